This design comes from an exercise in tuning for a short achievable clock period and few clock cycles on the open sky130 flow, not from production work.
The RTL was checked by simulation tests, not by an equivalence proof against the original design.
Order is by start time. A run may have started before the one above it ended, and the first run may already hold edits.
Some runs may be left out. An edit can pass the tests and still lose a function that they never use.
No activity file was given, so power comes from the tool's default toggle rates.

$ cat config.mk
export PLATFORM = sky130hd
export DESIGN_NAME = risc8_core
export DESIGN_NICKNAME = risc8_core
export VERILOG_FILES = /design/flow/design.v
export SDC_FILE = /design/flow/constraint.sdc
export NUM_CORES = 4
export LEC_CHECK = 0
export CAP_MARGIN = 20
export CORE_MARGIN = 2
export CORE_UTILIZATION = 40
export SLEW_MARGIN = 20
$ cat constraint.sdc
create_clock -name core_clock -period 10.0 [get_ports {clk}]
set_input_delay 2.0000 -clock core_clock [delete_from_list [all_inputs] [get_ports {clk}]]
set_output_delay 2.0000 -clock core_clock [all_outputs]
set_load 0.01 [all_outputs]
$ cat design.v
package risc8_pkg;
	typedef logic [15:0] opcode_t;
	typedef logic [4:0] reg_sel_t;
	typedef enum logic [3:0] {
		ALU_ADD,
		ALU_SUB,
		ALU_AND,
		ALU_OR,
		ALU_EOR,
		ALU_MOVR,
		ALU_NEG,
		ALU_SWAP,
		ALU_ASR,
		ALU_LSR,
		ALU_ROR
	} alu_op_e;
	typedef struct packed {
		logic i;
		logic t;
		logic h;
		logic s;
		logic v;
		logic n;
		logic z;
		logic c;
	} sreg_t;
	typedef enum logic [2:0] {
		INSN_ALU,
		INSN_BRANCH,
		INSN_RJMP,
		INSN_LDS,
		INSN_STS,
		INSN_NOP
	} insn_class_e;
	typedef struct packed {
		alu_op_e op;
		logic use_carry;
		logic use_const;
		logic [8-1:0] const_value;
		logic store;
		reg_sel_t dest;
		logic keep_flags;
	} alu_req_t;
	typedef struct packed {
		logic [16-1:0] addr;
		logic [8-1:0] wdata;
		logic wen;
		logic ren;
	} mem_req_t;
endpackage
`timescale 1ns/1ps
module risc8_decoder (
	input risc8_pkg::opcode_t opcode,
	input logic [1:0] cycle,
	output risc8_pkg::insn_class_e insn_class,
	output risc8_pkg::alu_req_t alu_req,
	output risc8_pkg::reg_sel_t sel_a,
	output risc8_pkg::reg_sel_t sel_b
);
	risc8_pkg::reg_sel_t op_rd;
	risc8_pkg::reg_sel_t op_rr;
	risc8_pkg::reg_sel_t op_rdi;
	logic [7:0] op_k;
	logic imm_form;
	assign op_rd = opcode[8:4];
	assign op_rr = {opcode[9], opcode[3:0]};
	assign op_rdi = {1'b1, opcode[7:4]};
	assign op_k = {opcode[11:8], opcode[3:0]};
	assign imm_form = (opcode[15:12] >= 4'h3 && opcode[15:12] <= 4'h7)
		|| opcode[15:12] == 4'he;
	function automatic logic [20:0] make_req(input risc8_pkg::alu_op_e op,
			input logic carry, input logic use_k, input logic [7:0] k, input logic store,
			input logic keep, input risc8_pkg::reg_sel_t dest);
		make_req = {op, carry, use_k, k, store, dest, keep};
	endfunction
	always_comb begin
		insn_class = risc8_pkg::INSN_NOP;
		sel_a = op_rd;
		sel_b = op_rr;
		alu_req = make_req(risc8_pkg::ALU_MOVR, 1'b0, 1'b0, 8'h00, 1'b0, 1'b1, op_rd);
		casez ({opcode[15:9], opcode[3:0]})
		11'b0000_01?_????: alu_req = make_req(risc8_pkg::ALU_SUB, 1'b1, 1'b0, 8'h00, 1'b0, 1'b0, op_rd);
		11'b0000_10?_????: alu_req = make_req(risc8_pkg::ALU_SUB, 1'b1, 1'b0, 8'h00, 1'b1, 1'b0, op_rd);
		11'b0000_11?_????: alu_req = make_req(risc8_pkg::ALU_ADD, 1'b0, 1'b0, 8'h00, 1'b1, 1'b0, op_rd);
		11'b0001_01?_????: alu_req = make_req(risc8_pkg::ALU_SUB, 1'b0, 1'b0, 8'h00, 1'b0, 1'b0, op_rd);
		11'b0001_10?_????: alu_req = make_req(risc8_pkg::ALU_SUB, 1'b0, 1'b0, 8'h00, 1'b1, 1'b0, op_rd);
		11'b0001_11?_????: alu_req = make_req(risc8_pkg::ALU_ADD, 1'b1, 1'b0, 8'h00, 1'b1, 1'b0, op_rd);
		11'b0010_00?_????: alu_req = make_req(risc8_pkg::ALU_AND, 1'b0, 1'b0, 8'h00, 1'b1, 1'b0, op_rd);
		11'b0010_01?_????: alu_req = make_req(risc8_pkg::ALU_EOR, 1'b0, 1'b0, 8'h00, 1'b1, 1'b0, op_rd);
		11'b0010_10?_????: alu_req = make_req(risc8_pkg::ALU_OR, 1'b0, 1'b0, 8'h00, 1'b1, 1'b0, op_rd);
		11'b0010_11?_????: alu_req = make_req(risc8_pkg::ALU_MOVR, 1'b0, 1'b0, 8'h00, 1'b1, 1'b1, op_rd);
		11'b0011_???_????: alu_req = make_req(risc8_pkg::ALU_SUB, 1'b0, 1'b1, op_k, 1'b0, 1'b0, op_rdi);
		11'b0100_???_????: alu_req = make_req(risc8_pkg::ALU_SUB, 1'b1, 1'b1, op_k, 1'b1, 1'b0, op_rdi);
		11'b0101_???_????: alu_req = make_req(risc8_pkg::ALU_SUB, 1'b0, 1'b1, op_k, 1'b1, 1'b0, op_rdi);
		11'b0110_???_????: alu_req = make_req(risc8_pkg::ALU_OR, 1'b0, 1'b1, op_k, 1'b1, 1'b0, op_rdi);
		11'b0111_???_????: alu_req = make_req(risc8_pkg::ALU_AND, 1'b0, 1'b1, op_k, 1'b1, 1'b0, op_rdi);
		11'b1110_???_????: alu_req = make_req(risc8_pkg::ALU_MOVR, 1'b0, 1'b1, op_k, 1'b1, 1'b1, op_rdi);
		11'b1001_010_0000: alu_req = make_req(risc8_pkg::ALU_EOR, 1'b0, 1'b1, 8'hff, 1'b1, 1'b0, op_rd);
		11'b1001_010_0001: alu_req = make_req(risc8_pkg::ALU_NEG, 1'b0, 1'b0, 8'h00, 1'b1, 1'b0, op_rd);
		11'b1001_010_0010: alu_req = make_req(risc8_pkg::ALU_SWAP, 1'b0, 1'b0, 8'h00, 1'b1, 1'b1, op_rd);
		11'b1001_010_0011: alu_req = make_req(risc8_pkg::ALU_ADD, 1'b0, 1'b1, 8'h01, 1'b1, 1'b0, op_rd);
		11'b1001_010_0101: alu_req = make_req(risc8_pkg::ALU_ASR, 1'b0, 1'b0, 8'h00, 1'b1, 1'b0, op_rd);
		11'b1001_010_0110: alu_req = make_req(risc8_pkg::ALU_LSR, 1'b0, 1'b0, 8'h00, 1'b1, 1'b0, op_rd);
		11'b1001_010_0111: alu_req = make_req(risc8_pkg::ALU_ROR, 1'b0, 1'b0, 8'h00, 1'b1, 1'b0, op_rd);
		11'b1001_010_1010: alu_req = make_req(risc8_pkg::ALU_SUB, 1'b0, 1'b1, 8'h01, 1'b1, 1'b0, op_rd);
		11'b1001_000_0000: begin
			insn_class = risc8_pkg::INSN_LDS;
			if (cycle == 2'd2)
				alu_req = make_req(risc8_pkg::ALU_MOVR, 1'b0, 1'b1, 8'h00, 1'b1, 1'b1, op_rd);
		end
		11'b1001_001_0000: begin
			insn_class = risc8_pkg::INSN_STS;
			sel_b = op_rd;
		end
		11'b1100_???_????: insn_class = risc8_pkg::INSN_RJMP;
		11'b1111_0??_????: insn_class = risc8_pkg::INSN_BRANCH;
		default: ;
		endcase
		if (imm_form)
			sel_a = op_rdi;
		if (insn_class == risc8_pkg::INSN_NOP && (alu_req.store || !alu_req.keep_flags))
			insn_class = risc8_pkg::INSN_ALU;
	end
endmodule
`timescale 1ns/1ps
module risc8_control (
	input logic clk,
	input logic reset,
	input risc8_pkg::opcode_t cdata,
	input logic [8-1:0] data_read,
	input risc8_pkg::insn_class_e insn_class,
	input risc8_pkg::alu_req_t alu_req,
	input logic [8-1:0] alu_result,
	input risc8_pkg::sreg_t alu_sreg,
	output risc8_pkg::opcode_t opcode,
	output logic [1:0] cycle,
	output logic [16-1:0] pc,
	output risc8_pkg::mem_req_t mem_req,
	output risc8_pkg::alu_req_t stage2_req,
	output risc8_pkg::sreg_t sreg,
	output logic wr_en,
	output risc8_pkg::reg_sel_t wr_sel,
	output logic [8-1:0] wr_data
);
	localparam risc8_pkg::alu_req_t IDLE_REQ = {risc8_pkg::ALU_MOVR, 1'b0, 1'b0, 8'h00, 1'b0, 5'd0, 1'b1};
	logic [16-1:0] reg_pc;
	logic [16-1:0] next_pc;
	logic [1:0] next_cycle;
	logic force_pc;
	risc8_pkg::opcode_t prev_opcode;
	logic running;
	risc8_pkg::insn_class_e cls;
	risc8_pkg::alu_req_t s1_req;
	risc8_pkg::sreg_t next_sreg;
	logic [7:0] flag_bits;
	logic [16-1:0] simm7;
	logic [16-1:0] simm12;
	logic br_taken;
	assign opcode = (cycle == 2'd0) ? cdata : prev_opcode;
	assign pc = next_pc;
	assign next_sreg = stage2_req.keep_flags ? sreg : alu_sreg;
	assign flag_bits = next_sreg;
	assign br_taken = flag_bits[opcode[2:0]] == !opcode[10];
	assign simm7 = {{9{opcode[9]}}, opcode[9:3]};
	assign simm12 = {{4{opcode[11]}}, opcode[11:0]};
	assign cls = running ? insn_class : risc8_pkg::INSN_NOP;
	always_comb begin
		next_pc = reg_pc + 16'd1;
		next_cycle = 2'd0;
		force_pc = 1'b0;
		mem_req = '0;
		s1_req = running ? alu_req : IDLE_REQ;
		case (cls)
		risc8_pkg::INSN_BRANCH: begin
			if (br_taken)
				next_pc = reg_pc + simm7 + 16'd1;
		end
		risc8_pkg::INSN_RJMP: next_pc = reg_pc + simm12 + 16'd1;
		risc8_pkg::INSN_STS: begin
			if (cycle == 2'd0) begin
				force_pc = 1'b1;
				next_cycle = 2'd1;
			end else begin
				mem_req.addr = cdata;
				mem_req.wdata = alu_result;
				mem_req.wen = 1'b1;
			end
		end
		risc8_pkg::INSN_LDS: begin
			case (cycle)
			2'd0: begin
				force_pc = 1'b1;
				next_cycle = 2'd1;
			end
			2'd1: begin
				mem_req.addr = cdata;
				mem_req.ren = 1'b1;
				next_cycle = 2'd2;
			end
			default: s1_req.const_value = data_read;
			endcase
		end
		default: begin
			if (!running)
				next_pc = reg_pc;
		end
		endcase
	end
	always_ff @(posedge clk) begin
		if (reset) begin
			reg_pc <= 16'h0000;
			cycle <= 2'd0;
			running <= 1'b0;
			stage2_req <= IDLE_REQ;
			sreg <= '0;
		end else begin
			running <= 1'b1;
			cycle <= next_cycle;
			if (force_pc || next_cycle == 2'd0)
				reg_pc <= next_pc;
			prev_opcode <= opcode;
			stage2_req <= s1_req;
			sreg <= next_sreg;
		end
	end
	assign wr_en = stage2_req.store;
	assign wr_sel = stage2_req.dest;
	assign wr_data = alu_result;
endmodule
`timescale 1ns/1ps
module risc8_regfile (
	input logic clk,
	input logic reset,
	input risc8_pkg::reg_sel_t sel_a,
	input risc8_pkg::reg_sel_t sel_b,
	input logic wr_en,
	input risc8_pkg::reg_sel_t wr_sel,
	input logic [8-1:0] wr_data,
	output logic [8-1:0] rd_a,
	output logic [8-1:0] rd_b
);
	logic [8-1:0] regs [32];
	always_ff @(posedge clk) begin
		if (reset) begin
			for (int i = 0; i < 32; i++)
				regs[i] <= '0;
			rd_a <= '0;
			rd_b <= '0;
		end else begin
			if (wr_en)
				regs[wr_sel] <= wr_data;
			if (wr_en && wr_sel == sel_a)
				rd_a <= wr_data;
			else
				rd_a <= regs[sel_a];
			if (wr_en && wr_sel == sel_b)
				rd_b <= wr_data;
			else
				rd_b <= regs[sel_b];
		end
	end
endmodule
`timescale 1ns/1ps
module risc8_alu (
	input risc8_pkg::alu_req_t req,
	input logic [8-1:0] rd_a,
	input logic [8-1:0] rd_b,
	input risc8_pkg::sreg_t sreg_in,
	output logic [8-1:0] result,
	output risc8_pkg::sreg_t sreg_out
);
	logic [7:0] opb;
	logic cin;
	logic [7:0] sub_x;
	logic [7:0] sub_y;
	logic [8:0] wide;
	logic [4:0] nib;
	logic [7:0] f;
	assign opb = req.use_const ? req.const_value : rd_b;
	assign cin = req.use_carry & sreg_in.c;
	assign sub_x = (req.op == risc8_pkg::ALU_NEG) ? 8'h00 : rd_a;
	assign sub_y = (req.op == risc8_pkg::ALU_NEG) ? rd_a : opb;
	always_comb begin
		f = sreg_in;
		wide = '0;
		nib = '0;
		result = opb;
		case (req.op)
		risc8_pkg::ALU_ADD: begin
			wide = {1'b0, rd_a} + {1'b0, opb} + {8'd0, cin};
			nib = {1'b0, rd_a[3:0]} + {1'b0, opb[3:0]} + {4'd0, cin};
			result = wide[7:0];
			f[0] = wide[8];
			f[5] = nib[4];
			f[3] = (rd_a[7] == opb[7]) && (result[7] != rd_a[7]);
		end
		risc8_pkg::ALU_SUB, risc8_pkg::ALU_NEG: begin
			wide = {1'b0, sub_x} - {1'b0, sub_y} - {8'd0, cin};
			nib = {1'b0, sub_x[3:0]} - {1'b0, sub_y[3:0]} - {4'd0, cin};
			result = wide[7:0];
			f[0] = wide[8];
			f[5] = nib[4];
			f[3] = (sub_x[7] != sub_y[7]) && (result[7] != sub_x[7]);
		end
		risc8_pkg::ALU_AND: result = rd_a & opb;
		risc8_pkg::ALU_OR: result = rd_a | opb;
		risc8_pkg::ALU_EOR: result = rd_a ^ opb;
		risc8_pkg::ALU_SWAP: result = {rd_a[3:0], rd_a[7:4]};
		risc8_pkg::ALU_ASR: result = {rd_a[7], rd_a[7:1]};
		risc8_pkg::ALU_LSR: result = {1'b0, rd_a[7:1]};
		risc8_pkg::ALU_ROR: result = {sreg_in.c, rd_a[7:1]};
		default: ;
		endcase
		if (req.op == risc8_pkg::ALU_AND || req.op == risc8_pkg::ALU_OR || req.op == risc8_pkg::ALU_EOR)
			f[3] = 1'b0;
		if (req.op == risc8_pkg::ALU_ASR || req.op == risc8_pkg::ALU_LSR || req.op == risc8_pkg::ALU_ROR) begin
			f[0] = rd_a[0];
			f[3] = result[7] ^ rd_a[0];
		end
		f[2] = result[7];
		if (req.op == risc8_pkg::ALU_SUB && req.use_carry)
			f[1] = (result == 8'h00) && sreg_in.z;
		else
			f[1] = (result == 8'h00);
		f[4] = f[2] ^ f[3];
		sreg_out = f;
	end
endmodule
`timescale 1ns/1ps
module risc8_core (
	input logic clk,
	input logic reset,
	output logic [16-1:0] pc,
	input logic [15:0] cdata,
	output logic [16-1:0] data_addr,
	output logic data_wen,
	output logic data_ren,
	input logic [8-1:0] data_read,
	output logic [8-1:0] data_write
);
	risc8_pkg::opcode_t opcode;
	logic [1:0] cycle;
	risc8_pkg::insn_class_e insn_class;
	risc8_pkg::alu_req_t alu_req;
	risc8_pkg::alu_req_t stage2_req;
	risc8_pkg::reg_sel_t sel_a;
	risc8_pkg::reg_sel_t sel_b;
	logic [8-1:0] rd_a;
	logic [8-1:0] rd_b;
	logic [8-1:0] alu_result;
	risc8_pkg::sreg_t alu_sreg;
	risc8_pkg::sreg_t sreg;
	risc8_pkg::mem_req_t mem_req;
	logic wr_en;
	risc8_pkg::reg_sel_t wr_sel;
	logic [8-1:0] wr_data;
	risc8_control control_i (
		.clk(clk),
		.reset(reset),
		.cdata(cdata),
		.data_read(data_read),
		.insn_class(insn_class),
		.alu_req(alu_req),
		.alu_result(alu_result),
		.alu_sreg(alu_sreg),
		.opcode(opcode),
		.cycle(cycle),
		.pc(pc),
		.mem_req(mem_req),
		.stage2_req(stage2_req),
		.sreg(sreg),
		.wr_en(wr_en),
		.wr_sel(wr_sel),
		.wr_data(wr_data)
	);
	risc8_decoder decoder_i (
		.opcode(opcode),
		.cycle(cycle),
		.insn_class(insn_class),
		.alu_req(alu_req),
		.sel_a(sel_a),
		.sel_b(sel_b)
	);
	risc8_regfile regfile_i (
		.clk(clk),
		.reset(reset),
		.sel_a(sel_a),
		.sel_b(sel_b),
		.wr_en(wr_en),
		.wr_sel(wr_sel),
		.wr_data(wr_data),
		.rd_a(rd_a),
		.rd_b(rd_b)
	);
	risc8_alu alu_i (
		.req(stage2_req),
		.rd_a(rd_a),
		.rd_b(rd_b),
		.sreg_in(sreg),
		.result(alu_result),
		.sreg_out(alu_sreg)
	);
	assign data_addr = mem_req.addr;
	assign data_wen = mem_req.wen;
	assign data_ren = mem_req.ren;
	assign data_write = mem_req.wdata;
endmodule
$ cat run.sh
#!/bin/bash
# synth_recipe.tcl (not shown) runs the flow's synth.tcl, then flattens the netlist and writes it again
# the make line also repeats each setting of config.mk as NAME=value (left out here)
make -C /OpenROAD-flow-scripts/flow DESIGN_CONFIG=/design/flow/config.mk WORK_HOME=/design/flow/orfs CLKGATE_MAP_FILE= SYNTH_SCRIPT=/design/flow/synth_recipe.tcl finish
==> out/results.tsv, run 1 <==
metric	value	unit
status	complete, no violations	
syn_area	22400	µm²
worstMarginPinSlew	989	ps
hpwl	48100	µm
yosysTopAreaCellShare	36.5	%
grt_pass1_vias	19000	
fmax	0.112	GHz
crit_family	compound AO/OA/AOI/OAI gates	
setup-tns-final	0	ps
antenna_found_initial	1	
layout-drive-gt1-share	5.58	%
remaining_drc_errors	0	
synth_edf_count	272	
clock_skew	30.5	ps
num_rows	86	
avgSynthCellArea	8.52	µm²
p_leak	0.00926	µW
start_kind	register	
synth_ff_type	edfxtp_1	
cts.repair.resized	0	
yosys.area.top_type	edfxtp_1	
wl_per_cell	21.7	µm
grt_overflow	0	
grt_usage	24.9	%
setup_viol_count_final	0	
period_share	89.5	%
whs	495	ps
root_buffer	clkbuf_16	
cp_cell_sequence	nand4bb_1, buf_4, nand2_1, fa_1, inv_1, ha_1, and3_1, a221oi_2, mux2i_1, nor2_1, xnor2_1, a222oi_1, o21ai_1, mux2i_1, o32ai_2, xnor2_2, buf_4, mux2i_1, nand2_1, a21boi_0, clkdlybuf4s50_1	
path_depth	21	
synthArstFlopShare	0	%
hold_path_class	reg2reg	
die_area	57800	µm²
h-tree-depth	2	
hold_violations	0	
min_period	8950	ps
cp_num_buf_inv	4	
cp_slowest_cell	dfxtp_1	
rsz0062_at_grt	false	
start_util	40.5	%
ir_worst_vdd	0.000146	V
drt-initial-drc-count	2070	
clk_path_buf_depth	3	
portBuffers	67	
n_antenna_cell	0	
grt_pass1_wl	111000	µm
whs_path_depth	2	
ios	68	
syn_nets	2717	
layout_common_cells	nand2_1 (433), nor2_1 (363), edfxtp_1 (272), nand3_1 (163), a211oi_1 (163)	
slew_violations	0	
dpl_cell_area	23700	µm²
cts_buffers	40	
die_w	241	µm
path_common_cell	mux2i_1	
dr_total_vias	20200	
finalInstanceArea	25000	µm²
yosysSeqAreaShare	42.1	%
antenna_left	0	
synthTopCellsByArea	edfxtp_1 (37%), nand2_1 (7.3%), nor2_1 (6.1%)	
power_density	150	nW/µm²
insertion_delay	590	ps
endpoint_kind	output pin	
postSynthCellCount	2627	
post_cts_buffers	0	
cap_violations	0	
final_net_count	2675	
yosys_warnings	4	
synth-seq-cells	334	
cts_sinks	334	
die_h	241	µm
cpPeakStageDelay	930	ps
ys_types	91	
critPathKind	reg2out	
cts_tree	built	
worstRegToRegCells	20	
cts_hold_buffers	0	
coreArea	55200	µm²
crit_fanout	28	
gp_congestion	0.956	
worstPathRequired	8000	ps
first_pass_iters	6	
cts.clk_slew.worst_paths	60	ps
n_fill_cell	5356	
final_common_cell	nand2_1	
drt-total-wl	72900	µm
viasPerCell	6.01	
grt_max_degree	157	
relSlewSlack	33.5	%
area_delta_synth_final	11.9	%
arrival	6950	ps
worst paths after layout:
check	start	endpoint	slack (ps)
worst max register to register	control_i.stage2_req[17]	control_i.reg_pc[13]	3980
worst max-delay path	control_i.stage2_req[17]	pc[7]	1050
worst min-delay path	control_i.sreg[4]	control_i.sreg[4]	490
worst min register to register	control_i.sreg[4]	control_i.sreg[4]	490
where the power goes:
part	internal [µW]	switching [µW]	leakage, µW
Clock	887	614	0.000651
Combinational	217	453	0.00529
Sequential	1550	43.1	0.00332
cell type report:
cell class | instances | area [µm²] | share of cell area [%]
flip-flops and latches | 334 | 9410 | 37.6
multi-input cells | 2033 | 12100 | 48.2
inverters | 66 | 250 | 1.00
repair buffers | 110 | 1030 | 4.12
clock inverters | 19 | 229 | 0.915
well taps | 748 | 936 | 3.74
clock buffers | 54 | 1100 | 4.41
synth_stat cells (22+ instances only):
| cell type | number |
|---|---|
| a211oi_1 | 163 |
| a21oi_1 | 151 |
| a311oi_1 | 42 |
| and3_1 | 35 |
| buf_2 | 28 |
| clkbuf_1 | 140 |
| dfxtp_1 | 62 |
| edfxtp_1 | 272 |
| ha_1 | 58 |
| inv_1 | 64 |
| mux2i_1 | 103 |
| nand2_1 | 433 |
| nand2b_1 | 22 |
| nand3_1 | 163 |
| nor2_1 | 364 |
| nor2b_1 | 78 |
| nor3_1 | 36 |
| o21ai_0 | 61 |
| xnor2_1 | 41 |
| xor2_1 | 23 |
per-layer routing:
layer	vias up	wire [µm]	GRT usage, %
met2	882	34300	41.5
met5	-	12	0
met4	2	2600	9.98
li1	9385	-	-
met3	175	5100	2.90
met1	9760	30800	33.1
flip-flops by register name, indices dropped and copies added, names as in the netlist:
name,cells
regfile_i.regs,256
control_i.stage2_req,21
control_i.prev_opcode,16
control_i.reg_pc,16
regfile_i.rd_a,8
regfile_i.rd_b,8
control_i.sreg,6
control_i.cycle,2
control_i.running,1
through the flow:
stage	instances	worst slack [ps]	total power (µW)	util, %
2_1_floorplan	2627	2760	2050	-
3_3_place_gp	3291	1290	2270	42.9
3_5_place_dp	3291	1200	2280	42.9
4_1_cts	3364	1010	3780	45.3
5_1_grt	3364	724	3900	45.3
6_report	3364	1050	3770	45.3
worst min-delay path, stage by stage, from the launching register on:
cell	delay (ps)
dfxtp_1	300
nand2_1	90
a21oi_1	60
cell families after synthesis:
group | Yosys count | share of synthesized area (%)
and+or+nand+nor | 1230 | 24.8
AOI/OAI and AO/OA | 565 | 17.2
DFF | 334 | 42.1
buffers and inverters | 260 | 4.69
muxes | 109 | 4.91
xor gates and xnor gates | 65 | 2.58
adders and majority gates | 64 | 3.78
Testbench counts, summed over its fixed seeds: cycles 20,295.
==> inputs of run 2 (changes only) <==
==> design.v (replaced) <==
`timescale 1ns/1ps
module risc8_core (
	input logic clk,
	input logic reset,
	output logic [16-1:0] pc,
	input logic [15:0] cdata,
	output logic [16-1:0] data_addr,
	output logic data_wen,
	output logic data_ren,
	input logic [8-1:0] data_read,
	output logic [8-1:0] data_write
);
	localparam int NB = 4;
	logic [15:0] fpc;
	logic c_valid, c_pred;
	logic [NB-1:0] c_hv;
	logic [15:0] c_pc;
	logic d_valid, d_pred, d_addrw;
	logic [NB-1:0] d_hv;
	logic [15:0] d_pc, d_pc1;
	logic [15:0] ir;
	logic e_valid, e_pred;
	logic [NB-1:0] e_hv;
	logic [15:0] e_pc, e_pc1, e_target;
	logic e_isbr, e_isjmp, e_skipcls, e_brset;
	logic [2:0] e_brbit;
	logic [1:0] e_k;
	logic [7:0] e_a, e_b;
	logic e_we;
	logic [4:0] e_rd;
	logic e_arith, e_sub, e_usec, e_zkeep;
	logic e_and, e_or, e_eor, e_movb, e_swap, e_shift;
	logic [1:0] e_sht;  
	logic e_fl_arith, e_fl_logic, e_fl_shift;
	logic ld1, ld2;
	logic [4:0] ld1_rd, ld2_rd;
	logic [7:0] regs [32];
	logic [7:0] sreg;
	logic [NB-1:0] bv;
	logic [15:0] btag [NB];
	logic [15:0] btgt [NB];
	logic [1:0] brr;
	assign pc = fpc;
	logic [7:0] bx;
	logic cin, ci;
	logic [8:0] s9;
	logic [4:0] n5;
	logic [7:0] e_result;
	logic [7:0] e_sreg;
	logic fc, fh, fv, fz, fn;
	always_comb begin
		cin = e_usec & sreg[0];
		bx = e_sub ? ~e_b : e_b;
		ci = e_sub ? ~cin : cin;
		s9 = {1'b0, e_a} + {1'b0, bx} + {8'd0, ci};
		n5 = {1'b0, e_a[3:0]} + {1'b0, bx[3:0]} + {4'd0, ci};
		e_result = e_b;
		if (e_arith)
			e_result = s9[7:0];
		else if (e_and)
			e_result = e_a & e_b;
		else if (e_or)
			e_result = e_a | e_b;
		else if (e_eor)
			e_result = e_a ^ e_b;
		else if (e_swap)
			e_result = {e_a[3:0], e_a[7:4]};
		else if (e_shift)
			e_result = {(e_sht == 2'd0) ? e_a[7] : (e_sht == 2'd2) ? sreg[0] : 1'b0, e_a[7:1]};
	end
	always_comb begin
		fn = e_result[7];
		fz = (e_result == 8'h00) & (~e_zkeep | sreg[1]);
		fc = s9[8] ^ e_sub;
		fh = n5[4] ^ e_sub;
		fv = (e_a[7] == bx[7]) & (s9[7] != e_a[7]);
		e_sreg = sreg;
		if (e_fl_arith) begin
			e_sreg[0] = fc;
			e_sreg[5] = fh;
			e_sreg[3] = fv;
			e_sreg[1] = fz;
			e_sreg[2] = fn;
			e_sreg[4] = fn ^ fv;
		end else if (e_fl_logic) begin
			e_sreg[3] = 1'b0;
			e_sreg[1] = fz;
			e_sreg[2] = fn;
			e_sreg[4] = fn;
		end else if (e_fl_shift) begin
			e_sreg[0] = e_a[0];
			e_sreg[3] = fn ^ e_a[0];
			e_sreg[1] = fz;
			e_sreg[2] = fn;
			e_sreg[4] = e_a[0];
		end
	end
	logic e_taken;
	logic e_skip;
	logic e_redirect;
	logic [15:0] e_redirect_pc;
	logic annul_d, annul_c, annul_f;
	logic skip_ok;
	assign e_taken = e_isjmp | (e_isbr & (sreg[e_brbit] == e_brset));
	always_comb begin
		case (e_k)
		2'd0: skip_ok = 1'b1;
		2'd1: skip_ok = d_valid & c_valid & ~e_pred & ~d_pred;
		default: skip_ok = d_valid & c_valid & ~e_pred & ~d_pred & ~c_pred;
		endcase
	end
	assign e_skip = e_valid & e_isbr & e_skipcls & e_taken & ~e_pred & skip_ok;
	assign e_redirect = e_valid & ~e_skip & (e_taken != e_pred);
	assign e_redirect_pc = e_taken ? e_target : e_pc1;
	assign annul_d = e_skip & (e_k != 2'd0);
	assign annul_c = e_skip & e_k[1];
	assign annul_f = e_skip & (e_k == 2'd3);
	logic [3:0] hi4;
	logic [5:0] hi6;
	logic one;
	logic i_cpc, i_sbc, i_add, i_cp, i_sub, i_adc, i_and, i_eor, i_or, i_mov;
	logic i_cpi, i_sbci, i_subi, i_ori, i_andi, i_ldi;
	logic i_com, i_neg, i_swap, i_inc, i_asr, i_lsr, i_ror, i_dec;
	logic i_lds, i_sts, i_rjmp, i_br;
	logic imm_form;
	logic [4:0] sel_a, sel_b;
	logic [7:0] kval;
	always_comb begin
		hi4 = ir[15:12];
		hi6 = ir[15:10];
		one = (ir[15:9] == 7'b1001010) & ~d_addrw;
		i_cpc = (hi6 == 6'b000001) & ~d_addrw;
		i_sbc = (hi6 == 6'b000010) & ~d_addrw;
		i_add = (hi6 == 6'b000011) & ~d_addrw;
		i_cp  = (hi6 == 6'b000101) & ~d_addrw;
		i_sub = (hi6 == 6'b000110) & ~d_addrw;
		i_adc = (hi6 == 6'b000111) & ~d_addrw;
		i_and = (hi6 == 6'b001000) & ~d_addrw;
		i_eor = (hi6 == 6'b001001) & ~d_addrw;
		i_or  = (hi6 == 6'b001010) & ~d_addrw;
		i_mov = (hi6 == 6'b001011) & ~d_addrw;
		i_cpi  = (hi4 == 4'h3) & ~d_addrw;
		i_sbci = (hi4 == 4'h4) & ~d_addrw;
		i_subi = (hi4 == 4'h5) & ~d_addrw;
		i_ori  = (hi4 == 4'h6) & ~d_addrw;
		i_andi = (hi4 == 4'h7) & ~d_addrw;
		i_ldi  = (hi4 == 4'he) & ~d_addrw;
		i_com  = one & (ir[3:0] == 4'h0);
		i_neg  = one & (ir[3:0] == 4'h1);
		i_swap = one & (ir[3:0] == 4'h2);
		i_inc  = one & (ir[3:0] == 4'h3);
		i_asr  = one & (ir[3:0] == 4'h5);
		i_lsr  = one & (ir[3:0] == 4'h6);
		i_ror  = one & (ir[3:0] == 4'h7);
		i_dec  = one & (ir[3:0] == 4'ha);
		i_lds = (ir[15:9] == 7'b1001000) & (ir[3:0] == 4'h0) & ~d_addrw;
		i_sts = (ir[15:9] == 7'b1001001) & (ir[3:0] == 4'h0) & ~d_addrw;
		i_rjmp = (hi4 == 4'hc) & ~d_addrw;
		i_br = (ir[15:11] == 5'b11110) & ~d_addrw;
		imm_form = (hi4 == 4'h3) | (hi4 == 4'h4) | (hi4 == 4'h5) | (hi4 == 4'h6)
			| (hi4 == 4'h7) | (hi4 == 4'he);
		sel_a = imm_form ? {1'b1, ir[7:4]} : ir[8:4];
		sel_b = {ir[9], ir[3:0]};
		kval = {ir[11:8], ir[3:0]};
	end
	logic [7:0] rf_a, rf_b, val_a, val_b;
	logic fwd_ea, fwd_eb, fwd_la, fwd_lb;
	assign rf_a = regs[sel_a];
	assign rf_b = regs[sel_b];
	assign fwd_ea = e_valid & e_we & (e_rd == sel_a);
	assign fwd_eb = e_valid & e_we & (e_rd == sel_b);
	assign fwd_la = ld2 & (ld2_rd == sel_a);
	assign fwd_lb = ld2 & (ld2_rd == sel_b);
	assign val_a = fwd_ea ? e_result : fwd_la ? data_read : rf_a;
	assign val_b = fwd_eb ? e_result : fwd_lb ? data_read : rf_b;
	logic [15:0] d_off, d_target;
	logic d_back;
	logic d_redirect;
	logic d_skipcls;
	assign d_off = i_rjmp ? {{4{ir[11]}}, ir[11:0]} : {{9{ir[9]}}, ir[9:3]};
	assign d_target = d_pc1 + d_off;
	assign d_back = ir[9];
	assign d_skipcls = ~ir[9] & (ir[8:5] == 4'd0);
	assign d_redirect = d_valid & ~d_pred & (i_rjmp | (i_br & d_back)) & ~e_redirect & ~annul_d;
	logic [NB-1:0] hv;
	logic btb_hit;
	logic [15:0] btb_target;
	always_comb begin
		btb_target = 16'h0000;
		for (int i = 0; i < NB; i++) begin
			hv[i] = bv[i] & (btag[i] == fpc);
			btb_target = btb_target | (hv[i] ? btgt[i] : 16'h0000);
		end
		btb_hit = |hv;
	end
	logic [15:0] fpc_next;
	logic f_pred;
	always_comb begin
		f_pred = 1'b0;
		if (e_redirect)
			fpc_next = e_redirect_pc;
		else if (d_redirect)
			fpc_next = d_target;
		else if (btb_hit & ~annul_f) begin
			fpc_next = btb_target;
			f_pred = 1'b1;
		end else
			fpc_next = fpc + 16'd1;
	end
	logic c_addrw;
	assign c_addrw = d_valid & (i_lds | i_sts) & ~e_redirect & ~annul_d;
	always_ff @(posedge clk) begin
		if (reset) begin
			fpc <= 16'h0000;
			c_valid <= 1'b0;
			c_pred <= 1'b0;
			d_valid <= 1'b0;
			d_pred <= 1'b0;
			d_addrw <= 1'b0;
			e_valid <= 1'b0;
			e_pred <= 1'b0;
			ld1 <= 1'b0;
			ld2 <= 1'b0;
			data_wen <= 1'b0;
			data_ren <= 1'b0;
			sreg <= 8'h00;
			bv <= '0;
			brr <= 2'd0;
		end else begin
			fpc <= fpc_next;
			c_pc <= fpc;
			c_valid <= ~e_redirect & ~d_redirect & ~annul_f;
			c_pred <= f_pred;
			c_hv <= f_pred ? hv : '0;
			ir <= cdata;
			d_pc <= c_pc;
			d_pc1 <= c_pc + 16'd1;
			d_valid <= c_valid & ~e_redirect & ~d_redirect & ~annul_c;
			d_pred <= c_pred;
			d_hv <= c_hv;
			d_addrw <= c_addrw;
			data_ren <= c_addrw & i_lds;
			data_wen <= c_addrw & i_sts;
			e_valid <= d_valid & ~e_redirect & ~annul_d;
			e_pred <= d_pred | d_redirect;
			e_hv <= d_hv;
			ld1 <= c_addrw & i_lds;
			ld2 <= ld1;
			if (e_valid)
				sreg <= e_sreg;
			if (e_valid & (e_isbr | e_isjmp) & ~e_skipcls) begin
				if (e_taken & (e_hv == '0)) begin
					bv[brr] <= 1'b1;
					brr <= brr + 2'd1;
				end else if (~e_taken)
					bv <= bv & ~e_hv;
			end
		end
	end
	always_ff @(posedge clk) begin
		data_addr <= cdata;
		data_write <= val_a;
		ld1_rd <= ir[8:4];
		ld2_rd <= ld1_rd;
		e_pc <= d_pc;
		e_pc1 <= d_pc1;
		e_target <= d_target;
		e_isbr <= i_br;
		e_isjmp <= i_rjmp;
		e_skipcls <= i_br & d_skipcls;
		e_brset <= ~ir[10];
		e_brbit <= ir[2:0];
		e_k <= ir[4:3];
		e_a <= i_neg ? 8'h00 : val_a;
		e_b <= (i_inc | i_dec) ? 8'h01 : i_com ? 8'hff
			: (i_cpi | i_sbci | i_subi | i_ori | i_andi | i_ldi) ? kval
			: i_neg ? val_a : val_b;
		e_rd <= sel_a;
		e_we <= i_sbc | i_add | i_sub | i_adc | i_and | i_eor | i_or | i_mov
			| i_sbci | i_subi | i_ori | i_andi | i_ldi
			| i_com | i_neg | i_swap | i_inc | i_asr | i_lsr | i_ror | i_dec;
		e_arith <= i_cpc | i_sbc | i_add | i_cp | i_sub | i_adc | i_cpi | i_sbci | i_subi
			| i_neg | i_inc | i_dec;
		e_sub <= i_cpc | i_sbc | i_cp | i_sub | i_cpi | i_sbci | i_subi | i_neg | i_dec;
		e_usec <= i_cpc | i_sbc | i_adc | i_sbci;
		e_zkeep <= i_cpc | i_sbc | i_sbci;
		e_and <= i_and | i_andi;
		e_or <= i_or | i_ori;
		e_eor <= i_eor | i_com;
		e_movb <= i_mov | i_ldi;
		e_swap <= i_swap;
		e_shift <= i_asr | i_lsr | i_ror;
		e_sht <= i_asr ? 2'd0 : i_lsr ? 2'd1 : 2'd2;
		e_fl_arith <= i_cpc | i_sbc | i_add | i_cp | i_sub | i_adc | i_cpi | i_sbci | i_subi
			| i_neg | i_inc | i_dec;
		e_fl_logic <= i_and | i_eor | i_or | i_ori | i_andi | i_com;
		e_fl_shift <= i_asr | i_lsr | i_ror;
	end
	always_ff @(posedge clk) begin
		if (e_valid & (e_isbr | e_isjmp) & ~e_skipcls & e_taken & (e_hv == '0)) begin
			btag[brr] <= e_pc;
			btgt[brr] <= e_target;
		end
	end
	always_ff @(posedge clk) begin
		if (reset) begin
			for (int i = 0; i < 32; i++)
				regs[i] <= 8'h00;
		end else begin
			if (e_valid & e_we)
				regs[e_rd] <= e_result;
			else if (ld2)
				regs[ld2_rd] <= data_read;
		end
	end
endmodule
--- a/config.mk
+++ b/config.mk
@@ -6,6 +6,8 @@
 export NUM_CORES = 4
 export LEC_CHECK = 0
+export ABC_CLOCK_PERIOD_IN_PS = 3000
 export CAP_MARGIN = 20
 export CORE_MARGIN = 2
 export CORE_UTILIZATION = 40
+export SETUP_SLACK_MARGIN = 5
 export SLEW_MARGIN = 20
==> run 2 against run 1 <==
Die area is 29% higher. Design area is 30% higher. Final cell count is 3.9% lower. Critical endpoint is now regs[16][1]. Count of clock-buffer cells in the layout is 24 higher. Area after synthesis is 29% higher. Combinational power is 57% higher. Power is 71% higher. First-iteration DRC count is 1.4% higher.
==> out/results.tsv, run 2 <==
metric	value	unit
status	complete, no violations	
cts_tree	built	
avgSynthCellArea	13.1	µm²
whs	331	ps
die_w	273	µm
die_area	74500	µm²
num_rows	98	
remaining_drc_errors	0	
critPathKind	in2reg	
clock_skew	31.3	ps
syn_area	28900	µm²
final_net_count	2303	
setup_viol_count_final	0	
insertion_delay	640	ps
ir_worst_vdd	0.000133	V
antenna_found_initial	4	
dpl_cell_area	30500	µm²
synthTopCellsByCount	edfxtp_1 (460), nor2_1 (337), dfxtp_1 (163)	
layout-drive-gt1-share	14.4	%
cap_violations	0	
m1WireLength	33600	µm
arrival	5070	ps
drt-total-wl	79900	µm
worstMarginPinSlew	1120	ps
cts_buffers	61	
start_kind	primary input	
setup-tns-final	0	ps
cts_sinks	623	
grt_overflow	0	
p_leak	0.0113	µW
root_buffer	clkbuf_16	
start_util	40.4	%
yosysTopAreaCellShare	47.7	%
fmax	0.209	GHz
finalInstanceArea	32500	µm²
hold_violations	0	
power_density	198	nW/µm²
cp_cell_sequence	buf_2, buf_4, inv_8, nand3_1, buf_4, mux2i_1, and3_2, nand2_1, nand2_1	
synth_edf_count	460	
gp_congestion	0.868	
crit_family	simple AND/OR/NAND/NOR gates	
final_common_cell	edfxtp_1	
first_pass_iters	7	
viasPerCell	5.81	
postSynthCellCount	2214	
n_antenna_cell	0	
area_delta_synth_final	12.4	%
crit_fanout	62	
relSlewSlack	25.2	%
h-tree-depth	2	
cp_slowest_cell	and3_2	
wl_per_cell	24.7	µm
grt_pass1_wl	119000	µm
dr_total_vias	18800	
hold_path_class	reg2reg	
syn_nets	2287	
ys_types	78	
layout_common_cells	edfxtp_1 (460), nor2_1 (337), dfxtp_1 (161), mux4_2 (153), nand2_1 (148)	
endpoint_kind	register	
cp_num_buf_inv	4	
largest_register_ffs	256	
cts_hold_buffers	0	
min_period	4780	ps
maxUsedRoutingLayer	met4	
synth_ff_type	edfxtp_1	
rsz0062_at_grt	false	
worstPathRequired	10290	ps
synth_most_common_cell	edfxtp_1	
top_regs	regs: 256 flops, btag: 64 flops, btgt: 64 flops	
post_cts_buffers	0	
synthTopCellsByArea	edfxtp_1 (48%), mux4_2 (12%), dfxtp_1 (11%)	
top_register	regs	
synth-seq-cells	623	
grt_pass1_vias	18100	
grt_usage	21.4	%
dr_wl_met2	37200	µm
portBuffers	67	
period_share	47.8	%
die_h	273	µm
power	6450	µW
drt-initial-drc-count	2099	
cpPeakStageDelay	510	ps
yosysSeqAreaShare	59.0	%
final_cells	3233	
yosys_warnings	1	
hpwl	53000	µm
ios	68	
wl_met3	6850	µm
clk_path_buf_depth	3	
placed_cells_incl_taps	3117	
grt_max_degree	63	
cts.clk_slew.worst_paths	60	ps
yosys.area.top_type	edfxtp_1	
coreArea	71600	µm²
antenna_left	0	
slew_violations	0	
synthArstFlopShare	0	%
## run 2: cells by family after synthesis
family,after synthesis,synth area share [%]
multiplexers,213,14.0
flip-flops,623,59.0
AO/OA/AOI/OAI,311,7.21
XOR/XNOR,141,4.27
AND/OR/NAND/NOR,674,10.4
adder cells (fa/ha/maj),47,2.11
buffers and inverters,205,2.98
## run 2: what timing repair did
action,4_1_cts,5_1_grt
pin swaps,0,0
setup endpoints to repair,128,192
resized for setup,2,2
## run 2: routing by layer
metal,up-vias,track usage [%]
li1,8278,-
met3,143,3.65
met1,9467,30.4
met5,-,0
met2,894,34.0
met4,0,6.10
## run 2: worst paths after layout
| path | from | endpoint | slack, ps | depth (start not counted) |
|---|---|---|---|---|
| hold reg to reg | ld1_rd[4] | ld2_rd[4] | 330 | 0 |
| setup / recovery | reset | regs[16][1] | 5220 | 9 |
| setup reg to reg | e_sub | regs[16][4] | 5540 | 10 |
| hold / removal | ld1_rd[4] | ld2_rd[4] | 330 | 0 |
## run 2: metrics by stage
stage	worst slack, ps	util [%]
5_1_grt	5110	45.4
3_3_place_gp	4290	42.6
3_5_place_dp	4170	42.6
6_report	5220	45.4
2_1_floorplan	5450	-
4_1_cts	5120	45.4
## run 2: report_power, final
part           total [µW]  internal [µW]  switching, µW
Clock                2320           1310           1000
Combinational        1050            392            659
Sequential           3080           2920            156
## run 2: layout make-up
class / instances / area (µm²)
Sequential cell: 623 / 17100
Timing Repair Buffer: 100 / 913
Inverter: 58 / 225
Clock inverter: 38 / 358
Clock buffer: 78 / 1670
Fill cell: 6340 / 39100
Tap cell: 950 / 1190
Multi-Input combinational cell: 1386 / 11100
Testbench counts for the RTL of run 2, summed over its fixed seeds: cycles 23,596.
==> inputs of run 3 (changes only) <==
--- a/config.mk
+++ b/config.mk
@@ -6,8 +6,6 @@
 export NUM_CORES = 4
 export LEC_CHECK = 0
-export ABC_CLOCK_PERIOD_IN_PS = 3000
 export CAP_MARGIN = 20
 export CORE_MARGIN = 2
 export CORE_UTILIZATION = 40
-export SETUP_SLACK_MARGIN = 5
 export SLEW_MARGIN = 20
==> run 3 against run 2 <==
Count of clock-buffer cells in the layout is the same. Sequential share of layout area down 0.18 points. Critical endpoint is now regs[16][6]. Synthesized cell count is the same. Design area rose by 0.34%. Non-clock buffer count is 6 higher. Via count is 0.29% lower. Combinational power about the same. Fmax fell by 13%.
==> out/results.tsv, run 3 <==
metric	value	unit
comb_power_share	16.4	%
cp_cell_sequence	buf_2, inv_4, nand3_1, buf_4, mux2i_1, and3_1, nand2_1, nand2_1	
rsz0062_at_grt	false	
area_delta_synth_final	12.8	%
worstRegToRegCells	10	
critPathKind	in2reg	
yosysSeqAreaShare	59.0	%
clock_skew	51.4	ps
grt_max_degree	64	
postSynthCellCount	2214	
largest_register_ffs	256	
hold_violations	0	
post_cts_buffers	0	
cts_tree	built	
cts.repair.resized	0	
path_depth	8	
power_density	200	nW/µm²
path_common_cell	nand2_1	
num_rows	98	
crit_family	simple AND/OR/NAND/NOR gates	
grt_usage	21.4	%
worstPathRequired	10280	ps
wl_per_cell	24.7	µm
cts.clk_slew.worst_paths	60	ps
synth_most_common_cell	edfxtp_1	
coreArea	71600	µm²
grt_overflow	0	
drt-total-wl	80000	µm
remaining_drc_errors	0	
avgSynthCellArea	13.1	µm²
die_area	74500	µm²
synthArstFlopShare	0	%
dr_total_vias	18700	
yosys.area_share.simple	10.4	%
wl_met3	6850	µm
root_buffer	clkbuf_16	
maxUsedRoutingLayer	met5	
syn_nets	2287	
layout_common_cells	edfxtp_1 (460), nor2_1 (337), dfxtp_1 (161), mux4_2 (153), nand2_1 (148)	
cp_num_buf_inv	3	
cts_sinks	623	
relSlewSlack	23.4	%
yosys_warnings	1	
period_share	54.9	%
synthTopCellsByArea	edfxtp_1 (48%), mux4_2 (12%), dfxtp_1 (11%)	
insertion_delay	650	ps
layout-drive-gt1-share	14.6	%
viasPerCell	5.78	
ios	68	
status	complete, no violations	
gp_congestion	0.858	
r2r-start	e_sub	
ys_types	78	
start_util	40.4	%
yosysTopAreaCellShare	47.7	%
antenna_found_initial	1	
synth_ff_type	edfxtp_1	
utilization	45.6	%
endpoint_kind	register	
r2r_end	regs[10][4]	
top_regs	regs: 256 flops, btag: 64 flops, btgt: 64 flops	
drt-initial-drc-count	2008	
synth-seq-cells	623	
swShare	28.3	%
setup-tns-final	0	ps
synthTopCellsByCount	edfxtp_1 (460), nor2_1 (337), dfxtp_1 (163)	
cts_buffers	61	
synth_compound_area_share	7.21	%
arrival	5770	ps
syn_area	28900	µm²
slew_violations	0	
p_clk_share	36.5	%
ir_worst_vdd	0.000137	V
fmax	0.182	GHz
synth_xor_area_share	4.27	%
worstMarginPinSlew	1150	ps
dr_wl_met2	36900	µm
die_h	273	µm
portBuffers	67	
synth_mux_area_share	14.0	%
grt_pass1_wl	119000	µm
final_net_count	2309	
p_leak	0.0113	µW
cp_slowest_cell	buf_2	
crit_fanout	63	
m1WireLength	33600	µm
hold_path_class	reg2reg	
antenna_left	0	
cpPeakStageDelay	720	ps
synth_edf_count	460	
rrSetupSlack	5510	ps
h-tree-depth	2	
whs	332	ps
min_period	5490	ps
hpwl	53200	µm
p_int	4680	µW
cap_violations	0	
pwr-share-seq	47.0	%
synth_comb_area_leader	multiplexers	
critPathCapture	regs[16][6]	
yosys.area.top_type	edfxtp_1	
die_w	273	µm
setup_viol_count_final	0	
startpoint	reset	
n_antenna_cell	0	
top_register	regs	
first_pass_iters	6	
grt_pass1_vias	18400	
start_kind	primary input	
clk_path_buf_depth	3	
synth_adder_area_share	2.11	%
final_common_cell	edfxtp_1	
cts_hold_buffers	0	
power_switching	1850	µW
[run 3: cell types whose count changed in the layout (fill, tap and decap cells not counted), sizes merged]
| cell | before | now |
|---|---|---|
| inv | 58 | 61 |
| buf | 34 | 40 |
| clkinvlp | 5 | 6 |
| bufinv | 5 | 6 |
| clkinv | 28 | 23 |
[run 3: metal layers]
metal | up-vias | global-route usage, %
li1 | 8273 | -
met1 | 9446 | 29.3
met2 | 833 | 33.5
met3 | 174 | 4.99
met4 | 2 | 7.64
met5 | - | 0
[run 3: kinds of logic (layout without fill, tap and decap cells)]
kind of cell,count (synthesis),after routing
compound gates,311,311
xor+xnor,141,141
fa+ha+maj,47,47
buf+inv,205,280
flops,623,623
mux,213,213
simple gates,674,674
[run 3: stage by stage]
stage / cell area [µm²] / setup WS, ps / std cells / power [µW]
final: 32600 / 4510 / 3239 / 6530
after global routing: 32600 / 4360 / 3239 / 6750
after floorplan: 28900 / 3940 / 2214 / 3740
after detailed placement: 30500 / 3910 / 3122 / 4180
after CTS: 32600 / 4590 / 3238 / 6550
after global placement: 30500 / 3970 / 3122 / 4170
[run 3: worst reg2reg max path, cell delays in order (launching register included)]
cell	delay [ps]
dfxtp_1	840
xor2_1	190
fa_1	500
fa_1	460
nor2b_1	120
o21ai_0	120
a21boi_1	340
nor2_1	100
o21ai_1	400
mux2_2	1040
nor2_1	110
[run 3: area by class of cell]
type                       instances  area [µm²]
fill                            6347       39000
sequential                       623       17100
multi-input combinational       1386       11100
clock buffer                      78        1690
tap                              950        1190
timing repair buffer             106         962
clock inverter                    38         412
inverter                          58         220
[run 3: how the worst min path moves through the flow]
| stage | startpoint | to | cells after the start |
|---|---|---|---|
| floorplan | ld1_rd[4] | ld2_rd[4] | 0 |
| global placement | ld1_rd[4] | ld2_rd[4] | 0 |
| detailed placement | ld1_rd[4] | ld2_rd[4] | 0 |
| CTS | ld1_rd[4] | ld2_rd[4] | 0 |
| global route | ld1_rd[4] | ld2_rd[4] | 0 |
| finish | ld1_rd[4] | ld2_rd[4] | 0 |
[run 3: power by group through the flow]
stage	Combinational (µW)	Sequential (µW)	Clock (µW)
after floorplan	685	3050	0
after global placement	1050	3120	0
after detailed placement	1060	3120	0
after CTS	1060	3070	2420
after global routing	1140	3090	2520
final	1070	3070	2390
==> inputs of run 4 (changes only) <==
==> flow/run.sh (new file) <==
#!/bin/bash
set -euo pipefail
bash standard.sh SETUP_SLACK_MARGIN=7 finish > standard_flow.log 2>&1
==> standard.sh (new file) <==
#!/bin/bash
# synth_recipe.tcl (not shown) runs the flow's synth.tcl, then flattens the netlist and writes it again
# the make line also repeats each setting of config.mk as NAME=value (left out here)
make -C /OpenROAD-flow-scripts/flow DESIGN_CONFIG=/design/flow/config.mk WORK_HOME=/design/flow/orfs CLKGATE_MAP_FILE= SYNTH_SCRIPT=/design/flow/synth_recipe.tcl "${@:-finish}"
--- a/config.mk
+++ b/config.mk
@@ -6,4 +6,5 @@
 export NUM_CORES = 4
 export LEC_CHECK = 0
+export ABC_CLOCK_PERIOD_IN_PS = 3000
 export CAP_MARGIN = 20
 export CORE_MARGIN = 2
removed: run.sh
==> run 4 against run 3 <==
Sequential power barely moved. Count of clock-buffer cells in the layout rose by 16. Routed wire length rose by 25%. Combinational power rose by 86%. Register-to-register slack improved by 1300 ps. Global-route usage rose by 3.3 points. Clock power rose by 5%. Utilization rose by 10 points. Power rose by 16%. Design area rose by 22%. Worst hold slack improved by 3.2 ps. Sequential cell count did not move.
==> out/results.tsv, run 4 <==
metric	value	unit
fin_ws	6720	ps
crit_family	simple AND/OR/NAND/NOR gates	
dpl_cell_area	31000	µm²
ir_worst_vdd	0.000126	V
start_kind	primary input	
grt_overflow	0	
area_delta_synth_final	37.7	%
grt_max_degree	59	
hpwl	53400	µm
endpoint_kind	register	
cts_buffers	69	
yosys_warnings	1	
worstMarginPinSlew	1060	ps
pwr-share-seq	40.5	%
p_clk_share	33.3	%
rrSetupSlack	6840	ps
cp_cell_sequence	buf_8, buf_12, inv_16, nand3_4, mux2i_4, nor2b_4, buf_6, nand2_8, nand2_8	
synth-seq-cells	623	
setup-tns-final	0	ps
ys_types	78	
relSlewSlack	29.3	%
critPathKind	in2reg	
grt_pass1_wl	135000	µm
min_period	3280	ps
hold_violations	0	
rsz0062_at_grt	true	
worstRegToRegCells	13	
die_area	74500	µm²
synth_mux_area_share	14.0	%
comb_power_share	26.2	%
setup_viol_count_final	0	
yosysTopAreaCellShare	47.7	%
worstPathRequired	10320	ps
fmax	0.304	GHz
cp_slowest_cell	mux2i_4	
dr_total_vias	21400	
path_common_cell	nand2_8	
first_pass_iters	6	
r2r_end	regs[5][6]	
path_depth	9	
synthArstFlopShare	0	%
critPathCapture	regs[1][7]	
yosys.area.top_type	edfxtp_1	
finalInstanceArea	39900	µm²
cpPeakStageDelay	470	ps
slew_violations	0	
wl_per_cell	28.2	µm
cap_violations	0	
drt-total-wl	99700	µm
synth_compound_area_share	7.21	%
cts_tree	built	
synth_xor_area_share	4.27	%
synthTopCellsByCount	edfxtp_1 (460), nor2_1 (337), dfxtp_1 (163)	
root_buffer	clkbuf_16	
layout-drive-gt1-share	40.9	%
arrival	3610	ps
synth_edf_count	460	
h-tree-depth	3	
synthTopCellsByArea	edfxtp_1 (48%), mux4_2 (12%), dfxtp_1 (11%)	
grt_usage	24.8	%
syn_nets	2287	
start_util	40.4	%
clk_path_buf_depth	3	
viasPerCell	6.05	
synth_most_common_cell	edfxtp_1	
insertion_delay	630	ps
swShare	31.1	%
syn_area	28900	µm²
die_w	273	µm
startpoint	reset	
p_leak	0.0140	µW
antenna_left	0	
r2r-start	sreg[0]	
pre_cts_slack	4390	ps
synth_adder_area_share	2.11	%
cts_sinks	623	
synth_comb_area_leader	multiplexers	
gp_congestion	0.867	
postSynthCellCount	2214	
power_density	190	nW/µm²
drt-initial-drc-count	2570	
grt_pass1_vias	20000	
cp_num_buf_inv	4	
period_share	32.8	%
clock_skew	36.9	ps
n_antenna_cell	0	
whs	335	ps
power_switching	2360	µW
hold_path_class	reg2reg	
antenna_found_initial	3	
avgSynthCellArea	13.1	µm²
num_rows	98	
remaining_drc_errors	0	
yosysSeqAreaShare	59.0	%
die_h	273	µm
top_regs	regs: 256 flops, btag: 64 flops, btgt: 64 flops	
yosys.area_share.simple	10.4	%
synth_ff_type	edfxtp_1	
ios	68	
coreArea	71600	µm²
cts.clk_slew.worst_paths	60	ps
p_int	5220	µW
final_common_cell	edfxtp_1	
top_register	regs	
largest_register_ffs	256	
layout_common_cells	edfxtp_1 (460), mux4_2 (153), nor2_1 (143), buf_4 (140), dfxtp_1 (134)	
crit_fanout	8	
portBuffers	67	
final_net_count	2610	
n_fill_cell	5590	
status	complete, no violations	
## run 4: power by group through the flow
stage | Clock, µW | Sequential [µW] | Combinational (µW)
after floorplan | 0 | 3050 | 752
after global placement | 0 | 3130 | 1050
after detailed placement | 0 | 3130 | 1050
after CTS | 2540 | 3060 | 1530
after global routing | 2650 | 3080 | 2030
final | 2520 | 3070 | 1990
## run 4: how the worst min path moves through the flow
stage	endpoint	cells past startpoint	startpoint	slack [ps]
floorplan	ld2_rd[4]	0	ld1_rd[4]	310
global placement	ld2_rd[4]	0	ld1_rd[4]	320
detailed placement	ld2_rd[4]	0	ld1_rd[4]	320
CTS	ld2_rd[4]	0	ld1_rd[4]	330
global route	ld2_rd[4]	0	ld1_rd[4]	340
finish	e_pc[4]	0	d_pc[4]	340
## run 4: per-layer routing
metal	up-vias	track usage, %	share of wire (%)
li1	8998	-	-
met1	10800	32.7	38
met2	1321	39.6	47
met3	310	5.54	10
met4	6	10.2	5.0
met5	-	0	0.040
## run 4: what timing repair did
item,in CTS,in global routing
setup buffers,169,78
cloned,29,24
gates resized for setup,594,356
endpoints found under the setup margin,792,717
pin swaps,162,120
hold buffers,0,0
## run 4: kinds of logic (layout without fill, tap and decap cells)
logic type / Yosys count / in the layout
XOR/XNOR: 141 / 141
buffers and inverters: 205 / 556
flip-flops: 623 / 623
multiplexers: 213 / 215
adder cells (fa/ha/maj): 47 / 47
AND/OR/NAND/NOR: 674 / 698
AO/OA/AOI/OAI: 311 / 311
## run 4: final cells by class
type / instances / area, µm² / share of cell area [%]
repair inverters: 2 / 20.0 / 0.0502
clock buffers: 94 / 1870 / 4.70
multi-input cells: 1412 / 14400 / 36.2
repair buffers: 371 / 4550 / 11.4
inverters: 58 / 265 / 0.666
flip-flops and latches: 623 / 17200 / 43.1
clock inverters: 31 / 353 / 0.885
well taps: 950 / 1190 / 2.98
## run 4: through the flow
stage / cells / power, µW / utilization (%)
3_5_place_dp: 3116 / 4190 / 43.3
3_3_place_gp: 3116 / 4180 / 43.3
4_1_cts: 3439 / 7130 / 52.0
5_1_grt: 3541 / 7760 / 55.7
2_1_floorplan: 2214 / 3800 / -
6_report: 3541 / 7580 / 55.7
==> inputs of run 5 (changes only) <==
--- a/design.v
+++ b/design.v
@@ -23,5 +23,5 @@
 	logic [NB-1:0] e_hv;
 	logic [15:0] e_pc, e_pc1, e_target;
-	logic e_isbr, e_isjmp, e_skipcls, e_brset;
+	logic e_isbr, e_isjmp, e_skipcls, e_brset, e_back;
 	logic [2:0] e_brbit;
 	logic [1:0] e_k;
@@ -41,4 +41,9 @@
 	logic [15:0] btgt [NB];
 	logic [1:0] brr;
+	logic [3:0] bcnt [NB];
+	logic [NB-1:0] bloop;
+	logic [3:0] trip;
+	logic trip_v;
+	logic rst_q;
 	assign pc = fpc;
 	logic [7:0] bx;
@@ -182,6 +187,6 @@
 	assign d_back = ir[9];
 	assign d_skipcls = ~ir[9] & (ir[8:5] == 4'd0);
-	assign d_redirect = d_valid & ~d_pred & (i_rjmp | (i_br & d_back)) & ~e_redirect & ~annul_d;
-	logic [NB-1:0] hv;
+	assign d_redirect = d_valid & ~d_pred & (d_hv == '0) & (i_rjmp | (i_br & d_back)) & ~e_redirect & ~annul_d;
+	logic [NB-1:0] hv, hvt;
 	logic btb_hit;
 	logic [15:0] btb_target;
@@ -190,7 +195,8 @@
 		for (int i = 0; i < NB; i++) begin
 			hv[i] = bv[i] & (btag[i] == fpc);
-			btb_target = btb_target | (hv[i] ? btgt[i] : 16'h0000);
+			hvt[i] = hv[i] & ~(bloop[i] & trip_v & (bcnt[i] == trip));
+			btb_target = btb_target | (hvt[i] ? btgt[i] : 16'h0000);
 		end
-		btb_hit = |hv;
+		btb_hit = |hvt;
 	end
 	logic [15:0] fpc_next;
@@ -224,7 +230,7 @@
 			data_wen <= 1'b0;
 			data_ren <= 1'b0;
-			sreg <= 8'h00;
 			bv <= '0;
 			brr <= 2'd0;
+			trip_v <= 1'b0;
 		end else begin
 			fpc <= fpc_next;
@@ -232,5 +238,5 @@
 			c_valid <= ~e_redirect & ~d_redirect & ~annul_f;
 			c_pred <= f_pred;
-			c_hv <= f_pred ? hv : '0;
+			c_hv <= hv;
 			ir <= cdata;
 			d_pc <= c_pc;
@@ -247,12 +253,15 @@
 			ld1 <= c_addrw & i_lds;
 			ld2 <= ld1;
-			if (e_valid)
-				sreg <= e_sreg;
 			if (e_valid & (e_isbr | e_isjmp) & ~e_skipcls) begin
 				if (e_taken & (e_hv == '0)) begin
 					bv[brr] <= 1'b1;
 					brr <= brr + 2'd1;
-				end else if (~e_taken)
-					bv <= bv & ~e_hv;
+				end else if (~e_taken) begin
+					bv <= bv & ~(e_hv & ~bloop);
+					if ((e_hv & bloop) != '0) begin
+						trip <= e_hcnt;
+						trip_v <= (e_hcnt != 4'd15);
+					end
+				end
 			end
 		end
@@ -268,4 +277,5 @@
 		e_isbr <= i_br;
 		e_isjmp <= i_rjmp;
+		e_back <= d_back;
 		e_skipcls <= i_br & d_skipcls;
 		e_brset <= ~ir[10];
@@ -298,11 +308,33 @@
 	end
 	always_ff @(posedge clk) begin
-		if (e_valid & (e_isbr | e_isjmp) & ~e_skipcls & e_taken & (e_hv == '0)) begin
-			btag[brr] <= e_pc;
-			btgt[brr] <= e_target;
+		if (rst_q)
+			sreg <= 8'h00;
+		else if (e_valid)
+			sreg <= e_sreg;
+	end
+	logic [3:0] e_hcnt;
+	always_comb begin
+		e_hcnt = 4'd0;
+		for (int i = 0; i < NB; i++)
+			e_hcnt = e_hcnt | (e_hv[i] ? bcnt[i] : 4'd0);
+	end
+	always_ff @(posedge clk) begin
+		if (e_valid & (e_isbr | e_isjmp) & ~e_skipcls) begin
+			if (e_taken & (e_hv == '0)) begin
+				btag[brr] <= e_pc;
+				btgt[brr] <= e_target;
+				bcnt[brr] <= 4'd1;
+				bloop[brr] <= e_isbr & e_back;
+			end else begin
+				for (int i = 0; i < NB; i++)
+					if (e_hv[i])
+						bcnt[i] <= ~e_taken ? 4'd0 : (bcnt[i] == 4'd15) ? 4'd15 : bcnt[i] + 4'd1;
+			end
 		end
 	end
+	always_ff @(posedge clk)
+		rst_q <= reset;
 	always_ff @(posedge clk) begin
-		if (reset) begin
+		if (rst_q) begin
 			for (int i = 0; i < 32; i++)
 				regs[i] <= 8'h00;
==> run 5 against run 4 <==
Critical path depth is 3 higher. Utilization fell by 5.2 points. First-iteration DRC count is 0.43% lower. Design area is 3.5% lower. Clock power is 9.9% higher. Combinational power shrank 22%. Largest power group unchanged. Power is 0.82% lower. Clock skew decreased by 9.1 ps. Area after synthesis is 6.7% higher. Via count grew 0.17%.
==> out/results.tsv, run 5 <==
metric	value	unit
crit_fanout	8	
top_regs	regs: 256 flops, btag: 64 flops, btgt: 64 flops	
setup-tns-final	0	ps
cts_tree	built	
grt_max_degree	75	
avgSynthCellArea	13.1	µm²
antenna_found_initial	4	
ys_types	87	
p_leak	0.0137	µW
hold_violations	0	
dr_total_vias	21400	
root_buffer	clkbuf_16	
hold_path_class	reg2reg	
drt-total-wl	95700	µm
setup_viol_count_final	0	
arrival	4100	ps
clk_path_buf_depth	3	
grt_usage	22.9	%
syn_area	30900	µm²
yosys.area_share.simple	11.4	%
first_pass_iters	5	
status	complete, no violations	
rrSetupSlack	6410	ps
synthTopCellsByArea	edfxtp_1 (47%), mux4_2 (12%), dfxtp_1 (11%)	
cp_cell_sequence	nor3b_2, and2_4, mux2_4, fa_2, a211o_1, a2111oi_4, o31ai_2, o41a_1, a31oi_1, xnor2_1, and3b_1, o31a_1	
wl_per_cell	26.4	µm
cts_hold_buffers	0	
grt_pass1_wl	134000	µm
cts_sinks	650	
cp_slowest_cell	edfxtp_1	
rsz0062_at_grt	true	
antenna_left	0	
synth_mux_area_share	13.8	%
remaining_drc_errors	0	
swShare	28.7	%
power_switching	2160	µW
endpoint_kind	register	
synth_compound_area_share	7.49	%
critPathKind	reg2reg	
p_int	5360	µW
synth_adder_area_share	2.18	%
min_period	3590	ps
synth_ff_type	edfxtp_1	
utilization	50.5	%
relSlewSlack	22.3	%
period_share	35.9	%
grt_pass1_vias	20600	
syn_nets	2440	
h-tree-depth	3	
yosys_warnings	1	
worstMarginPinSlew	1160	ps
seq_area	17900	µm²
final_net_count	2616	
grt_overflow	0	
synth_xor_area_share	4.39	%
slew_violations	0	
pwr-share-seq	42.4	%
num_rows	101	
clock_skew	27.9	ps
gp_congestion	0.860	
cp_num_buf_inv	0	
layout-drive-gt1-share	32.3	%
yosysTopAreaCellShare	47.1	%
yosysSeqAreaShare	57.8	%
postSynthCellCount	2362	
final_common_cell	edfxtp_1	
yosys.area.top_type	edfxtp_1	
start_util	40.5	%
drt-initial-drc-count	2559	
start_kind	register	
n_fill_cell	6324	
portBuffers	67	
synth-seq-cells	650	
viasPerCell	5.91	
area_delta_synth_final	24.5	%
ir_worst_vdd	0.000126	V
fmax	0.278	GHz
synth_comb_area_leader	multiplexers	
synthArstFlopShare	0	%
comb_power_share	20.8	%
worstPathRequired	10510	ps
multi_input_area	13700	µm²
cap_violations	0	
power_density	196	nW/µm²
synth_edf_count	484	
p_clk_share	36.8	%
largest_register_ffs	256	
cpPeakStageDelay	400	ps
cts.clk_slew.worst_paths	60	ps
ios	68	
insertion_delay	620	ps
synthTopCellsByCount	edfxtp_1 (484), nor2_1 (348), dfxtp_1 (166)	
die_area	79400	µm²
top_register	regs	
die_h	282	µm
coreArea	76200	µm²
crit_family	compound AO/OA/AOI/OAI gates	
cts_buffers	74	
layout_common_cells	edfxtp_1 (484), nor2_1 (271), mux4_2 (159), dfxtp_1 (129), buf_4 (116)	
hpwl	57000	µm
synth_most_common_cell	edfxtp_1	
die_w	282	µm
## run 5: changes by cell type in the layout (fill, tap and decap cells not counted), sizes merged, moves of 24 or more
cell    before  now
a21oi       90   64
buf        330  217
edfxtp     460  484
nand2      170  134
nand2b      11   45
xnor2      103   72
xor2        38   82
## run 5: layer usage
metal / global-route usage (%) / share of wire (%)
met2: 35.6 / 46
met3: 5.15 / 11
met4: 6.81 / 3.1
met5: 0 / 0.014
met1: 32.0 / 40
## run 5: power by group through the flow
stage,clock [µW],sequential (µW),combinational (µW)
floorplan,0,3170,699
global placement,0,3250,941
detailed placement,0,3260,972
CTS,2800,3190,1210
global route,2900,3200,1630
finish,2770,3190,1560
## run 5: path summary, 6_finish.rpt
check | from | endpoint | depth (start not counted)
setup / recovery | ir[13] | fpc[14] | 12
hold / removal | ld1_rd[4] | ld2_rd[4] | 0
setup reg to reg | ir[13] | fpc[14] | 12
hold reg to reg | ld1_rd[4] | ld2_rd[4] | 0
## run 5: per-stage QoR
stage / instances / area (µm²) / setup WS [ps] / power [µW] / hold WS (ps)
2_1_floorplan: 2362 / 31100 / 6110 / 3860 / 310
3_3_place_gp: 3331 / 32500 / 5900 / 4190 / 315
3_5_place_dp: 3332 / 32600 / 5840 / 4230 / 319
4_1_cts: 3569 / 36700 / 6470 / 7190 / 333
5_1_grt: 3627 / 38400 / 6270 / 7730 / 341
6_report: 3630 / 38400 / 6410 / 7520 / 328
## run 5: timing repair
action / in CTS / in global routing
pin swaps: 30 / 56
endpoints found under the setup margin: 804 / 558
gates cloned: 8 / 13
resized for setup: 397 / 271
setup buffers: 94 / 45
## run 5: cell type report
type / count / share of cell area [%]
antenna: 3 / 0.0195
clock buffer: 97 / 5.37
clock inverter: 38 / 1.07
inverter: 51 / 0.527
multi-input combinational: 1505 / 35.6
sequential: 650 / 46.7
tap: 1030 / 3.35
timing repair buffer: 254 / 7.30
timing repair inverter: 2 / 0.0391
## run 5: kinds of logic (layout without fill, tap and decap cells)
kind of cell	count (synthesis)	after routing
other	0	3
multiplexers	224	227
buffers and inverters	210	442
XOR/XNOR	154	154
AO/OA/AOI/OAI	318	318
flip-flops	650	650
adder cells (fa/ha/maj)	52	52
AND/OR/NAND/NOR	754	754
## run 5: worst register-to-register path: cells and delay by family, from the launching register on
kind                     cells  cell delay, ps
XOR/XNOR                     1             110
adder cells (fa/ha/maj)      1             350
flip-flops                   1             400
multiplexers                 1             330
AND/OR/NAND/NOR              3             650
AO/OA/AOI/OAI                6            1640
Testbench counts for the RTL of run 5, summed over its fixed seeds: cycles 22,996.
==> inputs of run 6 (changes only) <==
--- a/design.v
+++ b/design.v
@@ -12,15 +12,15 @@
 );
 	localparam int NB = 4;
-	logic [15:0] fpc;
+	logic [15:0] fpc, fpc1;
 	logic c_valid, c_pred;
 	logic [NB-1:0] c_hv;
-	logic [15:0] c_pc;
+	logic [15:0] c_pc1, c_pc2;
 	logic d_valid, d_pred, d_addrw;
 	logic [NB-1:0] d_hv;
-	logic [15:0] d_pc, d_pc1;
+	logic [15:0] d_pc1, d_pc2;
 	logic [15:0] ir;
 	logic e_valid, e_pred;
 	logic [NB-1:0] e_hv;
-	logic [15:0] e_pc, e_pc1, e_target;
+	logic [15:0] e_pc1, e_pc2, e_target, e_target1;
 	logic e_isbr, e_isjmp, e_skipcls, e_brset, e_back;
 	logic [2:0] e_brbit;
@@ -38,6 +38,7 @@
 	logic [7:0] sreg;
 	logic [NB-1:0] bv;
-	logic [15:0] btag [NB];
+	logic [15:0] btag1 [NB];
 	logic [15:0] btgt [NB];
+	logic [15:0] btgt1 [NB];
 	logic [1:0] brr;
 	logic [3:0] bcnt [NB];
@@ -104,5 +105,5 @@
 	logic e_skip;
 	logic e_redirect;
-	logic [15:0] e_redirect_pc;
+	logic [15:0] e_redirect_pc, e_redirect_pc1;
 	logic annul_d, annul_c, annul_f;
 	logic skip_ok;
@@ -118,4 +119,5 @@
 	assign e_redirect = e_valid & ~e_skip & (e_taken != e_pred);
 	assign e_redirect_pc = e_taken ? e_target : e_pc1;
+	assign e_redirect_pc1 = e_taken ? e_target1 : e_pc2;
 	assign annul_d = e_skip & (e_k != 2'd0);
 	assign annul_c = e_skip & e_k[1];
@@ -179,10 +181,13 @@
 	assign val_a = fwd_ea ? e_result : fwd_la ? data_read : rf_a;
 	assign val_b = fwd_eb ? e_result : fwd_lb ? data_read : rf_b;
-	logic [15:0] d_off, d_target;
+	logic [15:0] d_target, d_target1;
+	logic [15:0] c_off7, c_off12;
+	logic c_rjmp;
 	logic d_back;
 	logic d_redirect;
 	logic d_skipcls;
-	assign d_off = i_rjmp ? {{4{ir[11]}}, ir[11:0]} : {{9{ir[9]}}, ir[9:3]};
-	assign d_target = d_pc1 + d_off;
+	assign c_off12 = {{4{cdata[11]}}, cdata[11:0]};
+	assign c_off7 = {{9{cdata[9]}}, cdata[9:3]};
+	assign c_rjmp = cdata[15:12] == 4'hc;
 	assign d_back = ir[9];
 	assign d_skipcls = ~ir[9] & (ir[8:5] == 4'd0);
@@ -190,27 +195,35 @@
 	logic [NB-1:0] hv, hvt;
 	logic btb_hit;
-	logic [15:0] btb_target;
+	logic [15:0] btb_target, btb_target1;
 	always_comb begin
 		btb_target = 16'h0000;
+		btb_target1 = 16'h0000;
 		for (int i = 0; i < NB; i++) begin
-			hv[i] = bv[i] & (btag[i] == fpc);
+			hv[i] = bv[i] & (btag1[i] == fpc1);
 			hvt[i] = hv[i] & ~(bloop[i] & trip_v & (bcnt[i] == trip));
 			btb_target = btb_target | (hvt[i] ? btgt[i] : 16'h0000);
+			btb_target1 = btb_target1 | (hvt[i] ? btgt1[i] : 16'h0000);
 		end
 		btb_hit = |hvt;
 	end
-	logic [15:0] fpc_next;
+	logic [15:0] fpc_next, fpc1_next, fpc2;
 	logic f_pred;
+	assign fpc2 = fpc1 + 16'd1;
 	always_comb begin
 		f_pred = 1'b0;
-		if (e_redirect)
+		if (e_redirect) begin
 			fpc_next = e_redirect_pc;
-		else if (d_redirect)
+			fpc1_next = e_redirect_pc1;
+		end else if (d_redirect) begin
 			fpc_next = d_target;
-		else if (btb_hit & ~annul_f) begin
+			fpc1_next = d_target1;
+		end else if (btb_hit & ~annul_f) begin
 			fpc_next = btb_target;
+			fpc1_next = btb_target1;
 			f_pred = 1'b1;
-		end else
-			fpc_next = fpc + 16'd1;
+		end else begin
+			fpc_next = fpc1;
+			fpc1_next = fpc2;
+		end
 	end
 	logic c_addrw;
@@ -219,4 +232,5 @@
 		if (reset) begin
 			fpc <= 16'h0000;
+			fpc1 <= 16'h0000 + 16'd1;
 			c_valid <= 1'b0;
 			c_pred <= 1'b0;
@@ -235,11 +249,9 @@
 		end else begin
 			fpc <= fpc_next;
-			c_pc <= fpc;
+			fpc1 <= fpc1_next;
 			c_valid <= ~e_redirect & ~d_redirect & ~annul_f;
 			c_pred <= f_pred;
 			c_hv <= hv;
 			ir <= cdata;
-			d_pc <= c_pc;
-			d_pc1 <= c_pc + 16'd1;
 			d_valid <= c_valid & ~e_redirect & ~d_redirect & ~annul_c;
 			d_pred <= c_pred;
@@ -272,7 +284,14 @@
 		ld1_rd <= ir[8:4];
 		ld2_rd <= ld1_rd;
-		e_pc <= d_pc;
+		c_pc1 <= fpc1;
+		c_pc2 <= fpc2;
+		d_pc1 <= c_pc1;
+		d_pc2 <= c_pc2;
+		d_target <= c_rjmp ? c_pc1 + c_off12 : c_pc1 + c_off7;
+		d_target1 <= c_rjmp ? c_pc2 + c_off12 : c_pc2 + c_off7;
 		e_pc1 <= d_pc1;
+		e_pc2 <= d_pc2;
 		e_target <= d_target;
+		e_target1 <= d_target1;
 		e_isbr <= i_br;
 		e_isjmp <= i_rjmp;
@@ -322,6 +341,7 @@
 		if (e_valid & (e_isbr | e_isjmp) & ~e_skipcls) begin
 			if (e_taken & (e_hv == '0)) begin
-				btag[brr] <= e_pc;
+				btag1[brr] <= e_pc1;
 				btgt[brr] <= e_target;
+				btgt1[brr] <= e_target1;
 				bcnt[brr] <= 4'd1;
 				bloop[brr] <= e_isbr & e_back;
==> run 6 against run 5 <==
Sequential share of layout area up 2.3 points. Global-route usage up 0.34 points. Count of clock-buffer cells in the layout up 21. Non-clock buffer count down 43. Via count up 15%. Routed wire length up 13%. Combinational power down 9%. Clock skew up 3.8 ps. Register-to-register slack better by 620 ps. Sequential power up 19%. Critical path depth up 3.
==> out/results.tsv, run 6 <==
metric	value	unit
drt-total-wl	108000	µm
avgSynthCellArea	12.7	µm²
cpPeakStageDelay	340	ps
ios	68	
grt_pass1_wl	157000	µm
crit_fanout	5	
fmax	0.244	GHz
multi_input_area	15000	µm²
arrival	4670	ps
cp_cell_sequence	buf_12, nand2_8, nor3_4, buf_12, mux2_4, ha_4, buf_4, a211oi_2, nor2_2, o311a_1, a2111oi_4, nor3_2, a211oi_2, buf_4, xnor2_1	
utilization	48.6	%
relSlewSlack	30.4	%
swShare	28.2	%
setup-tns-final	0	ps
layout-drive-gt1-share	26.6	%
power_switching	2360	µW
rsz0062_at_grt	true	
num_rows	109	
p_int	6030	µW
fin_ws	5910	ps
cts_sinks	794	
cap_violations	0	
seq_area	21000	µm²
root_buffer	clkbuf_16	
gp_congestion	0.913	
synthArstFlopShare	0	%
ys_types	82	
cts_tree	built	
worstHoldStart	d_pc2[5]	
grt_max_degree	66	
coreArea	88200	µm²
pwr-share-seq	45.5	%
start_util	40.3	%
synthTopCellsByArea	edfxtp_1 (42%), dfxtp_1 (17%), mux4_2 (8.8%)	
synth_edf_count	500	
final_net_count	3023	
clk_path_buf_depth	3	
crit_family	compound AO/OA/AOI/OAI gates	
clock_skew	31.7	ps
h-tree-depth	3	
whs_path_depth	0	
die_area	91400	µm²
synth-seq-cells	794	
setup_viol_count_final	0	
yosysSeqAreaShare	58.7	%
p_leak	0.0153	µW
viasPerCell	5.91	
insertion_delay	680	ps
synth_ff_type	edfxtp_1	
critPathKind	in2reg	
slew_violations	0	
layout_common_cells	edfxtp_1 (500), nor2_1 (347), dfxtp_1 (253), mux4_2 (139), a21oi_1 (138)	
rrSetupSlack	7030	ps
dr_total_vias	24600	
synthTopCellsByCount	edfxtp_1 (500), nor2_1 (373), dfxtp_1 (294)	
yosysTopAreaCellShare	42.2	%
p_clk_share	37.6	%
worstPathRequired	10580	ps
worstMarginPinSlew	1040	ps
n_fill_cell	7542	
hold_path_class	reg2reg	
start_kind	primary input	
period_share	40.9	%
worstRegToRegCells	8	
wl_per_cell	25.9	µm
grt_pass1_vias	24200	
min_period	4090	ps
r2r_end	e_b[4]	
grt_overflow	0	
portBuffers	67	
status	complete, no violations	
cp_slowest_cell	mux2_4	
grt_usage	23.2	%
area_delta_synth_final	20.5	%
remaining_drc_errors	0	
die_h	302	µm
ir_worst_vdd	0.000172	V
die_w	302	µm
top_register	regs	
r2r-start	ir[4]	
power_density	196	nW/µm²
yosys_warnings	1	
whs_endpoint	e_pc2[5]	
hold_violations	0	
pre_cts_slack	3960	ps
antenna_left	0	
comb_power_share	17.0	%
cts_buffers	85	
syn_area	35600	µm²
endpoint_kind	register	
hpwl	66200	µm
final_common_cell	edfxtp_1	
yosys.area.top_type	edfxtp_1	
drt-initial-drc-count	3042	
largest_register_ffs	256	
antenna_found_initial	2	
postSynthCellCount	2809	
syn_nets	2902	
first_pass_iters	6	
cp_num_buf_inv	4	
power	8390	µW
cts.clk_slew.worst_paths	60	ps
synth_most_common_cell	edfxtp_1	
## run 6: area by class of cell
class | count | area share, %
diodes | 2 | 0.0117
multi-input cells | 1778 | 35.1
flip-flops and latches | 794 | 48.9
inverters | 60 | 0.560
well taps | 1165 | 3.40
clock buffers | 118 | 5.65
repair buffers | 211 | 5.47
clock inverters | 38 | 0.895
## run 6: worst max-delay path by stage
stage	from	endpoint	depth (start not counted)	slack [ps]
finish	cdata[15]	d_target[13]	15	5910
floorplan	cdata[14]	d_target[15]	13	5540
global route	cdata[15]	d_target[13]	15	5820
CTS	cdata[15]	d_target[15]	14	5920
global placement	cdata[15]	d_target1[15]	13	4100
detailed placement	cdata[15]	d_target[14]	12	3960
## run 6: cell families (layout without fill, tap and decap cells)
group	Yosys count	after routing	share of synthesized area, %
adder cells (fa/ha/maj)	67	67	2.44
multiplexers	240	243	11.7
XOR/XNOR	154	154	3.79
buffers and inverters	241	427	2.97
AND/OR/NAND/NOR	823	823	10.7
other	0	2	0
flip-flops	794	794	58.7
AO/OA/AOI/OAI	490	491	9.70
## run 6: timing repair
action,4_1_cts,5_1_grt
setup endpoints to repair,870,664
gates cloned,10,8
gates resized for setup,433,169
pin swaps,55,39
hold buffers,0,0
setup buffers,52,39
## run 6: worst reg2reg max path: stages, from the launching register on
cell and delay [ps]:
edfxtp_1 380, buf_6 180, clkbuf_16 190, mux4_2 550
mux4_2 510, mux2_4 310, o221ai_4 180, nor2_1 60
or4_1 470
## run 6: power groups by stage
stage	clock network [µW]	logic, µW	registers, µW
finish	3150	1420	3810
floorplan	0	752	3800
detailed placement	0	1070	3890
CTS	3190	1240	3810
global route	3330	1490	3830
global placement	0	1050	3880
## run 6: metal layers
layer	track usage [%]	share of wire, %
met4	6.57	2.4
met2	35.4	45
met5	0	0.0074
met3	4.12	9.0
met1	34.0	43
## run 6: metrics by stage
stage,std cells,cell area (µm²),hold slack (ps)
4_1_cts,4117,41700,313
5_1_grt,4164,42900,320
3_3_place_gp,3899,37500,310
6_report,4166,42900,314
3_5_place_dp,3899,37500,312
2_1_floorplan,2809,35800,310
Testbench counts for the RTL of run 6, summed over its fixed seeds: cycles 22,996.
==> inputs of run 7 (changes only) <==
--- a/design.v
+++ b/design.v
@@ -182,12 +182,32 @@
 	assign val_b = fwd_eb ? e_result : fwd_lb ? data_read : rf_b;
 	logic [15:0] d_target, d_target1;
-	logic [15:0] c_off7, c_off12;
-	logic c_rjmp;
+	logic [15:0] d_tbr, d_tbr1, d_tj, d_tj1;
+	function automatic logic [15:0] add_br(input logic [15:0] p, input logic [6:0] k);
+		logic [7:0] lo;
+		logic [8:0] hi, hi_p, hi_m;
+		lo = {1'b0, p[6:0]} + {1'b0, k};
+		hi = p[15:7];
+		hi_p = p[15:7] + 9'd1;
+		hi_m = p[15:7] - 9'd1;
+		add_br = {k[6] ? (lo[7] ? hi : hi_m) : (lo[7] ? hi_p : hi), lo[6:0]};
+	endfunction
+	function automatic logic [15:0] add_j(input logic [15:0] p, input logic [11:0] k);
+		logic [12:0] lo;
+		logic [3:0] hi, hi_p, hi_m;
+		lo = {1'b0, p[11:0]} + {1'b0, k};
+		hi = p[15:12];
+		hi_p = p[15:12] + 4'd1;
+		hi_m = p[15:12] - 4'd1;
+		add_j = {k[11] ? (lo[12] ? hi : hi_m) : (lo[12] ? hi_p : hi), lo[11:0]};
+	endfunction
 	logic d_back;
 	logic d_redirect;
 	logic d_skipcls;
-	assign c_off12 = {{4{cdata[11]}}, cdata[11:0]};
-	assign c_off7 = {{9{cdata[9]}}, cdata[9:3]};
-	assign c_rjmp = cdata[15:12] == 4'hc;
+	assign d_tbr = add_br(d_pc1, ir[9:3]);
+	assign d_tbr1 = add_br(d_pc2, ir[9:3]);
+	assign d_tj = add_j(d_pc1, ir[11:0]);
+	assign d_tj1 = add_j(d_pc2, ir[11:0]);
+	assign d_target = ({16{i_rjmp}} & d_tj) | ({16{~i_rjmp}} & d_tbr);
+	assign d_target1 = ({16{i_rjmp}} & d_tj1) | ({16{~i_rjmp}} & d_tbr1);
 	assign d_back = ir[9];
 	assign d_skipcls = ~ir[9] & (ir[8:5] == 4'd0);
@@ -288,6 +308,4 @@
 		d_pc1 <= c_pc1;
 		d_pc2 <= c_pc2;
-		d_target <= c_rjmp ? c_pc1 + c_off12 : c_pc1 + c_off7;
-		d_target1 <= c_rjmp ? c_pc2 + c_off12 : c_pc2 + c_off7;
 		e_pc1 <= d_pc1;
 		e_pc2 <= d_pc2;
==> run 7 against run 6 <==
Sequential power shrank 4%. Non-clock buffer count rose by 18. Global-route usage up 0.28 points. Sequential cell count fell by 32. Largest cell class unchanged. Largest power group unchanged.
==> out/results.tsv, run 7 <==
metric	value	unit
synthTopCellsByCount	edfxtp_1 (500), nor2_1 (349), dfxtp_1 (262)	
wl_per_cell	26.5	µm
top_register	regs	
setup-tns-final	0	ps
insertion_delay	650	ps
grt_pass1_vias	25000	
grt_max_degree	65	
first_pass_iters	5	
clock_skew	28.7	ps
p_leak	0.0155	µW
swShare	28.7	%
crit_fanout	2	
relSlewSlack	36.8	%
comb_power_share	19.1	%
grt_overflow	0	
r2r-start	sreg[0]	
setup_viol_count_final	0	
synthTopCellsByArea	edfxtp_1 (42%), dfxtp_1 (15%), mux4_2 (10%)	
cp_cell_sequence	buf_6	
synth_ff_type	edfxtp_1	
yosysSeqAreaShare	56.1	%
arrival	1130	ps
yosys.area.top_type	edfxtp_1	
viasPerCell	5.96	
syn_nets	3011	
start_kind	register	
cpPeakStageDelay	390	ps
antenna_left	0	
synth-seq-cells	762	
worstHoldStart	c_pc2[12]	
hold_violations	0	
cts.clk_slew.worst_paths	60	ps
crit_family	flip-flops	
final_net_count	3153	
rsz0062_at_grt	true	
syn_area	36100	µm²
min_period	3130	ps
start_util	40.2	%
antenna_found_initial	0	
p_int	5830	µW
seq_area	20300	µm²
drt-initial-drc-count	2907	
yosysTopAreaCellShare	41.6	%
critPathKind	reg2out	
p_clk_share	36.1	%
die_w	304	µm
largest_register_ffs	256	
period_share	31.3	%
grt_pass1_wl	164000	µm
cp_slowest_cell	dfxtp_4	
root_buffer	clkbuf_16	
num_rows	110	
clk_path_buf_depth	3	
startpoint	data_ren	
final_common_cell	edfxtp_1	
synthArstFlopShare	0	%
utilization	48.4	%
portBuffers	67	
cts_sinks	762	
ios	68	
layout-drive-gt1-share	25.6	%
hold_path_class	reg2reg	
area_delta_synth_final	20.4	%
power	8180	µW
ys_types	83	
yosys_warnings	1	
synth_edf_count	500	
hpwl	71200	µm
slew_violations	0	
worstPathRequired	8000	ps
gp_congestion	0.938	
layout_common_cells	edfxtp_1 (500), nor2_1 (322), dfxtp_1 (220), mux4_2 (161), nand2_1 (147)	
whs	321	ps
die_h	304	µm
cts_tree	built	
pwr-share-seq	44.8	%
remaining_drc_errors	0	
cap_violations	0	
multi_input_area	16000	µm²
dr_total_vias	25500	
postSynthCellCount	2900	
cts_buffers	83	
fmax	0.320	GHz
endpoint_kind	output pin	
worstMarginPinSlew	938	ps
coreArea	89700	µm²
cts_hold_buffers	0	
power_switching	2350	µW
h-tree-depth	3	
drt-total-wl	114000	µm
cp_num_buf_inv	1	
n_antenna_cell	0	
power_density	188	nW/µm²
grt_usage	23.5	%
die_area	92700	µm²
n_fill_cell	7824	
status	complete, no violations	
synth_most_common_cell	edfxtp_1	
final_cells	4286	
placed_cells_incl_taps	4005	
ir_worst_vdd	0.000115	V
avgSynthCellArea	12.4	µm²
[run 7: changes by cell type after synthesis, moves of 19 or more]
cell and change:
nand4_1 +19, mux4_2 +22, dfxtp_1 -32, a221oi_2 -22
nand3_1 +22, a21oi_1 -59, inv_1 +23, nor2_1 -24
o21ai_0 +27
[run 7: timing repair]
item,CTS,global route
pin swaps,20,43
cloned,17,10
hold endpoints to repair,0,0
setup buffers,52,49
resized for setup,393,219
endpoints found under the setup margin,891,699
[run 7: metrics by stage]
step,worst slack [ps],instance area (µm²)
2_1_floorplan,7030,36100
3_3_place_gp,5910,37900
3_5_place_dp,5870,37900
4_1_cts,6840,42000
5_1_grt,6840,43400
6_report,6870,43400
[run 7: layer usage]
layer	vias to the layer above	part of all wire [%]	GRT usage, %
met1	12900	39	30.4
met4	0	4.2	9.34
met5	-	0	0
li1	11200	-	-
met3	246	8.0	4.15
met2	1177	48	39.2
[run 7: final cells by class]
class	count	area share [%]
repair buffers	229	6.21
inverters	78	0.726
multi-input cells	1888	36.9
clock inverters	38	0.636
well taps	1176	3.39
flip-flops and latches	762	46.8
clock buffers	115	5.34
[run 7: kinds of logic after synthesis]
family | share of synthesized area, %
multiplexers | 12.8
adder cells (fa/ha/maj) | 3.07
XOR/XNOR | 4.13
buffers and inverters | 2.89
AND/OR/NAND/NOR | 11.6
flip-flops | 56.1
AO/OA/AOI/OAI | 9.31
[run 7: path summary, 6_finish.rpt]
path                endpoint  slack, ps  cells past startpoint
setup / recovery    data_ren       6870                      1
hold / removal     d_pc2[12]        320                      0
setup reg to reg  regs[2][6]       6960                     14
hold reg to reg    d_pc2[12]        320                      0
[run 7: worst reg2reg max path, delay by kind of cell, from the launching register on]
family                     cells  cell delay, ps
buffers and inverters          2             360
xor gates and xnor gates       1             150
and+or+nand+nor                5             600
AOI/OAI and AO/OA              4             530
adders and majority gates      2             780
DFF                            1             360
[run 7: power by group through the flow]
| stage | Sequential [µW] | Clock, µW | Combinational, µW |
|---|---|---|---|
| final | 3670 | 2950 | 1560 |
| after global routing | 3680 | 3110 | 1650 |
| after CTS | 3660 | 2990 | 1410 |
| after detailed placement | 3740 | 0 | 1150 |
| after global placement | 3730 | 0 | 1130 |
| after floorplan | 3660 | 0 | 802 |
Testbench counts for the RTL of run 7, summed over its fixed seeds: cycles 22,996.
==> inputs of run 8 (changes only) <==
--- a/design.v
+++ b/design.v
@@ -21,4 +21,5 @@
 	logic [15:0] ir;
 	logic e_valid, e_pred;
+	logic e_res, e_flw;
 	logic [NB-1:0] e_hv;
 	logic [15:0] e_pc1, e_pc2, e_target, e_target1;
@@ -116,6 +117,6 @@
 		endcase
 	end
-	assign e_skip = e_valid & e_isbr & e_skipcls & e_taken & ~e_pred & skip_ok;
-	assign e_redirect = e_valid & ~e_skip & (e_taken != e_pred);
+	assign e_skip = e_valid & ~e_res & e_isbr & e_skipcls & e_taken & ~e_pred & skip_ok;
+	assign e_redirect = e_valid & ~e_res & ~e_skip & (e_taken != e_pred);
 	assign e_redirect_pc = e_taken ? e_target : e_pc1;
 	assign e_redirect_pc1 = e_taken ? e_target1 : e_pc2;
@@ -202,5 +203,4 @@
 	endfunction
 	logic d_back;
-	logic d_redirect;
 	logic d_skipcls;
 	assign d_tbr = add_br(d_pc1, ir[9:3]);
@@ -212,5 +212,29 @@
 	assign d_back = ir[9];
 	assign d_skipcls = ~ir[9] & (ir[8:5] == 4'd0);
-	assign d_redirect = d_valid & ~d_pred & (d_hv == '0) & (i_rjmp | (i_br & d_back)) & ~e_redirect & ~annul_d;
+	logic d_res, d_taken, d_live;
+	logic d_redirect, d_static, d_fix, d_annul_c;
+	logic [15:0] d_redirect_pc, d_redirect_pc1;
+	assign d_live = d_valid & ~e_redirect & ~annul_d;
+	assign d_res = i_br & ~(e_valid & e_flw);
+	assign d_taken = sreg[ir[2:0]] == ~ir[10];
+	assign d_static = ~d_res & ~d_pred & (d_hv == '0) & (i_rjmp | (i_br & d_back));
+	always_comb begin
+		d_fix = 1'b0;
+		d_annul_c = 1'b0;
+		if (d_res) begin
+			if (d_skipcls) begin
+				if (d_taken & (ir[4:3] == 2'd1) & c_valid & ~d_pred & ~c_pred)
+					d_annul_c = 1'b1;
+				else if (d_taken & (ir[4:3] != 2'd0))
+					d_fix = 1'b1;
+				else
+					d_fix = d_pred;
+			end else
+				d_fix = d_taken != d_pred;
+		end
+	end
+	assign d_redirect = d_live & (d_static | d_fix);
+	assign d_redirect_pc = (d_res & ~d_taken) ? d_pc1 : d_target;
+	assign d_redirect_pc1 = (d_res & ~d_taken) ? d_pc2 : d_target1;
 	logic [NB-1:0] hv, hvt;
 	logic btb_hit;
@@ -236,6 +260,6 @@
 			fpc1_next = e_redirect_pc1;
 		end else if (d_redirect) begin
-			fpc_next = d_target;
-			fpc1_next = d_target1;
+			fpc_next = d_redirect_pc;
+			fpc1_next = d_redirect_pc1;
 		end else if (btb_hit & ~annul_f) begin
 			fpc_next = btb_target;
@@ -260,4 +284,5 @@
 			e_valid <= 1'b0;
 			e_pred <= 1'b0;
+			e_res <= 1'b0;
 			ld1 <= 1'b0;
 			ld2 <= 1'b0;
@@ -274,5 +299,5 @@
 			c_hv <= hv;
 			ir <= cdata;
-			d_valid <= c_valid & ~e_redirect & ~d_redirect & ~annul_c;
+			d_valid <= c_valid & ~e_redirect & ~d_redirect & ~annul_c & ~(d_live & d_annul_c);
 			d_pred <= c_pred;
 			d_hv <= c_hv;
@@ -282,4 +307,5 @@
 			e_valid <= d_valid & ~e_redirect & ~annul_d;
 			e_pred <= d_pred | d_redirect;
+			e_res <= d_res;
 			e_hv <= d_hv;
 			ld1 <= c_addrw & i_lds;
@@ -343,4 +369,7 @@
 		e_fl_logic <= i_and | i_eor | i_or | i_ori | i_andi | i_com;
 		e_fl_shift <= i_asr | i_lsr | i_ror;
+		e_flw <= i_cpc | i_sbc | i_add | i_cp | i_sub | i_adc | i_cpi | i_sbci | i_subi
+			| i_neg | i_inc | i_dec | i_and | i_eor | i_or | i_ori | i_andi | i_com
+			| i_asr | i_lsr | i_ror;
 	end
 	always_ff @(posedge clk) begin
==> run 8 against run 7 <==
Synthesized cell count rose by 1.8%. Sequential share of layout area fell by 1.1 points. Final cell count rose by 2.6%. Critical path type unchanged. Routed wire length rose by 2.6%. Count of clock-buffer cells in the layout did not move. Combinational power rose by 15%. Highest routed layer unchanged.
==> out/results.tsv, run 8 <==
metric	value	unit
largest_register_ffs	256	
yosys_warnings	1	
grt_pass1_vias	25300	
placed_cells_incl_taps	4047	
wl_per_cell	26.5	µm
worstMarginPinSlew	1080	ps
final_cells	4399	
power_density	197	nW/µm²
cpPeakStageDelay	400	ps
fin_ws	6840	ps
endpoint_kind	output pin	
synth_adder_area_share	3.06	%
ys_types	93	
cap_violations	0	
cts_buffers	83	
drt-initial-drc-count	2753	
insertion_delay	660	ps
synth_ff_type	edfxtp_1	
setup-tns-final	0	ps
yosys.area_share.simple	11.2	%
synth_most_common_cell	edfxtp_1	
ios	68	
synthArstFlopShare	0	%
p_leak	0.0160	µW
area_delta_synth_final	23.5	%
period_share	31.6	%
coreArea	89900	µm²
synth_compound_area_share	9.11	%
grt_pass1_wl	164000	µm
antenna_found_initial	0	
status	complete, no violations	
slew_violations	0	
synthTopCellsByCount	edfxtp_1 (500), nor2_1 (399), dfxtp_1 (264)	
yosysTopAreaCellShare	41.5	%
viasPerCell	5.97	
clock_skew	29.8	ps
remaining_drc_errors	0	
cp_cell_sequence	buf_6	
hold_path_class	reg2reg	
postSynthCellCount	2952	
dpl_cell_area	38000	µm²
syn_area	36200	µm²
dr_total_vias	26300	
root_buffer	clkbuf_16	
layout_common_cells	edfxtp_1 (500), nor2_1 (352), dfxtp_1 (212), nand2_1 (165), mux4_2 (161)	
cp_slowest_cell	dfxtp_4	
fmax	0.316	GHz
top_register	regs	
whs	321	ps
grt_usage	23.6	%
worstPathRequired	8000	ps
synth_edf_count	500	
yosys.area.top_type	edfxtp_1	
final_net_count	3264	
ir_worst_vdd	0.000125	V
die_area	92900	µm²
first_pass_iters	5	
yosysSeqAreaShare	56.1	%
gp_congestion	0.887	
portBuffers	67	
drt-total-wl	117000	µm
syn_nets	3063	
synth_xor_area_share	4.35	%
die_h	305	µm
num_rows	110	
min_period	3160	ps
start_util	40.3	%
hpwl	67200	µm
cts_tree	built	
grt_max_degree	68	
crit_family	flip-flops	
arrival	1160	ps
layout-drive-gt1-share	28.4	%
rsz0062_at_grt	true	
synth_mux_area_share	13.0	%
die_w	305	µm
grt_overflow	0	
cts_hold_buffers	0	
critPathKind	reg2out	
synth_comb_area_leader	multiplexers	
h-tree-depth	3	
cts_sinks	764	
setup_viol_count_final	0	
synth-seq-cells	764	
n_antenna_cell	0	
pre_cts_slack	5370	ps
cp_num_buf_inv	1	
finalInstanceArea	44700	µm²
avgSynthCellArea	12.3	µm²
final_common_cell	edfxtp_1	
clk_path_buf_depth	3	
hold_violations	0	
crit_fanout	2	
start_kind	register	
cts.clk_slew.worst_paths	60	ps
relSlewSlack	27.7	%
antenna_left	0	
synthTopCellsByArea	edfxtp_1 (41%), dfxtp_1 (15%), mux4_2 (10%)	
[run 8: final timing paths]
path,from,to,slack (ps),cells past startpoint
setup / recovery,data_ren,data_ren,6840,1
hold / removal,c_pc1[12],d_pc1[12],320,0
setup reg to reg,sreg[0],regs[18][3],6850,20
hold reg to reg,c_pc1[12],d_pc1[12],320,0
[run 8: cell families after synthesis]
logic type      Yosys count
mux                     264
fa+ha+maj                85
compound gates          486
flops                   764
xor+xnor                180
buf+inv                 279
simple gates            894
[run 8: routing by layer]
metal,GRT usage (%),share of wire [%]
met5,0,0
met4,9.89,4.8
met3,4.54,9.3
met2,38.5,47
met1,30.8,39
[run 8: power breakdown]
part	leakage (µW)	total (µW)	internal (µW)	switching [µW]
registers	0.00707	3680	3520	156
clock network	0.00145	3320	1990	1330
logic	0.00752	1790	788	1000
total	0.0160	8790	6300	2490
[run 8: repair_timing]
action                                  in CTS  in global routing
pin swaps                                   45                 71
resized for setup                          477                213
setup buffers                               98                 63
endpoints found under the setup margin     891                757
cloned                                      21                 15
[run 8: layout make-up]
| type | count | area, µm² |
|---|---|---|
| Fill cell | 7676 | 45200 |
| Timing Repair Buffer | 298 | 3410 |
| Tap cell | 1176 | 1470 |
| Clock inverter | 40 | 529 |
| Clock buffer | 115 | 2420 |
| Inverter | 88 | 369 |
| Timing Repair inverter | 2 | 16.3 |
| Sequential cell | 764 | 20400 |
| Multi-Input combinational cell | 1916 | 16100 |
[run 8: stage by stage]
step / util [%] / total power [µW]
floorplan: - / 4510
global placement: 42.3 / 4910
detailed placement: 42.3 / 4940
CTS: 48.0 / 8560
global route: 49.8 / 9050
finish: 49.8 / 8790
Testbench counts for the RTL of run 8, summed over its fixed seeds: cycles 22,702.
==> inputs of run 9 (changes only) <==
--- a/design.v
+++ b/design.v
@@ -45,4 +45,5 @@
 	logic [3:0] bcnt [NB];
 	logic [NB-1:0] bloop;
+	logic [NB-1:0] btk;
 	logic [3:0] trip;
 	logic trip_v;
@@ -110,4 +111,6 @@
 	logic skip_ok;
 	assign e_taken = e_isjmp | (e_isbr & (sreg[e_brbit] == e_brset));
+	logic e_elig;
+	assign e_elig = ~e_skipcls | (e_res & e_k[1]);
 	always_comb begin
 		case (e_k)
@@ -223,5 +226,5 @@
 		d_annul_c = 1'b0;
 		if (d_res) begin
-			if (d_skipcls) begin
+			if (d_skipcls & ~d_pred) begin
 				if (d_taken & (ir[4:3] == 2'd1) & c_valid & ~d_pred & ~c_pred)
 					d_annul_c = 1'b1;
@@ -245,5 +248,5 @@
 		for (int i = 0; i < NB; i++) begin
 			hv[i] = bv[i] & (btag1[i] == fpc1);
-			hvt[i] = hv[i] & ~(bloop[i] & trip_v & (bcnt[i] == trip));
+			hvt[i] = hv[i] & (bloop[i] ? ~(trip_v & (bcnt[i] == trip)) : btk[i]);
 			btb_target = btb_target | (hvt[i] ? btgt[i] : 16'h0000);
 			btb_target1 = btb_target1 | (hvt[i] ? btgt1[i] : 16'h0000);
@@ -311,10 +314,9 @@
 			ld1 <= c_addrw & i_lds;
 			ld2 <= ld1;
-			if (e_valid & (e_isbr | e_isjmp) & ~e_skipcls) begin
-				if (e_taken & (e_hv == '0)) begin
+			if (e_valid & (e_isbr | e_isjmp)) begin
+				if (e_taken & (e_hv == '0) & e_elig) begin
 					bv[brr] <= 1'b1;
 					brr <= brr + 2'd1;
 				end else if (~e_taken) begin
-					bv <= bv & ~(e_hv & ~bloop);
 					if ((e_hv & bloop) != '0) begin
 						trip <= e_hcnt;
@@ -386,6 +388,7 @@
 	end
 	always_ff @(posedge clk) begin
-		if (e_valid & (e_isbr | e_isjmp) & ~e_skipcls) begin
-			if (e_taken & (e_hv == '0)) begin
+		if (e_valid & (e_isbr | e_isjmp)) begin
+			if (e_taken & (e_hv == '0) & e_elig) begin
+				btk[brr] <= 1'b1;
 				btag1[brr] <= e_pc1;
 				btgt[brr] <= e_target;
@@ -395,6 +398,8 @@
 			end else begin
 				for (int i = 0; i < NB; i++)
-					if (e_hv[i])
+					if (e_hv[i]) begin
 						bcnt[i] <= ~e_taken ? 4'd0 : (bcnt[i] == 4'd15) ? 4'd15 : bcnt[i] + 4'd1;
+						btk[i] <= e_taken;
+					end
 			end
 		end
==> run 9 against run 8 <==
Still clean. Utilization increased by 0.29 points. Design area up 2.7%. Worst hold slack better by 2.7 ps. Synthesized cell count rose by 5.1%. Combinational power fell by 16%. Sequential share of layout area is 1.0 points lower. Via count is 3.1% higher. Global-route usage rose by 0.62 points. Power down 4.7%. First-iteration DRC count shrank 1.1%. Largest cell class unchanged. Largest power group unchanged.
==> out/results.tsv, run 9 <==
metric	value	unit
status	complete, no violations	
setup-tns-final	0	ps
cts_buffers	84	
cp_slowest_cell	dfxtp_4	
synth-seq-cells	768	
synthArstFlopShare	0	%
cts_sinks	768	
syn_nets	3215	
final_cells	4625	
hold_path_class	reg2reg	
ios	68	
cpPeakStageDelay	390	ps
n_fill_cell	7980	
arrival	1170	ps
whs_endpoint	d_pc2[9]	
yosys.area.top_type	edfxtp_1	
power_density	182	nW/µm²
final_common_cell	edfxtp_1	
grt_overflow	0	
period_share	31.7	%
clk_path_buf_depth	3	
hold_violations	0	
antenna_found_initial	5	
grt_usage	24.2	%
slew_violations	0	
h-tree-depth	3	
clock_skew	29.3	ps
grt_max_degree	62	
grt_pass1_vias	26000	
crit_fanout	2	
critPathKind	reg2out	
p_leak	0.0167	µW
wl_per_cell	25.6	µm
r2r_end	fpc1[4]	
synth_comb_area_leader	simple AND/OR/NAND/NOR gates	
worstMarginPinSlew	867	ps
remaining_drc_errors	0	
whs_path_depth	0	
worstHoldStart	c_pc2[9]	
die_w	309	µm
die_area	95300	µm²
synth_ff_type	edfxtp_1	
rrSetupSlack	6900	ps
r2r-start	trip[0]	
setup_viol_count_final	0	
grt_pass1_wl	171000	µm
layout-drive-gt1-share	27.8	%
worstPathRequired	8000	ps
hpwl	74300	µm
root_buffer	clkbuf_16	
synth_xor_area_share	4.15	%
drt-total-wl	118000	µm
ys_types	92	
power	8380	µW
synthTopCellsByArea	edfxtp_1 (41%), dfxtp_1 (14%), mux4_2 (9.0%)	
cap_violations	0	
cts_tree	built	
synth_compound_area_share	9.38	%
start_kind	register	
first_pass_iters	6	
num_rows	111	
rsz0062_at_grt	true	
cp_num_buf_inv	1	
n_antenna_cell	0	
coreArea	91800	µm²
synth_adder_area_share	2.98	%
gp_congestion	0.933	
endpoint_kind	output pin	
insertion_delay	660	ps
synth_mux_area_share	11.9	%
final_net_count	3422	
largest_register_ffs	256	
antenna_left	0	
layout_common_cells	edfxtp_1 (504), nor2_1 (327), dfxtp_1 (218), nand2_1 (212), mux4_2 (149)	
syn_area	37100	µm²
start_util	40.5	%
synth_most_common_cell	edfxtp_1	
synth_edf_count	504	
dr_total_vias	27100	
top_register	regs	
viasPerCell	5.86	
yosysTopAreaCellShare	40.7	%
ir_worst_vdd	0.000134	V
yosys_warnings	1	
cp_cell_sequence	buf_6	
synthTopCellsByCount	edfxtp_1 (504), nor2_1 (378), dfxtp_1 (264)	
worstRegToRegCells	10	
min_period	3170	ps
portBuffers	67	
postSynthCellCount	3104	
avgSynthCellArea	12.0	µm²
fmax	0.316	GHz
area_delta_synth_final	23.7	%
die_h	309	µm
yosys.area_share.simple	13.8	%
yosysSeqAreaShare	55.0	%
crit_family	flip-flops	
relSlewSlack	42.2	%
utilization	50.0	%
whs	324	ps
drt-initial-drc-count	2724	
placed_cells_incl_taps	4283	
cts.clk_slew.worst_paths	60	ps
run 9: cell type report:
class / instances / area [µm²] / share of cell area (%)
flip-flops and latches: 768 / 20500 / 44.6
multi-input cells: 2079 / 17400 / 37.9
repair buffers: 306 / 3400 / 7.39
clock buffers: 125 / 2540 / 5.52
well taps: 1243 / 1560 / 3.39
clock inverters: 32 / 280 / 0.610
inverters: 72 / 279 / 0.607
run 9: worst max path at each step:
| stage | startpoint | end | slack, ps | cells past startpoint |
|---|---|---|---|---|
| global route | data_ren | data_ren | 6820 | 1 |
| floorplan | e_brbit[0] | btag1[0][0] | 6880 | 8 |
| detailed placement | ir[1] | fpc[8] | 5810 | 8 |
| global placement | ir[1] | fpc[8] | 5730 | 8 |
| CTS | data_ren | data_ren | 6810 | 1 |
| finish | data_ren | data_ren | 6830 | 1 |
run 9: through the flow:
stage | area [µm²] | setup slack (ps)
after floorplan | 37200 | 6880
after global placement | 39100 | 5730
after detailed placement | 39100 | 5810
after CTS | 44200 | 6810
after global routing | 45900 | 6820
final | 45900 | 6830
run 9: logic make-up (layout without fill, tap and decap cells):
kind of cell | count (synthesis) | in the layout
compound gates | 512 | 514
xor+xnor | 176 | 176
fa+ha+maj | 85 | 85
buf+inv | 260 | 535
flops | 768 | 768
mux | 252 | 253
simple gates | 1051 | 1051
run 9: power breakdown:
| group | switching, µW | total (µW) | leakage [µW] | internal [µW] |
|---|---|---|---|---|
| sequential | 158 | 3700 | 0.00708 | 3540 |
| clock | 1330 | 3170 | 0.00140 | 1840 |
| combinational | 868 | 1510 | 0.00819 | 640 |
| total | 2350 | 8380 | 0.0167 | 6020 |
run 9: what timing repair did:
action | CTS | global route
cloned | 12 | 10
resized for setup | 451 | 281
hold buffers | 0 | 0
setup endpoints to repair | 848 | 652
setup buffers | 118 | 45
pin swaps | 56 | 70
run 9: routing by layer:
metal / vias up / wire length [µm] / GRT usage (%)
met5: - / 10 / 0
met4: 2 / 5430 / 10.8
met3: 249 / 8990 / 3.73
met2: 1205 / 56700 / 39.5
met1: 13600 / 47300 / 32.0
li1: 12100 / - / -
Testbench counts for the RTL of run 9, summed over its fixed seeds: cycles 22,274.

[static timing again, ports no longer ideal]
In the flow no input, the clock included, has a driving cell. The finished layouts below were timed again as built, in two steps.
Step 1 (the two cells are an assumption about what drives the block):
set clk [get_ports {clk}]
set_driving_cell -lib_cell sky130_fd_sc_hd__clkbuf_16 $clk
set_driving_cell -lib_cell sky130_fd_sc_hd__buf_2 [delete_from_list [all_inputs] $clk]
Step 2 times the ports against the registers' clock, not the clock port: input delays grow and output delays shrink by t, the midpoint of the rising clock arrivals with the driver on.
a / b / c = ideal / step 1 / step 2; a / b = the first two.
run | t, ns | setup slack, ns | worst register clock-pin slew, ns | worst data-port slew with drivers (ns)
run 1 | 0.631 | 1.049 / 0.988 / 1.099 | 0.07 / 0.07 | 0.04
run 2 | 0.688 | 5.220 / 5.256 / 4.568 | 0.07 / 0.07 | 0.05
run 3 | 0.689 | 4.508 / 4.539 / 3.851 | 0.07 / 0.07 | 0.04
run 4 | 0.684 | 6.715 / 6.743 / 6.059 | 0.06 / 0.06 | 0.06
run 5 | 0.671 | 6.409 / 6.409 / 6.338 | 0.06 / 0.06 | 0.05
run 6 | 0.727 | 5.907 / 5.910 / 5.183 | 0.07 / 0.07 | 0.06
run 7 | 0.705 | 6.871 / 6.800 / 6.376 | 0.07 / 0.07 | 0.04
run 8 | 0.713 | 6.838 / 6.767 / 6.399 | 0.07 / 0.07 | 0.04
run 9 | 0.721 | 6.835 / 6.761 / 6.352 | 0.07 / 0.07 | 0.04
After both steps setup and hold are still met in every run listed. For run 6, which loses most, drivers alone change the setup slack by +0.003 ns; drivers and shift together by -0.724 ns.
